This design comes from an exercise in tuning for small area, a short achievable clock period and few clock cycles per item on the open sky130 flow, not from production work.
Where RTL was checked, it was by simulation tests only, not by an equivalence proof against the original.
The runs stand in the order in which they began. Some may have run side by side, so a run need not build on the results above it, and the first need not be the original design.
Not every run is shown, and edits may drop behaviour that the tests do not exercise.
Function not checked in run 2: the RTL went through the layout flow alone.
Power and IR drop assume default switching activity.

File: config.mk
export PLATFORM = sky130hd
export DESIGN_NAME = core_top
export DESIGN_NICKNAME = core_top
export VERILOG_FILES = /design/flow/design.v
export SDC_FILE = /design/flow/constraint.sdc
export NUM_CORES = 4
export LEC_CHECK = 0
export CAP_MARGIN = 20
export CORE_MARGIN = 2
export CORE_UTILIZATION = 40
export SLEW_MARGIN = 20
File: constraint.sdc
create_clock -name core_clock -period 7.0 [get_ports {clk}]
set_input_delay 1.4000 -clock core_clock [delete_from_list [all_inputs] [get_ports {clk}]]
set_output_delay 1.4000 -clock core_clock [all_outputs]
set_load 0.01 [all_outputs]
File: design.v
`default_nettype none
package core_pkg;
  typedef enum logic [6:0] {
    OPC_OP     = 7'b0110011,
    OPC_OP_IMM = 7'b0010011,
    OPC_LOAD   = 7'b0000011,
    OPC_STORE  = 7'b0100011,
    OPC_BRANCH = 7'b1100011,
    OPC_JAL    = 7'b1101111,
    OPC_SYSTEM = 7'b1110011
  } opcode_e;
  typedef enum logic [2:0] {
    ALU_ADD,
    ALU_SUB,
    ALU_AND,
    ALU_OR,
    ALU_XOR
  } alu_op_e;
  typedef enum logic [1:0] {
    WB_ALU,
    WB_MEM,
    WB_PC4
  } wb_sel_e;
  typedef struct packed {
    logic       rf_wen;      
    logic       mem_wen;     
    wb_sel_e    wb_sel;
    alu_op_e    alu_op;
    logic       use_imm;     
    logic       is_branch;
    logic       br_ne;       
    logic       is_jal;
    logic       is_ecall;
    logic [4:0] rs1;         
    logic [4:0] rs2;         
    logic [4:0] rd;          
  } ctrl_t;
  typedef struct packed {
    logic                  valid;
    ctrl_t                 ctrl;
    logic [32-1:0] pc;
    logic [32-1:0] rs1_val;
    logic [32-1:0] rs2_val;
    logic [32-1:0] imm;
  } id_ex_t;
  typedef struct packed {
    logic                  valid;
    ctrl_t                 ctrl;
    logic [32-1:0] pc;
    logic [32-1:0] alu_out;      
    logic [32-1:0] store_data;   
  } ex_mem_t;
  typedef struct packed {
    logic                  valid;
    ctrl_t                 ctrl;
    logic [32-1:0] pc;
    logic [32-1:0] result;   
  } mem_wb_t;
endpackage
`default_nettype wire
`default_nettype none
`timescale 1ns/100ps
module decoder (
  input  wire logic [32-1:0] inst,
  output core_pkg::ctrl_t            ctrl,
  output logic [32-1:0]      imm
);
  logic [32-1:0] imm_i;
  logic [32-1:0] imm_s;
  logic [32-1:0] imm_b;
  logic [32-1:0] imm_j;
  logic [2:0]            funct3;
  logic [6:0]            funct7;
  assign funct3 = inst[14:12];
  assign funct7 = inst[31:25];
  assign imm_i = {{20{inst[31]}}, inst[31:20]};
  assign imm_s = {{20{inst[31]}}, inst[31:25], inst[11:7]};
  assign imm_b = {{19{inst[31]}}, inst[31], inst[7], inst[30:25], inst[11:8], 1'b0};
  assign imm_j = {{11{inst[31]}}, inst[31], inst[19:12], inst[20], inst[30:21], 1'b0};
  always_comb begin
    ctrl = '0;                      
    ctrl.wb_sel = core_pkg::WB_ALU;
    ctrl.alu_op = core_pkg::ALU_ADD;
    imm  = '0;
    case (inst[6:0])
      core_pkg::OPC_OP: begin
        ctrl.rs1 = inst[19:15];
        ctrl.rs2 = inst[24:20];
        ctrl.rd  = inst[11:7];
        ctrl.rf_wen = 1'b1;
        case (funct3)
          3'b000: begin
            if (funct7 == 7'b0100000) ctrl.alu_op = core_pkg::ALU_SUB;
            else if (funct7 != 7'b0000000) ctrl = '0;   
          end
          3'b100: ctrl.alu_op = core_pkg::ALU_XOR;
          3'b110: ctrl.alu_op = core_pkg::ALU_OR;
          3'b111: ctrl.alu_op = core_pkg::ALU_AND;
          default: ctrl = '0;   
        endcase
      end
      core_pkg::OPC_OP_IMM: begin
        if (funct3 == 3'b000) begin   
          ctrl.rs1     = inst[19:15];
          ctrl.rd      = inst[11:7];
          ctrl.rf_wen  = 1'b1;
          ctrl.use_imm = 1'b1;
          imm = imm_i;
        end
      end
      core_pkg::OPC_LOAD: begin
        if (funct3 == 3'b010) begin   
          ctrl.rs1     = inst[19:15];
          ctrl.rd      = inst[11:7];
          ctrl.rf_wen  = 1'b1;
          ctrl.use_imm = 1'b1;
          ctrl.wb_sel  = core_pkg::WB_MEM;
          imm = imm_i;
        end
      end
      core_pkg::OPC_STORE: begin
        if (funct3 == 3'b010) begin   
          ctrl.rs1     = inst[19:15];
          ctrl.rs2     = inst[24:20];
          ctrl.mem_wen = 1'b1;
          ctrl.use_imm = 1'b1;   
          imm = imm_s;
        end
      end
      core_pkg::OPC_BRANCH: begin
        if (funct3[2:1] == 2'b00) begin   
          ctrl.rs1       = inst[19:15];
          ctrl.rs2       = inst[24:20];
          ctrl.is_branch = 1'b1;
          ctrl.br_ne     = funct3[0];
          imm = imm_b;
        end
      end
      core_pkg::OPC_JAL: begin
        ctrl.rd     = inst[11:7];
        ctrl.rf_wen = 1'b1;
        ctrl.is_jal = 1'b1;
        ctrl.wb_sel = core_pkg::WB_PC4;   
        imm = imm_j;
      end
      core_pkg::OPC_SYSTEM: ctrl.is_ecall = (inst == 32'h0000_0073);
      default: ;
    endcase
  end
endmodule
`default_nettype wire
`default_nettype none
`timescale 1ns/100ps
module reg_file (
  input  wire logic                  clk,
  input  wire logic                  rst,
  input  wire logic [4:0]            rs1,
  input  wire logic [4:0]            rs2,
  output logic [32-1:0]      rs1_val,
  output logic [32-1:0]      rs2_val,
  input  wire logic                  wen,
  input  wire logic [4:0]            rd,
  input  wire logic [32-1:0] wdata
);
  logic [32-1:0] regs [32];
  always_ff @(posedge clk) begin
    if (rst) begin
      for (int i = 0; i < 32; i++) regs[i] <= '0;
    end else if (wen && rd != 5'd0) begin   
      regs[rd] <= wdata;
    end
  end
  always_comb begin
    if (rs1 == 5'd0) rs1_val = '0;
    else if (wen && rd == rs1) rs1_val = wdata;
    else rs1_val = regs[rs1];
    if (rs2 == 5'd0) rs2_val = '0;
    else if (wen && rd == rs2) rs2_val = wdata;
    else rs2_val = regs[rs2];
  end
endmodule
`default_nettype wire
`default_nettype none
`timescale 1ns/100ps
module hazard_unit (
  input  wire core_pkg::ctrl_t id_ctrl,
  input  wire core_pkg::ctrl_t ex_ctrl,
  input  wire core_pkg::ctrl_t mem_ctrl,
  input  wire core_pkg::ctrl_t wb_ctrl,
  input  wire logic            ex_valid,
  input  wire logic            mem_valid,
  input  wire logic            wb_valid,
  output logic [1:0]           fwd_a,
  output logic [1:0]           fwd_b,
  output logic                 stall
);
  function automatic logic writes(input logic wen, input logic [4:0] rd, input logic v,
                                  input logic [4:0] rs);
    writes = v && wen && rd != 5'd0 && rd == rs;
  endfunction
  function automatic logic [1:0] pick(input logic [4:0] rs);
    if (writes(ex_ctrl.rf_wen, ex_ctrl.rd, ex_valid, rs) && ex_ctrl.wb_sel != core_pkg::WB_MEM)
      pick = 2'd1;   
    else if (writes(mem_ctrl.rf_wen, mem_ctrl.rd, mem_valid, rs))
      pick = 2'd2;
    else if (writes(wb_ctrl.rf_wen, wb_ctrl.rd, wb_valid, rs))
      pick = 2'd3;   
    else
      pick = 2'd0;
  endfunction
  always_comb begin
    fwd_a = pick(id_ctrl.rs1);
    fwd_b = pick(id_ctrl.rs2);
  end
  assign stall = ex_valid && ex_ctrl.rf_wen && ex_ctrl.wb_sel == core_pkg::WB_MEM &&
                 ex_ctrl.rd != 5'd0 &&
                 (ex_ctrl.rd == id_ctrl.rs1 || ex_ctrl.rd == id_ctrl.rs2);
endmodule
`default_nettype wire
`default_nettype none
`timescale 1ns/100ps
module execute_stage (
  input  wire core_pkg::id_ex_t      id_ex,
  input  wire logic [1:0]            fwd_a,
  input  wire logic [1:0]            fwd_b,
  input  wire logic [32-1:0] mem_fwd,    
  input  wire logic [32-1:0] wb_fwd,     
  output core_pkg::ex_mem_t          ex_mem_next,
  output logic                       redirect,
  output logic [32-1:0]      target
);
  logic [32-1:0] rs1_fwd;
  logic [32-1:0] rs2_fwd;
  logic [32-1:0] op_b;
  logic [32-1:0] alu_out;
  logic                  taken;
  function automatic logic [32-1:0] fwd_mux(input logic [1:0] sel,
                                                    input logic [32-1:0] rf_val);
    case (sel)
      2'd1:    fwd_mux = mem_fwd;
      2'd2:    fwd_mux = wb_fwd;
      default: fwd_mux = rf_val;   
    endcase
  endfunction
  always_comb begin
    rs1_fwd = fwd_mux(fwd_a, id_ex.rs1_val);
    rs2_fwd = fwd_mux(fwd_b, id_ex.rs2_val);
  end
  assign op_b = id_ex.ctrl.use_imm ? id_ex.imm : rs2_fwd;
  always_comb begin
    case (id_ex.ctrl.alu_op)
      core_pkg::ALU_SUB: alu_out = rs1_fwd - op_b;
      core_pkg::ALU_AND: alu_out = rs1_fwd & op_b;
      core_pkg::ALU_OR:  alu_out = rs1_fwd | op_b;
      core_pkg::ALU_XOR: alu_out = rs1_fwd ^ op_b;
      default:           alu_out = rs1_fwd + op_b;   
    endcase
  end
  assign taken    = id_ex.ctrl.is_branch && ((rs1_fwd == rs2_fwd) ^ id_ex.ctrl.br_ne);
  assign redirect = id_ex.valid && (id_ex.ctrl.is_jal || taken);
  assign target   = id_ex.pc + id_ex.imm;   
  always_comb begin
    ex_mem_next.valid      = id_ex.valid;
    ex_mem_next.ctrl       = id_ex.ctrl;
    ex_mem_next.pc         = id_ex.pc;
    ex_mem_next.alu_out    = alu_out;
    ex_mem_next.store_data = rs2_fwd;   
  end
endmodule
`default_nettype wire
`default_nettype none
`timescale 1ns/100ps
module core_top (
  input  wire logic                  clk,
  input  wire logic                  rst,
  output logic [32-1:0]      imem_addr,
  input  wire logic [32-1:0] imem_inst,
  output logic [32-1:0]      dmem_addr,
  output logic [32-1:0]      dmem_wdata,
  output logic                       dmem_wen,
  output logic                       dmem_ren,
  input  wire logic [32-1:0] dmem_rdata,
  output logic                       exit
);
  logic [32-1:0] pc;
  logic                  if_id_valid;
  logic [32-1:0] if_id_pc;
  logic [32-1:0] if_id_inst;
  logic [32-1:0] id_inst;
  core_pkg::ctrl_t       id_ctrl;
  logic [32-1:0] id_imm;
  logic [32-1:0] rs1_val;
  logic [32-1:0] rs2_val;
  logic [1:0]            fwd_a;
  logic [1:0]            fwd_b;
  logic [1:0]            fwd_a_q;    
  logic [1:0]            fwd_b_q;
  logic                  stall;
  logic                  redirect;
  logic [32-1:0] target;
  logic                  wb_wen;
  core_pkg::id_ex_t      id_ex_next;
  core_pkg::id_ex_t      id_ex;
  core_pkg::ex_mem_t     ex_mem_next;
  core_pkg::ex_mem_t     ex_mem;
  core_pkg::mem_wb_t     mem_wb_next;
  core_pkg::mem_wb_t     mem_wb;
  assign imem_addr = pc;
  always_ff @(posedge clk) begin
    if (rst) pc <= 32'h0000_0000;
    else if (redirect) pc <= target;
    else if (!stall) pc <= pc + 32'd4;
  end
  always_ff @(posedge clk) begin
    if (rst) if_id_valid <= 1'b0;
    else if (redirect) if_id_valid <= 1'b0;   
    else if (!stall) if_id_valid <= 1'b1;
  end
  always_ff @(posedge clk) begin
    if (!stall) begin
      if_id_pc   <= pc;
      if_id_inst <= imem_inst;
    end
  end
  assign id_inst = if_id_valid ? if_id_inst : 32'h0000_0013;
  decoder u_decoder (
    .inst (id_inst),
    .ctrl (id_ctrl),
    .imm  (id_imm)
  );
  assign wb_wen = mem_wb.valid && mem_wb.ctrl.rf_wen;
  reg_file u_reg_file (
    .clk     (clk),
    .rst     (rst),
    .rs1     (id_ctrl.rs1),
    .rs2     (id_ctrl.rs2),
    .rs1_val (rs1_val),
    .rs2_val (rs2_val),
    .wen     (wb_wen),
    .rd      (mem_wb.ctrl.rd),
    .wdata   (mem_wb.result)
  );
  hazard_unit u_hazard_unit (
    .id_ctrl   (id_ctrl),
    .ex_ctrl   (id_ex.ctrl),
    .mem_ctrl  (ex_mem.ctrl),
    .wb_ctrl   (mem_wb.ctrl),
    .ex_valid  (id_ex.valid),
    .mem_valid (ex_mem.valid),
    .wb_valid  (mem_wb.valid),
    .fwd_a     (fwd_a),
    .fwd_b     (fwd_b),
    .stall     (stall)
  );
  always_comb begin
    id_ex_next.valid   = if_id_valid && !stall && !redirect;   
    id_ex_next.ctrl    = id_ctrl;
    id_ex_next.pc      = if_id_pc;
    id_ex_next.rs1_val = rs1_val;
    id_ex_next.rs2_val = rs2_val;
    id_ex_next.imm     = id_imm;
  end
  always_ff @(posedge clk) begin
    if (rst) begin
      id_ex.valid <= 1'b0;
    end else begin
      id_ex   <= id_ex_next;
      fwd_a_q <= fwd_a;
      fwd_b_q <= fwd_b;
    end
  end
  execute_stage u_execute_stage (
    .id_ex       (id_ex),
    .fwd_a       (fwd_a_q),
    .fwd_b       (fwd_b_q),
    .mem_fwd     (ex_mem.alu_out),
    .wb_fwd      (mem_wb.result),
    .ex_mem_next (ex_mem_next),
    .redirect    (redirect),
    .target      (target)
  );
  always_ff @(posedge clk) begin
    if (rst) ex_mem.valid <= 1'b0;
    else ex_mem <= ex_mem_next;
  end
  assign dmem_addr  = ex_mem.alu_out;
  assign dmem_wdata = ex_mem.store_data;
  assign dmem_wen   = ex_mem.valid && ex_mem.ctrl.mem_wen;
  assign dmem_ren   = ex_mem.valid && ex_mem.ctrl.wb_sel == core_pkg::WB_MEM;   
  always_comb begin
    mem_wb_next.valid = ex_mem.valid;
    mem_wb_next.ctrl  = ex_mem.ctrl;
    mem_wb_next.pc    = ex_mem.pc;
    case (ex_mem.ctrl.wb_sel)
      core_pkg::WB_MEM: mem_wb_next.result = dmem_rdata;
      core_pkg::WB_PC4: mem_wb_next.result = ex_mem.pc + 32'd4;   
      default:          mem_wb_next.result = ex_mem.alu_out;
    endcase
  end
  always_ff @(posedge clk) begin
    if (rst) mem_wb.valid <= 1'b0;
    else mem_wb <= mem_wb_next;
  end
  always_ff @(posedge clk) begin
    if (rst) exit <= 1'b0;
    else if (mem_wb.valid && mem_wb.ctrl.is_ecall) exit <= 1'b1;
  end
endmodule
`default_nettype wire
File: run.sh
#!/bin/bash
# synth_recipe.tcl (not shown) runs the flow's synth.tcl, then flattens the netlist and writes it again
# the make line also repeats each setting of config.mk as NAME=value (left out here)
make -C /OpenROAD-flow-scripts/flow DESIGN_CONFIG=/design/flow/config.mk WORK_HOME=/design/flow/orfs CLKGATE_MAP_FILE= SYNTH_SCRIPT=/design/flow/synth_recipe.tcl finish
==> results of run 1 <==
## how the worst min path moves through the flow
stage	from	end	slack, ps	depth (start not counted)
2_1_floorplan	id_ex[143]$_SDFFCE_PP0N_	ex_mem[111]$_DFFE_PN_	400	0
3_3_place_gp	if_id_pc[17]$_DFFE_PN_	id_ex[113]$_DFFE_PN_	400	0
3_5_place_dp	if_id_pc[10]$_DFFE_PN_	id_ex[106]$_DFFE_PN_	400	0
4_1_cts	if_id_pc[31]$_DFFE_PN_	id_ex[127]$_DFFE_PN_	400	0
5_1_grt	if_id_pc[31]$_DFFE_PN_	id_ex[127]$_DFFE_PN_	400	0
6_report	if_id_pc[31]$_DFFE_PN_	id_ex[127]$_DFFE_PN_	400	0
## state kept, by name, indices dropped and copies added (netlist names)
register and count:
u_reg_file.regs 1024, id_ex 134, ex_mem 107, mem_wb 40, if_id_inst 32, if_id_pc 32
pc 32, fwd_a_q 2, fwd_b_q 2, exit 1, if_id_valid 1
## metrics by stage
stage	utilization, %	hold slack (ps)	TNS, ps
6_report	45.6	399	0
5_1_grt	45.6	404	0
4_1_cts	45.6	396	0
3_5_place_dp	43.0	405	0
3_3_place_gp	42.9	401	-81.4
2_1_floorplan	-	400	0
## synthesized netlist by cell type (11+ instances only)
library cell	count
edfxtp_1	1370
mux2i_1	235
a222oi_1	12
a31oi_1	106
a32oi_1	15
clkbuf_1	508
o22ai_1	70
buf_1	54
o21ai_0	218
a311oi_1	59
inv_1	143
nand2_1	1467
a21o_1	28
a32o_1	23
nor2_1	247
a2111oi_0	32
nor4_1	25
and2_1	1009
a221oi_1	38
o211ai_1	28
a211oi_1	54
mux4_2	106
o31ai_1	17
dfxtp_1	37
ha_1	142
or3_1	11
a22oi_1	71
xnor2_1	128
nor3_1	66
xor2_1	61
and3_1	113
nand4_1	74
nand3_1	481
buf_2	78
o21a_1	14
o221ai_1	20
nor2b_1	36
buf_4	69
nand2b_1	37
a21oi_1	252
a221o_1	34
## routing by layer
metal,vias up,global-route usage [%],routed length (um)
met5,-,0,207
li1,27800,-,-
met3,1194,10.4,47800
met1,32600,42.1,125000
met4,28,21.0,25400
met2,5256,46.8,143000
## area by class of cell
cell class	count	share of cell area [%]
clock inverter	92	0.817
antenna	13	0.0360
tap	2640	3.66
inverter	143	0.603
clock buffer	205	4.82
multi-input combinational	5548	39.0
timing repair buffer	457	4.64
sequential	1407	46.4
## where the power goes
group,switching [mW],total [mW],internal (mW)
clock,3.71,8.41,4.70
combinational,1.60,2.40,0.798
sequential,0.335,9.98,9.65
total,5.64,20.8,15.1
## worst max-delay path, stage by stage (launching register included)
cell and delay [ps]:
edfxtp_1 410, nor4bb_2 820, nand4_1 410, o22ai_4 770
buf_4 590, and2_4 370, o41ai_1 120, nand3_1 210
nor3_2 160, buf_4 290, nor2_2 800, a22oi_1 170
o22ai_1 1050
## timing repair
item,in CTS,in global routing
endpoints found under the hold margin,0,0
gates resized for setup,0,1
endpoints found under the setup margin,0,1
hold buffers,0,0
## logic make-up (layout without fill, tap and decap cells)
group / after synthesis / in the layout
compound gates: 1190 / 1190
xor+xnor: 189 / 189
fa+ha+maj: 144 / 144
buf+inv: 855 / 897
flops: 1407 / 1407
mux: 349 / 349
other cells: 1 / 45
simple gates: 3644 / 3644
==> notes.md, run 1 <==
Worst setup SP type=register; FF+latch count, synth=roughly 1.4k; Vias=between 60k and 70k; drt initial violations=about 11k; core area=0.198 mm2; Area after DPL=0.0851 mm2; endpoints failing hold=0; GRT overflow=0; Compound-Gate Fraction of Synth Area=approximately a tenth; Crit Reg-Reg Startpoint=if_id_inst[2]$_DFFE_PN_; Post-synth EDFFs=about 1.4k; Final setup viols=0; sequential share of the synthesized area=between 50% and 60%; Worst Path Required=between 7000 and 8000 ps; initial antenna violation count=40; reg2reg path depth=12; post-synthesis adder-cell area fraction=under 10%; io pins=roughly 170; relative slew slack=12.4%; chip width=~450 um; max-cap violations=0; vias in the first global route=around 63k; Netlist Area Pre-Place=0.0798 mm2; Synth top area share=~52%; DIE AREA=about 0.20 mm2; CTS H-Tree Depth=4; top cells by area, synth=edfxtp_1 52%, and2_1 7.9%, nand2_1 6.9%; setup slack after layout=a little over 400 ps; Setup crit start=if_id_inst[2]$_DFFE_PN_; Synth Flop Type=edfxtp_1; crit end category=register; peak supply drop=~300 uV; drc violations=0; CTS tree=built; nets=approximately 7.9k; multi-input logic area=between 0.03 and 0.04 mm2; buffer count from post-CTS setup fixing=0; share of cells above drive strength 1=slightly below 10%; clock buffer depth=3; clk sinks=about 1.4k; unrepaired setup endpoints after global routing=no; reg2reg setup slack=between 400 and 500 ps; FF-to-FF End=id_ex[33]$_SDFFCE_PN0N_; Die Y=451 um; crit-path max FO=25; Post-DRT Antenna Nets=0; largest family of logic cells by synthesized area=simple AND/OR/NAND/NOR gates; worst setup path endpoint=id_ex[33]$_SDFFCE_PN0N_; CP Data Arrival Time=just over 7000 ps; Min Clock Period, post-route=6590 ps; Via-to-Cell Ratio=6.36; GRT Total Usage=between 30 and 40%; Register Area=0.0419 mm2; GPL Wtd Cong=approximately 0.97; Slew Viols, Final=0; Ys Warns=5; Clock Skew=~43 ps; post-DP HPWL=around 220 mm; distinct cell type count after synthesis=between 90 and 100; Clock transition at path regs=70 ps; largest area contributor in the netlist=edfxtp_1; Avg Cell Area, Syn=between 10 and 15 um2; worst hold-check path type=reg -> reg; Initial Util=between 40% and 50%; Root Buffer=clkbuf_16; Final Non-Filler Cells=about 11k; outcome=complete, no violations; Pre-Repair DR Iteration Count=9; commonest non-fill, non-tap cell in the layout=nand2_1; leakage=33.5 nW; Fillers=18.2k; CTS Buf Count=161; Routed WL=about 340 mm; total power=roughly 21 mW; port buffer count=around 160; multiplexer area fraction after synthesis=~6.0%; Inst Count DP=~10k; post-synthesis async set-or-reset flop share=0%; first-pass GRT wire length=between 400 and 500 mm; Fmax=approximately 150 MHz; area fraction in and, or, nand and nor cells after synthesis=a little under a quarter; clock latency (worst-skew pair)=between 800 and 900 ps; Worst Setup Path Type=reg -> reg; most frequent cells in the layout=1459 x nand2_1, 1370 x edfxtp_1, 1007 x and2_1; Design Area, Final=between 0.09 and 0.1 mm2; Tightest Pin Transition=~1300 ps; Layout Area Growth over Synthesis=13.0%; pre-CTS setup slack=about 520 ps; Tcrit/Tclk final=between 90 and 100%; Mapped Cells=between 7k and 8k; Power Density=about 230 mW/mm2; pin count of the biggest net entering global routing=roughly 150; num rows=about 160; post-synthesis xor/xnor area fraction=under 10%; DR WL/cell=approximately 32 um
Testbench counts, summed over its fixed seeds: cycles 54,757, instrs 39,997.
==> inputs of run 2 (changes only) <==
==> design.v (replaced) <==
`default_nettype none
package core_pkg;
  localparam logic [6:0] OPC_OP     = 7'b0110011;
  localparam logic [6:0] OPC_OP_IMM = 7'b0010011;
  localparam logic [6:0] OPC_LOAD   = 7'b0000011;
  localparam logic [6:0] OPC_STORE  = 7'b0100011;
  localparam logic [6:0] OPC_BRANCH = 7'b1100011;
  localparam logic [6:0] OPC_JAL    = 7'b1101111;
endpackage
`default_nettype wire
`default_nettype none
`timescale 1ns/100ps
module reg_file (
  input  wire logic                  clk,
  input  wire logic                  rst,
  input  wire logic [4:0]            rs1,
  input  wire logic [4:0]            rs2,
  output logic [32-1:0]      rs1_val,
  output logic [32-1:0]      rs2_val,
  input  wire logic                  wen,      
  input  wire logic [4:0]            rd,
  input  wire logic [32-1:0] wdata
);
  logic [32-1:0] regs [1:32-1];
  logic [32-1:0] wd;
  assign wd = wdata & {32{~rst}};
  for (genvar i = 1; i < 32; i++) begin : g_reg
    always_ff @(posedge clk) begin
      if (rst || (wen && rd == i)) regs[i] <= wd;
    end
  end
  logic [32-1:0] r1, r2;
  always_comb begin
    r1 = '0;
    r2 = '0;
    for (int i = 1; i < 32; i++) begin
      r1 = r1 | (regs[i] & {32{rs1 == i}});
      r2 = r2 | (regs[i] & {32{rs2 == i}});
    end
  end
  assign rs1_val = (wen && rd == rs1) ? wdata : r1;
  assign rs2_val = (wen && rd == rs2) ? wdata : r2;
endmodule
`default_nettype wire
`default_nettype none
`timescale 1ns/100ps
module core_top (
  input  wire logic                  clk,
  input  wire logic                  rst,
  output logic [32-1:0]      imem_addr,
  input  wire logic [32-1:0] imem_inst,
  output logic [32-1:0]      dmem_addr,
  output logic [32-1:0]      dmem_wdata,
  output logic                       dmem_wen,
  output logic                       dmem_ren,
  input  wire logic [32-1:0] dmem_rdata,
  output logic                       exit
);
  localparam int XL = 32;
  logic [XL-1:0] pc;
  logic          x_we;       
  logic          x_ld;       
  logic          x_st;       
  logic          x_br;       
  logic          x_bne;
  logic          x_pred;     
  logic          x_ecall;
  logic          x_arith;    
  logic          x_sub;
  logic [1:0]    x_lop;      
  logic          x_fa, x_fb, x_fs;   
  logic [4:0]    x_rd;
  logic [XL-1:0] x_a;        
  logic [XL-1:0] x_b;        
  logic [XL-1:0] x_s;        
  logic          m_we;
  logic          m_ld;
  logic          m_st;
  logic [4:0]    m_rd;
  logic [XL-1:0] m_res;
  logic [XL-1:0] m_sd;
  logic [XL-1:0] inst;
  logic [6:0]    opc;
  logic [2:0]    f3;
  logic [6:0]    f7;
  logic [4:0]    rs1, rs2, rd;
  logic          d_op, d_addi, d_lw, d_sw, d_br, d_jal, d_ecall;
  logic          d_we, d_use1, d_use2, d_pred;
  logic [XL-1:0] imm_i, imm_s, imm_b, imm_j;
  logic [XL-1:0] pc4, tgt;
  logic [XL-1:0] rs1_val, rs2_val;
  logic [XL-1:0] wb_data;
  logic          stall, redirect, hold, x_go;
  assign inst = imem_inst;
  assign opc  = inst[6:0];
  assign f3   = inst[14:12];
  assign f7   = inst[31:25];
  assign rs1  = inst[19:15];
  assign rs2  = inst[24:20];
  assign rd   = inst[11:7];
  always_comb begin
    d_op    = opc == core_pkg::OPC_OP &&
              ((f3 == 3'b000 && (f7 == 7'b0000000 || f7 == 7'b0100000)) ||
               f3 == 3'b100 || f3 == 3'b110 || f3 == 3'b111);
    d_addi  = opc == core_pkg::OPC_OP_IMM && f3 == 3'b000;
    d_lw    = opc == core_pkg::OPC_LOAD && f3 == 3'b010;
    d_sw    = opc == core_pkg::OPC_STORE && f3 == 3'b010;
    d_br    = opc == core_pkg::OPC_BRANCH && f3[2:1] == 2'b00;
    d_jal   = opc == core_pkg::OPC_JAL;
    d_ecall = inst == 32'h0000_0073;
    d_we    = (d_op || d_addi || d_lw || d_jal) && rd != 5'd0;
    d_use1  = opc == core_pkg::OPC_OP || opc == core_pkg::OPC_OP_IMM ||
              opc == core_pkg::OPC_LOAD || opc == core_pkg::OPC_STORE ||
              opc == core_pkg::OPC_BRANCH;
    d_use2  = opc == core_pkg::OPC_OP || opc == core_pkg::OPC_STORE ||
              opc == core_pkg::OPC_BRANCH;
    d_pred  = d_jal || (d_br && (rs1 == rs2 ? !f3[0] : (inst[31] || f3[0])));
  end
  assign imm_i = {{20{inst[31]}}, inst[31:20]};
  assign imm_s = {{20{inst[31]}}, inst[31:25], inst[11:7]};
  assign imm_b = {{19{inst[31]}}, inst[31], inst[7], inst[30:25], inst[11:8], 1'b0};
  assign imm_j = {{11{inst[31]}}, inst[31], inst[19:12], inst[20], inst[30:21], 1'b0};
  assign pc4 = pc + 32'd4;
  logic [XL-1:0] tgt_b, tgt_j;
  assign tgt_b = pc + imm_b;
  assign tgt_j = pc + imm_j;
  assign tgt   = d_jal ? tgt_j : tgt_b;
  assign wb_data = m_ld ? dmem_rdata : m_res;
  reg_file u_reg_file (
    .clk     (clk),
    .rst     (rst),
    .rs1     (rs1),
    .rs2     (rs2),
    .rs1_val (rs1_val),
    .rs2_val (rs2_val),
    .wen     (m_we),
    .rd      (m_rd),
    .wdata   (wb_data)
  );
  assign stall = x_ld && x_we &&
                 ((d_use1 && rs1 == x_rd) || (d_use2 && rs2 == x_rd));
  assign hold  = stall || x_ecall || exit;
  assign x_go  = !redirect && !hold;
  logic [XL-1:0] a, b, s, sum, lres, res;
  logic          taken;
  assign a = x_fa ? m_res : x_a;
  assign b = x_fb ? m_res : x_b;
  assign s = x_fs ? m_res : x_s;
  assign sum = a + (x_sub ? ~b : b) + {{(XL-1){1'b0}}, x_sub};
  always_comb begin
    case (x_lop)
      2'b00:   lres = a ^ b;
      2'b10:   lres = a | b;
      2'b11:   lres = a & b;
      default: lres = b;
    endcase
  end
  assign res      = x_arith ? sum : lres;
  logic eq_rr, eq_mr, eq_rm;
  assign eq_rr    = x_a == x_s;
  assign eq_mr    = m_res == x_s;
  assign eq_rm    = x_a == m_res;
  always_comb begin
    case ({x_fa, x_fs})
      2'b00:   taken = eq_rr;
      2'b10:   taken = eq_mr;
      2'b01:   taken = eq_rm;
      default: taken = 1'b1;
    endcase
    taken = taken ^ x_bne;
  end
  assign redirect = x_br && (taken != x_pred);
  always_ff @(posedge clk) begin
    if (rst) pc <= 32'h0000_0000;
    else if (redirect) pc <= x_b;
    else if (!hold) pc <= d_pred ? tgt : pc4;
  end
  always_ff @(posedge clk) begin
    if (rst || !x_go) begin
      x_we    <= 1'b0;
      x_ld    <= 1'b0;
      x_st    <= 1'b0;
      x_br    <= 1'b0;
      x_ecall <= 1'b0;
    end else begin
      x_we    <= d_we;
      x_ld    <= d_lw;
      x_st    <= d_sw;
      x_br    <= d_br;
      x_ecall <= d_ecall;
    end
  end
  always_ff @(posedge clk) begin
    x_bne   <= f3[0];
    x_pred  <= d_pred;
    x_arith <= !(d_op && f3 != 3'b000) && !d_jal;
    x_sub   <= d_op && f3 == 3'b000 && f7[5];
    x_lop   <= d_jal ? 2'b01 : {f3[1], f3[0]};
    x_rd    <= rd;
    x_fa    <= x_we && x_rd == rs1;
    x_fb    <= x_we && x_rd == rs2 && !(d_br || d_jal || d_addi || d_lw || d_sw);
    x_fs    <= x_we && x_rd == rs2;
    x_a     <= rs1_val;
    x_s     <= rs2_val;
    if (d_br)                x_b <= d_pred ? pc4 : tgt_b;
    else if (d_jal)          x_b <= pc4;
    else if (d_addi || d_lw) x_b <= imm_i;
    else if (d_sw)           x_b <= imm_s;
    else                     x_b <= rs2_val;
  end
  always_ff @(posedge clk) begin
    if (rst) begin
      m_we <= 1'b0;
      m_ld <= 1'b0;
      m_st <= 1'b0;
    end else begin
      m_we <= x_we;
      m_ld <= x_ld;
      m_st <= x_st;
    end
  end
  always_ff @(posedge clk) begin
    m_rd  <= x_rd;
    m_res <= res;
    m_sd  <= s;
  end
  always_ff @(posedge clk) begin
    if (rst) exit <= 1'b0;
    else if (x_ecall) exit <= 1'b1;
  end
  assign imem_addr  = pc;
  assign dmem_addr  = m_res;
  assign dmem_wdata = m_sd;
  assign dmem_wen   = m_st;
  assign dmem_ren   = m_ld;
endmodule
`default_nettype wire
--- a/config.mk
+++ b/config.mk
@@ -9,3 +9,4 @@
 export CORE_MARGIN = 2
 export CORE_UTILIZATION = 40
+export SETUP_SLACK_MARGIN = 3.5
 export SLEW_MARGIN = 20
==> run 2 against run 1 <==
  * First-iteration DRC count rose by 11%
  * Largest power group unchanged
  * Synthesized cell count fell by 36%
  * Critical endpoint is now x_a[14]$_DFF_P_
  * Highest routed layer unchanged
  * Combinational power rose by 95%
  * Final cell count down 30%
  * Worst setup slack better by 3000 ps
  * Core utilization grew 3.6 points
  * Sequential power increased by 13%
  * Sequential share of layout area is 0.84 points higher
  * Flip-flop and latch count fell by 195
  * Hold slack barely moved
  * Still clean
  * Power up 11%
==> notes.md, run 2 <==
outcome=complete, no violations; Fmax=279 MHz (+84%); total power=23.0 mW (+11%); max-cap violations=0 (unchanged); Min Clock Period, post-route=3580 ps (-3000 ps); share of cells above drive strength 1=20.0% (+10 points); num rows=141 (-13%); Worst Path Required=7650 ps (+200 ps); post-DP HPWL=188 mm (-14%); drt initial violations=12.6k (+11%); Flop pwr share=49.1% (+1.1 points); FF+latch count, synth=1212 (-14%); pin count of the biggest net entering global routing=109 (-29%); initial antenna violation count=24 (-40%); Ys Warns=3 (-2); reg2reg setup slack=3560 ps (+3150 ps); clock buffer depth=3 (unchanged); commonest non-fill, non-tap cell in the layout=edfxtp_1; Crit Reg-Reg Startpoint=x_fs$_DFF_P_; switching share of power=33.6% (+6.5 points); GRT overflow=0 (unchanged); core area=0.147 mm2 (-26%); distinct cell type count after synthesis=81 (-15%); Hold Path Stages=0 (unchanged); Clock Skew=27.9 ps (-15.2 ps); Post-DRT Antenna Nets=0 (unchanged); NetSw=7.71 mW (+37%); port buffer count=164 (unchanged); Register Area=0.0343 mm2 (-18%); largest area contributor in the netlist=edfxtp_1; Tightest Pin Transition=1190 ps (-121 ps); post-synthesis async set-or-reset flop share=0% (unchanged); top cells by area, synth=edfxtp_1 50%, dfxtp_1 7.5%, a22oi_1 5.6%; DIE AREA=0.151 mm2 (-26%); CP Data Arrival Time=4230 ps (-2810 ps); CTS H-Tree Depth=4 (unchanged); Worst setup SP type=input port; Power Density=317 mW/mm2 (+38%); Slew Viols, Final=0 (unchanged); FF-to-FF End=x_st$_SDFF_PP0_; Root Buffer=clkbuf_16; Post-synth EDFFs=992 (-28%); clock latency (worst-skew pair)=820 ps (-40 ps); commonest cells in the netlist=992 x edfxtp_1, 444 x a22oi_1, 315 x clkbuf_1; peak supply drop=300 uV (+0.11%); io pins=165 (unchanged); reg2reg path depth=12 (unchanged); pre-CTS setup slack=932 ps (+407 ps); Routed WL=315 mm (-7.6%); setup TNS=0 ps (unchanged); sequential share of the synthesized area=57.8% (+5.4 points); multi-input logic area=0.0253 mm2 (-28%); Clock transition at path regs=60 ps (about the same); Fillers=12.8k (-30%); Hold-fix buffers, CTS=0 (unchanged); Reg with most FFs=u_reg_file.regs; CTS Buf Count=134 (-17%); Mapped Cells=4941 (-36%); Die Y=388 um (-14%); Tcrit/Tclk final=51.2% (-43 points); Via-to-Cell Ratio=7.44 (+17%); chip width=388 um (-14%); Largest register FFs=992 (-3.1%); nets=5538 (-30%); Layout Area Growth over Synthesis=22.6%; endpoints failing hold=0 (unchanged); CTS tree=built; GPL Wtd Cong=1.01 (+4.0%); Comb pwr share=20.3% (+8.8 points); Vias=54.9k (-18%); GRT Total Usage=40.3% (+7.8 points); vias in the first global route=50.8k (-19%); DR WL/cell=42.7 um (+32%); Inst Count DP=6893 (-32%); crit-path max FO=8 (-68%); first-pass GRT wire length=421 mm (-11%); Final Non-Filler Cells=7376 (-30%); unrepaired setup endpoints after global routing=yes; relative slew slack=20.5% (+8.1 points); Int Pwr=15.3 mW (+0.72%); Layout Utilization=49.2% (+3.6 points); Synth top area share=50.4% (-1.1 points); Clk pwr share=30.6% (-9.8 points); Netlist Area Pre-Place=0.0591 mm2 (-26%); WHS Endpoint=m_rd[0]$_DFF_P_; setup slack after layout=3420 ps (+3000 ps); Initial Util=40.1% (-0.23 points); most frequent cell after synthesis=edfxtp_1; Worst Setup Path Type=in -> reg; clk sinks=1212 (-14%); Avg Cell Area, Syn=12.0 um2 (+17%); most frequent cells in the layout=992 x edfxtp_1, 443 x a22oi_1, 366 x buf_4; Final setup viols=0 (unchanged); worst hold start=x_rd[0]$_DFF_P_; worst hold-check path type=reg -> reg; Pre-Repair DR Iteration Count=15 (+6); Synth Flop Type=edfxtp_1; leakage=26.4 nW (-21%); crit end category=register; drc violations=0 (unchanged)
==> run 2: layer usage <==
layer  share of wire (%)  global-route usage, %  vias to the layer above
li1                    -                      -                    20700
met1                  33                   46.6                    26200
met2                  40                   57.5                     6024
met3                  17                   19.7                     1971
met4                  10                   29.7                       42
met5                0.23                   2.11                        -
==> run 2: worst max-delay path by stage <==
stage	startpoint	to	slack [ps]	cells after the start
after floorplan	imem_inst[25]	pc[30]$_SDFFE_PP0P_	3050	12
after global placement	imem_inst[23]	x_b[17]$_DFF_P_	1010	11
after detailed placement	imem_inst[24]	x_b[17]$_DFF_P_	930	11
after CTS	imem_inst[3]	x_b[20]$_DFF_P_	3450	9
after global routing	imem_inst[8]	pc[19]$_SDFFE_PP0P_	3420	14
final	imem_inst[15]	x_a[14]$_DFF_P_	3420	10
==> run 2: cells by family after synthesis <==
logic type / synth area share [%]
mux: 2.73
xor+xnor: 3.13
fa+ha+maj: 3.02
simple gates: 8.80
compound gates: 21.3
buf+inv: 3.16
flops: 57.8
==> run 2: repair_timing <==
item                                    in CTS  in global routing
gates resized for setup                    324                164
pin swaps                                   75                 47
endpoints found under the setup margin     177                108
setup buffers                              168                 52
gates cloned                                 8                  3
==> run 2: metrics by stage <==
step | hold WS, ps | instance area [um2]
after global placement | 393 | 64500
after detailed placement | 394 | 64500
after global routing | 416 | 72500
after CTS | 405 | 71400
final | 400 | 72500
after floorplan | 373 | 59300
==> run 2: layout make-up <==
class | instances | share of cell area (%)
sequential | 1212 | 47.2
multi-input combinational | 3247 | 34.8
timing repair buffer | 608 | 8.01
clock buffer | 164 | 4.93
tap | 1930 | 3.33
clock inverter | 78 | 0.947
inverter | 128 | 0.668
antenna | 9 | 0.0311
==> run 2: critical path: stages <==
cell and delay [ps]:
clkdlybuf4s15_2 430, or2_4 390, nor2_4 160, buf_12 190, buf_4 170, a22o_1 230
a221oi_1 380, nand4_1 210, nor3_2 550, a21oi_1 80
==> run 2: power groups by stage <==
stage,registers [mW],clock network [mW],logic (mW)
after floorplan,10.5,0,2.25
after global placement,11.3,0,4.16
after detailed placement,11.2,0,4.19
after CTS,11.1,7.02,4.35
after global routing,11.3,7.31,4.86
final,11.3,7.03,4.67
==> inputs of run 3 (changes only) <==
--- a/design.v
+++ b/design.v
@@ -59,4 +59,6 @@
   localparam int XL = 32;
   logic [XL-1:0] pc;
+  logic          x_kill;     
+  logic          x_we_q, x_ld_q, x_st_q, x_br_q, x_ecall_q;
   logic          x_we;       
   logic          x_ld;       
@@ -69,5 +71,4 @@
   logic          x_sub;
   logic [1:0]    x_lop;      
-  logic          x_fa, x_fb, x_fs;   
   logic [4:0]    x_rd;
   logic [XL-1:0] x_a;        
@@ -141,10 +142,18 @@
                  ((d_use1 && rs1 == x_rd) || (d_use2 && rs2 == x_rd));
   assign hold  = stall || x_ecall || exit;
-  assign x_go  = !redirect && !hold;
+  logic fwd_a, fwd_s;
+  assign fwd_a = x_we && x_rd == rs1;
+  assign fwd_s = x_we && x_rd == rs2;
+  assign x_go  = !hold;   
+  assign x_we    = x_we_q && !x_kill;
+  assign x_ld    = x_ld_q && !x_kill;
+  assign x_st    = x_st_q && !x_kill;
+  assign x_br    = x_br_q && !x_kill;
+  assign x_ecall = x_ecall_q && !x_kill;
   logic [XL-1:0] a, b, s, sum, lres, res;
   logic          taken;
-  assign a = x_fa ? m_res : x_a;
-  assign b = x_fb ? m_res : x_b;
-  assign s = x_fs ? m_res : x_s;
+  assign a = x_a;
+  assign b = x_b;
+  assign s = x_s;
   assign sum = a + (x_sub ? ~b : b) + {{(XL-1){1'b0}}, x_sub};
   always_comb begin
@@ -157,17 +166,5 @@
   end
   assign res      = x_arith ? sum : lres;
-  logic eq_rr, eq_mr, eq_rm;
-  assign eq_rr    = x_a == x_s;
-  assign eq_mr    = m_res == x_s;
-  assign eq_rm    = x_a == m_res;
-  always_comb begin
-    case ({x_fa, x_fs})
-      2'b00:   taken = eq_rr;
-      2'b10:   taken = eq_mr;
-      2'b01:   taken = eq_rm;
-      default: taken = 1'b1;
-    endcase
-    taken = taken ^ x_bne;
-  end
+  assign taken    = (a == s) ^ x_bne;
   assign redirect = x_br && (taken != x_pred);
   always_ff @(posedge clk) begin
@@ -177,16 +174,18 @@
   end
   always_ff @(posedge clk) begin
+    if (rst) x_kill <= 1'b0;
+    else x_kill <= redirect;
     if (rst || !x_go) begin
-      x_we    <= 1'b0;
-      x_ld    <= 1'b0;
-      x_st    <= 1'b0;
-      x_br    <= 1'b0;
-      x_ecall <= 1'b0;
+      x_we_q    <= 1'b0;
+      x_ld_q    <= 1'b0;
+      x_st_q    <= 1'b0;
+      x_br_q    <= 1'b0;
+      x_ecall_q <= 1'b0;
     end else begin
-      x_we    <= d_we;
-      x_ld    <= d_lw;
-      x_st    <= d_sw;
-      x_br    <= d_br;
-      x_ecall <= d_ecall;
+      x_we_q    <= d_we;
+      x_ld_q    <= d_lw;
+      x_st_q    <= d_sw;
+      x_br_q    <= d_br;
+      x_ecall_q <= d_ecall;
     end
   end
@@ -198,13 +197,11 @@
     x_lop   <= d_jal ? 2'b01 : {f3[1], f3[0]};
     x_rd    <= rd;
-    x_fa    <= x_we && x_rd == rs1;
-    x_fb    <= x_we && x_rd == rs2 && !(d_br || d_jal || d_addi || d_lw || d_sw);
-    x_fs    <= x_we && x_rd == rs2;
-    x_a     <= rs1_val;
-    x_s     <= rs2_val;
+    x_a     <= fwd_a ? res : rs1_val;
+    x_s     <= fwd_s ? res : rs2_val;
     if (d_br)                x_b <= d_pred ? pc4 : tgt_b;
     else if (d_jal)          x_b <= pc4;
     else if (d_addi || d_lw) x_b <= imm_i;
     else if (d_sw)           x_b <= imm_s;
+    else if (fwd_s)          x_b <= res;
     else                     x_b <= rs2_val;
   end
--- a/config.mk
+++ b/config.mk
@@ -8,5 +8,8 @@
 export CAP_MARGIN = 20
 export CORE_MARGIN = 2
-export CORE_UTILIZATION = 40
+export CORE_UTILIZATION = 70
+export CTS_CLUSTER_DIAMETER = 70
+export CTS_CLUSTER_SIZE = 26
+export PLACE_DENSITY = 0.8
 export SETUP_SLACK_MARGIN = 3.5
 export SLEW_MARGIN = 20
==> run 3 against run 2 <==
  * The run now fails in 5_1_grt
  * Synthesized cell count rose by 1.9%
  * Area after synthesis shrank 0.46%
==> notes.md, run 3 <==
outcome=aborted with a tool error; Halt Stage=5_1_grt; tool error=[ERROR GRT-0232] Routing congestion too high. Check the congestion heatmap in the GUI.; post-synthesis async set-or-reset flop share=0% (unchanged); Die Y=294 um (-24%); num rows=106 (-25%); chip width=294 um (-24%); post-DP HPWL=173 mm (-8.3%); FF+latch count, synth=1210 (-0.17%); largest area contributor in the netlist=edfxtp_1; Mapped Cells=5035 (+1.9%); Post-synth EDFFs=992 (unchanged); GPL Wtd Cong=1.14 (+13%); Root Buffer=clkbuf_16; CTS Buf Count=58 (-57%); GRT Total Usage=around 76%; Ys Warns=3 (unchanged); Synth Flop Type=edfxtp_1; sequential share of the synthesized area=58.0% (+0.20 points); clk sinks=1210 (-0.17%); GRT overflow=4; pin count of the biggest net entering global routing=a little under 60; port buffer count=164 (unchanged); io pins=165 (unchanged); CTS H-Tree Depth=2 (-2); clock buffer depth=3 (unchanged); commonest cells in the netlist=992 x edfxtp_1, 781 x a22oi_1, 445 x nand2_1; distinct cell type count after synthesis=98 (+21%); Initial Util=70.5% (+30 points); top cells by area, synth=edfxtp_1 51%, a22oi_1 10%, dfxtp_1 7.4%; Synth top area share=50.6% (+0.23 points); most frequent cell after synthesis=edfxtp_1; Avg Cell Area, Syn=11.7 um2 (-2.3%); Netlist Area Pre-Place=0.0588 mm2 (-0.46%)
[run 3: worst max-delay path by stage]
stage	start	end	slack [ps]
floorplan	m_rd[3]$_DFF_P_	u_reg_file.regs[25][0]$_DFFE_PP_	3100
global placement	imem_inst[24]	x_b[21]$_DFF_P_	1180
detailed placement	imem_inst[24]	x_b[21]$_DFF_P_	1020
CTS	x_sub$_DFF_P_	x_b[21]$_DFF_P_	3410
[run 3: timing repair]
item	4_1_cts
hold buffers	0
pin swaps	104
resized for setup	341
setup buffers	214
endpoints found under the setup margin	169
cloned	10
[run 3: per-stage QoR]
stage	cells	utilization [%]	instance area [um2]	total power [mW]	setup WS, ps
floorplan	5035	-	59200	12.5	3100
global placement	6133	75.4	62900	14.8	1180
detailed placement	6135	75.4	62900	14.9	1020
CTS	6445	81.2	67700	19.0	3410
[run 3: power by group through the flow]
stage	Combinational [mW]	Clock, mW	Sequential, mW
after floorplan	2.13	0	10.4
after global placement	4.04	0	10.8
after detailed placement	4.11	0	10.8
after CTS	4.37	3.90	10.7
[run 3: logic make-up after synthesis]
| logic type | Yosys count | synth area share (%) |
|---|---|---|
| multiplexers | 89 | 2.05 |
| flip-flops | 1210 | 58.0 |
| adder cells (fa/ha/maj) | 141 | 3.04 |
| XOR/XNOR | 184 | 2.74 |
| buffers and inverters | 492 | 3.38 |
| AND/OR/NAND/NOR | 1330 | 10.8 |
| AO/OA/AOI/OAI | 1589 | 19.9 |
[run 3: routing by layer]
layer	GRT usage, %	overflow
met5	46.0	1
met4	71.6	1
met3	62.6	0
met2	89.1	2
met1	78.0	0
Testbench counts for the RTL of run 3, summed over its fixed seeds: cycles 41,425, instrs 39,997.
==> inputs of run 4 (changes only) <==
--- a/config.mk
+++ b/config.mk
@@ -8,8 +8,8 @@
 export CAP_MARGIN = 20
 export CORE_MARGIN = 2
-export CORE_UTILIZATION = 70
+export CORE_UTILIZATION = 40
 export CTS_CLUSTER_DIAMETER = 70
 export CTS_CLUSTER_SIZE = 26
-export PLACE_DENSITY = 0.8
+export PLACE_DENSITY = 0.6
 export SETUP_SLACK_MARGIN = 3.5
 export SLEW_MARGIN = 20
==> run 4 against run 3 <==
  * Now clean on timing, DRC and antenna
  * Area after synthesis did not move
  * Synthesized cell count did not move
==> notes.md, run 4 <==
clk sinks=1210 (unchanged); leakage=between 20 and 30 nW; Pre-Repair DR Iteration Count=14; FF+latch count, synth=1210 (unchanged); relative slew slack=~15%; commonest cells in the netlist=992 x edfxtp_1, 781 x a22oi_1, 445 x nand2_1; Ys Warns=3 (unchanged); Root Buffer=clkbuf_16; Worst setup SP type=input port; core area=0.146 mm2; Tightest Pin Transition=between 1000 and 1500 ps; peak supply drop=roughly 190 uV; drt initial violations=roughly 13k; GPL Wtd Cong=1.04 (-8.7%); Worst Path Required=around 7700 ps; chip width=388 um (+32%); worst hold start=x_s[23]$_DFF_P_; most frequent cell after synthesis=edfxtp_1; post-DP HPWL=198 mm (+14%); Synth top area share=50.6% (unchanged); endpoints failing hold=0; GRT Total Usage=just over 40%; most frequent cells in the layout=992 x edfxtp_1, 775 x a22oi_1, 441 x buf_4; io pins=165 (unchanged); Slew Viols, Final=0; reg2reg setup slack=approximately 3400 ps; Via-to-Cell Ratio=between 7 and 8; Fmax=between 200 and 300 MHz; outcome=complete, no violations; Largest register FFs=a little under 1k; Post-synth EDFFs=992 (unchanged); initial antenna violation count=20; Routed WL=around 320 mm; Hold Slack=398 ps; Final setup viols=0; drc violations=0; CP Data Arrival Time=4330 ps; WHS Endpoint=m_sd[23]$_DFF_P_; CTS H-Tree Depth=3 (+1); Clock transition at path regs=80 ps; Power Density=302 mW/mm2; reg2reg path depth=16; Die Y=388 um (+32%); Avg Cell Area, Syn=11.7 um2 (unchanged); CTS Buf Count=84 (+45%); Crit Reg-Reg Startpoint=x_sub$_DFF_P_; nets=5686; Reg with most FFs=u_reg_file.regs; clock latency (worst-skew pair)=between 700 and 800 ps; Mapped Cells=5035 (unchanged); first-pass GRT wire length=428 mm; vias in the first global route=50.8k; DR WL/cell=approximately 43 um; FF-to-FF End=x_b[22]$_DFF_P_; Vias=55.3k; Layout Area Growth over Synthesis=22.4%; post-synthesis async set-or-reset flop share=0% (unchanged); num rows=140 (+32%); sequential share of the synthesized area=58.0% (unchanged); Synth Flop Type=edfxtp_1; CTS tree=built; crit end category=register; port buffer count=164 (unchanged); commonest non-fill, non-tap cell in the layout=edfxtp_1; Clock Skew=approximately 53 ps; Post-DRT Antenna Nets=0; GRT overflow=0; unrepaired setup endpoints after global routing=yes; Hold Path Stages=0; crit-path max FO=15; Tcrit/Tclk final=52.2%; Initial Util=40.3% (-30 points); largest area contributor in the netlist=edfxtp_1; pin count of the biggest net entering global routing=60; distinct cell type count after synthesis=98 (unchanged); worst hold-check path type=reg -> reg; Min Clock Period, post-route=~3700 ps; share of cells above drive strength 1=between 20% and 30%; Netlist Area Pre-Place=0.0588 mm2 (unchanged); max-cap violations=0; setup TNS=0 ps; top cells by area, synth=edfxtp_1 51%, a22oi_1 10%, dfxtp_1 7.4%; clock buffer depth=3 (unchanged); Worst Setup Path Type=in -> reg; DIE AREA=approximately 0.15 mm2
[run 4: power breakdown]
group / switching, mW / internal, mW / leakage [nW]
sequential: 1.23 / 9.63 / 11.9
combinational: 3.47 / 1.74 / 13.8
clock: 3.10 / 2.57 / 1.49
[run 4: worst max-delay path, stage by stage]
cell and delay [ps]:
buf_8 140, or3_4 430, nor2_4 580, buf_4 500
a22oi_1 130, nand2_1 90, nor2_1 40, nand4_1 460
a22o_1 320, a21oi_2 80, o21bai_1 140
[run 4: routing by layer]
metal  track usage (%)  up-vias  part of all wire [%]
met4              34.5       26                    12
met5              2.07        -                  0.16
met3              18.4     2032                    16
met1              47.5    26600                    32
li1                  -    20700                     -
met2              58.3     5945                    40
[run 4: through the flow]
step / instance area [um2] / power [mW] / instances / util, % / setup slack [ps]
floorplan: 59200 / 12.5 / 5035 / - / 3100
global placement: 64400 / 15.3 / 7020 / 44.1 / 853
detailed placement: 64400 / 15.3 / 7021 / 44.1 / 725
CTS: 70500 / 21.0 / 7377 / 48.3 / 3330
global route: 72000 / 22.1 / 7466 / 49.4 / 3390
finish: 72000 / 21.8 / 7478 / 49.4 / 3350
[run 4: cells by family (layout without fill, tap and decap cells)]
logic type	Yosys count	after routing	share of synthesized area, %
AO/OA/AOI/OAI	1589	1589	19.9
XOR/XNOR	184	184	2.74
adder cells (fa/ha/maj)	141	141	3.04
buffers and inverters	492	995	3.38
flip-flops	1210	1210	58.0
multiplexers	89	89	2.05
other	0	15	0
AND/OR/NAND/NOR	1330	1338	10.8
[run 4: repair_timing]
action	CTS	global route
gates resized for setup	334	199
pin swaps	87	79
endpoints found under the setup margin	149	140
cloned	5	5
hold buffers	0	0
setup buffers	198	80
[run 4: worst max-delay path by stage]
stage	slack, ps	startpoint	cells past startpoint	to
2_1_floorplan	3100	m_rd[3]$_DFF_P_	4	u_reg_file.regs[25][0]$_DFFE_PP_
3_3_place_gp	850	imem_inst[24]	12	x_b[30]$_DFF_P_
3_5_place_dp	730	imem_inst[21]	12	x_b[30]$_DFF_P_
4_1_cts	3330	imem_inst[24]	13	x_b[30]$_DFF_P_
5_1_grt	3390	x_b[0]$_DFF_P_	16	x_b[22]$_DFF_P_
6_report	3350	imem_inst[24]	11	x_b[10]$_DFF_P_
[run 4: cell type report]
cell class              count  area, um2
diodes                     15       37.5
clock buffers              92       2240
clock inverters            61        851
fillers                 12700      73900
inverters                 142        546
multi-input cells        3341      25200
flip-flops and latches   1210      34200
well taps                1917       2400
repair buffers            700       6610
==> inputs of run 5 (changes only) <==
--- a/config.mk
+++ b/config.mk
@@ -6,10 +6,11 @@
 export NUM_CORES = 4
 export LEC_CHECK = 0
+export ABC_AREA = 1
 export CAP_MARGIN = 20
 export CORE_MARGIN = 2
 export CORE_UTILIZATION = 40
-export CTS_CLUSTER_DIAMETER = 70
-export CTS_CLUSTER_SIZE = 26
+export CTS_CLUSTER_DIAMETER = 80
+export CTS_CLUSTER_SIZE = 28
 export PLACE_DENSITY = 0.6
-export SETUP_SLACK_MARGIN = 3.5
+export SETUP_SLACK_MARGIN = 4.0
 export SLEW_MARGIN = 20
==> run 5 against run 4 <==
  * Power grew 1.8%
  * Core utilization increased by 1.2 points
  * Worst setup slack improved by 470 ps
  * Hold slack got worse by 17 ps
  * Flip-flop and latch count did not move
  * Cell area is 9.8% higher
  * Via count up 18%
  * Wire length is 23% higher
==> notes.md, run 5 <==
DR WL/cell=40.6 um (-6.4%); setup TNS=0 ps (unchanged); Vias=65.2k (+18%); Die Y=401 um (+3.5%); Reg with most FFs=u_reg_file.regs; Routed met1 length=132 mm (+26%); crit-path max FO=23 (+8); top cells by area, synth=edfxtp_1 47%, nand2_1 11%, dfxtp_1 6.9%; most frequent cells in the layout=1639 x nand2_1, 992 x edfxtp_1, 887 x inv_1; clock latency (worst-skew pair)=810 ps (+20 ps); Slew Viols, Final=0 (unchanged); pin count of the biggest net entering global routing=65 (+8.3%); commonest non-fill, non-tap cell in the layout=nand2_1; largest area contributor in the netlist=edfxtp_1; FF+latch count, synth=1210 (unchanged); commonest cells in the netlist=1767 x nand2_1, 992 x edfxtp_1, 924 x inv_1; Final Non-Filler Cells=9797 (+31%); Layout Utilization=50.6% (+1.2 points); Avg Cell Area, Syn=8.89 um2 (-24%); Netlist Area Pre-Place=0.0631 mm2 (+7.2%); GRT overflow=0 (unchanged); Routed WL=397 mm (+23%); drc violations=0 (unchanged); max-cap violations=0 (unchanged); Initial Util=40.3% (about the same); Synth top area share=47.2% (-3.4 points); worst hold-check path type=reg -> reg; initial antenna violation count=53 (+170%); Root Buffer=clkbuf_16; clk sinks=1210 (unchanged); Tightest Pin Transition=1230 ps (-5.39 ps); Layout Area Growth over Synthesis=25.3%; Fmax=314 MHz (+15%); Area after DPL=0.0686 mm2 (+6.5%); Pre-Repair DR Iteration Count=13 (-1); Min Clock Period, post-route=3180 ps (-470 ps); first-pass GRT wire length=512 mm (+20%); Inst Count DP=9273 (+32%); Clock Skew=94.9 ps (+42.3 ps); nets=7819 (+38%); Synth Flop Type=edfxtp_1; leakage=32.0 nW (+17%); Power Density=280 mW/mm2 (-7.3%); CTS Buf Count=80 (-4.8%); num rows=145 (+3.6%); CTS tree=built; vias in the first global route=57.5k (+13%); Largest register FFs=992 (unchanged); Routed met3 length=58.5 mm (+11%); Worst Setup Path Type=in -> reg; chip width=401 um (+3.5%); clock buffer depth=3 (unchanged); Post-synth EDFFs=992 (unchanged); Clock transition at path regs=100 ps (+20 ps); core area=0.156 mm2 (+7.2%); Hold-fix buffers, CTS=0 (unchanged); port buffer count=164 (unchanged); outcome=complete, no violations; GPL Wtd Cong=1.02 (-1.7%); unrepaired setup endpoints after global routing=yes; endpoints failing hold=0 (unchanged); distinct cell type count after synthesis=61 (-38%); Final setup viols=0 (unchanged); crit end category=register; Tcrit/Tclk final=45.5% (-6.7 points); DIE AREA=0.161 mm2 (+7.1%); CP Data Arrival Time=3830 ps (-500 ps); peak supply drop=234 uV (+22%); post-synthesis async set-or-reset flop share=0% (unchanged); Via-to-Cell Ratio=6.65 (-10%); drt initial violations=12.1k (-4.7%); relative slew slack=15.5% (+0.37 points); reg2reg setup slack=3950 ps (+540 ps); CTS H-Tree Depth=3 (unchanged); Post-DRT Antenna Nets=0 (unchanged); Worst setup SP type=input port; post-DP HPWL=246 mm (+25%); io pins=165 (unchanged); top layer used by detailed routing=met5; most frequent cell after synthesis=nand2_1; share of cells above drive strength 1=18.9% (-2.4 points); met2 WL post-DR=160 mm (+25%); Design Area, Final=0.0791 mm2 (+9.8%); Worst Path Required=7640 ps (-40 ps); GRT Total Usage=47.2% (+6.0 points); Mapped Cells=7095 (+41%); sequential share of the synthesized area=54.1% (-3.9 points); Ys Warns=3 (unchanged)
[run 5: changes by cell type in the layout (fill, tap and decap cells not counted), moves of 111 or more]
| cell | previous run | this run |
|---|---|---|
| nand2_1 | 422 | 1639 |
| a22oi_1 | 775 | 36 |
| o22ai_1 | 12 | 309 |
| inv_1 | 136 | 887 |
| nand4_1 | 64 | 175 |
| o21ai_0 | 99 | 301 |
| nor2_1 | 232 | 457 |
| nand3_1 | 130 | 300 |
[run 5: report_power, final]
group          internal, mW  total (mW)  switching (mW)
combinational          1.63        5.82            4.19
clock                  2.50        5.70            3.20
sequential             9.61        10.6            1.00
[run 5: worst paths after layout]
path | from | end | cells after the start
worst min register to register | x_s[31]$_DFF_P_ | m_sd[31]$_DFF_P_ | 0
worst min-delay path | x_s[31]$_DFF_P_ | m_sd[31]$_DFF_P_ | 0
worst max-delay path | imem_inst[24] | x_b[12]$_DFF_P_ | 15
worst max register to register | x_a[22]$_DFF_P_ | x_b[25]$_DFF_P_ | 14
[run 5: stage by stage]
step	setup slack (ps)	power [mW]	hold slack, ps
2_1_floorplan	3660	12.5	344
3_3_place_gp	1420	15.5	355
3_5_place_dp	1440	15.6	357
4_1_cts	3850	21.2	371
5_1_grt	3840	22.5	385
6_report	3820	22.1	381
[run 5: logic make-up (layout without fill, tap and decap cells)]
family / count (synthesis) / in the layout / share of synthesized area (%)
AO/OA/AOI/OAI: 1261 / 1261 / 12.3
XOR/XNOR: 115 / 115 / 1.60
adder cells (fa/ha/maj): 141 / 141 / 2.83
buffers and inverters: 1239 / 1818 / 7.87
flip-flops: 1210 / 1210 / 54.1
multiplexers: 33 / 33 / 0.524
other: 0 / 62 / 0
AND/OR/NAND/NOR: 3096 / 3099 / 20.8
[run 5: per-layer routing]
layer / up-vias / GRT usage (%)
li1: 25600 / -
met1: 31000 / 54.0
met2: 6419 / 67.4
met3: 2186 / 19.6
met4: 32 / 41.6
met5: - / 1.46
[run 5: worst max-delay path, stage by stage]
cell,delay (ps)
buf_4,170
inv_8,230
nor3_2,100
buf_6,220
a22o_1,330
nor2_1,90
nand2_1,60
nor2_1,250
nand3_4,230
nand2_1,110
nand2_1,180
nand2_1,110
nand2_1,60
nand2_1,70
nand2_1,50
[run 5: layout make-up]
class / count / area, um2
Antenna cell: 62 / 155
Clock buffer: 87 / 2050
Clock inverter: 60 / 988
Fill cell: 14600 / 77300
Inverter: 956 / 3910
Multi-Input combinational cell: 4649 / 27600
Sequential cell: 1210 / 34300
Tap cell: 2058 / 2570
Timing Repair Buffer: 714 / 7530
Timing Repair inverter: 1 / 8.76
[run 5: what timing repair did]
| action | CTS | global route |
|---|---|---|
| setup buffers | 176 | 117 |
| gates cloned | 7 | 11 |
| pin swaps | 63 | 115 |
| endpoints found under the setup margin | 562 | 126 |
| gates resized for setup | 841 | 459 |
==> inputs of run 6 (changes only) <==
--- a/config.mk
+++ b/config.mk
@@ -10,7 +10,7 @@
 export CORE_MARGIN = 2
 export CORE_UTILIZATION = 40
-export CTS_CLUSTER_DIAMETER = 80
-export CTS_CLUSTER_SIZE = 28
+export CTS_CLUSTER_DIAMETER = 70
+export CTS_CLUSTER_SIZE = 26
 export PLACE_DENSITY = 0.6
-export SETUP_SLACK_MARGIN = 4.0
+export SETUP_SLACK_MARGIN = 4.1
 export SLEW_MARGIN = 20
==> run 6 against run 5 <==
  * Clock skew fell by 38 ps
  * Still clean
  * Synthesized cell count did not move
  * Critical path type unchanged
  * Flip-flop and latch count did not move
  * Final cell count rose by 0.67%
  * Die area did not move
  * Hold slack improved by 11 ps
  * Core utilization rose by 1.6 points
  * Clock power rose by 2%
==> notes.md, run 6 <==
initial antenna violation count=45 (-15%); CP Data Arrival Time=3830 ps (about the same); drc violations=0 (unchanged); setup TNS=0 ps (unchanged); clock buffer depth=3 (unchanged); Die Y=401 um (unchanged); Slew Viols, Final=0 (unchanged); DR WL/cell=39.9 um (-1.7%); Layout Utilization=52.1% (+1.6 points); Synth Flop Type=edfxtp_1; Comb pwr share=26.9% (+0.6 points); num rows=145 (unchanged); DIE AREA=0.161 mm2 (unchanged); Mapped Cells=7095 (unchanged); peak supply drop=228 uV (-2.6%); Worst setup SP type=input port; core area=0.156 mm2 (unchanged); GPL Wtd Cong=1.03 (+0.92%); Ys Warns=3 (unchanged); Vias=66.9k (+2.7%); Initial Util=40.3% (unchanged); Pre-Repair DR Iteration Count=14 (+1); Synth top area share=47.2% (unchanged); max-cap violations=0 (unchanged); most frequent cells in the layout=1593 x nand2_1, 992 x edfxtp_1, 876 x inv_1; pin count of the biggest net entering global routing=65 (unchanged); commonest non-fill, non-tap cell in the layout=nand2_1; drt initial violations=13.4k (+11%); slowest CP cell=nand4_1; pre-CTS setup slack=1470 ps (+38.9 ps); post-synthesis async set-or-reset flop share=0% (unchanged); Clock Skew=57.0 ps (-37.9 ps); relative slew slack=9.88% (-5.6 points); most frequent cell after synthesis=nand2_1; Final setup viols=0 (unchanged); distinct cell type count after synthesis=61 (unchanged); vias in the first global route=59.0k (+2.7%); Worst Setup Path Type=in -> reg; crit-path max FO=6 (-74%); CTS H-Tree Depth=3 (unchanged); Post-DRT Antenna Nets=0 (unchanged); unrepaired setup endpoints after global routing=yes; CP most frequent cell=buf_12; Power Density=277 mW/mm2 (-0.94%); crit end category=register; Post-synth EDFFs=992 (unchanged); Design Area, Final=0.0816 mm2 (+3.1%); FF+latch count, synth=1210 (unchanged); GRT Total Usage=46.0% (-1.2 points); CTS tree=built; chip width=401 um (unchanged); io pins=165 (unchanged); Reg with most FFs=u_reg_file.regs; setup slack after layout=3800 ps (-14.1 ps); Routed WL=393 mm (-0.99%); Worst Path Required=7630 ps (about the same); Flop pwr share=47.3% (-0.7 points); Layout Area Growth over Synthesis=29.3%; endpoints failing hold=0 (unchanged); critical path, cell by cell=buf_12, clkbuf_16, buf_12, nand2_4, clkinvlp_4, buf_12, nand2_1, o21ai_0, nor4_1, nand4_1, nand3_1, nand2_1; worst hold-check path type=reg -> reg; total power=22.6 mW (+2.2%); worst stage delay on the critical path=540 ps (+210 ps); Fmax=313 MHz (-0.44%); Area after DPL=0.0690 mm2 (+0.57%); switching share of power=37.8% (-0.15 points); nets=7881 (+0.79%); Via-to-Cell Ratio=6.78 (+2.0%); NetSw=8.54 mW (+1.8%); Avg Cell Area, Syn=8.89 um2 (unchanged); CTS Buf Count=87 (+8.8%); Largest register FFs=992 (unchanged); Tightest Pin Transition=1310 ps (+82.2 ps); Fillers=14.1k (-3.3%); Root Buffer=clkbuf_16; Netlist Area Pre-Place=0.0631 mm2 (unchanged); largest area contributor in the netlist=edfxtp_1; Int Pwr=14.1 mW (+2.4%); Clock transition at path regs=80 ps (-20 ps); share of cells above drive strength 1=21.9% (+3.1 points); top cells by area, synth=edfxtp_1 47%, nand2_1 11%, dfxtp_1 6.9%; commonest cells in the netlist=1767 x nand2_1, 992 x edfxtp_1, 924 x inv_1; Min Clock Period, post-route=3200 ps (+14.1 ps); outcome=complete, no violations; clock latency (worst-skew pair)=800 ps (about the same); GRT overflow=0 (unchanged); first-pass GRT wire length=503 mm (-1.7%); post-DP HPWL=234 mm (-5.1%); Clk pwr share=25.8% (about the same); clk sinks=1210 (unchanged); port buffer count=164 (unchanged); leakage=32.8 nW (+2.5%); Tcrit/Tclk final=45.7% (+0.20 points); Hold-fix buffers, CTS=0 (unchanged); sequential share of the synthesized area=54.1% (unchanged)
-- run 6: metrics by stage --
stage | std cells | hold slack (ps)
2_1_floorplan | 7095 | 344
3_3_place_gp | 9248 | 377
3_5_place_dp | 9251 | 378
4_1_cts | 9649 | 386
5_1_grt | 9811 | 386
6_report | 9863 | 392
-- run 6: repair_timing --
action	4_1_cts	5_1_grt
setup buffers	214	136
pin swaps	70	202
endpoints found under the hold margin	0	0
endpoints found under the setup margin	1536	666
resized for setup	905	663
gates cloned	22	19
-- run 6: cells by family (layout without fill, tap and decap cells) --
kind of cell	Yosys count	in the layout	share of synthesized area (%)
xor gates and xnor gates	115	115	1.60
and+or+nand+nor	3096	3099	20.8
DFF	1210	1210	54.1
adders and majority gates	141	141	2.83
other	0	58	0
buffers and inverters	1239	1888	7.87
muxes	33	33	0.524
AOI/OAI and AO/OA	1261	1261	12.3
-- run 6: path summary, 6_finish.rpt --
| path | from | endpoint | slack (ps) | cells after the start |
|---|---|---|---|---|
| hold / removal | x_s[21]$_DFF_P_ | m_sd[21]$_DFF_P_ | 390 | 0 |
| setup / recovery | imem_inst[19] | x_a[23]$_DFF_P_ | 3800 | 12 |
| hold reg to reg | x_s[21]$_DFF_P_ | m_sd[21]$_DFF_P_ | 390 | 0 |
| setup reg to reg | x_sub$_DFF_P_ | x_a[15]$_DFF_P_ | 4050 | 16 |
-- run 6: worst max-delay path, delay by kind of cell --
kind                   cells  cell delay, ps
AOI/OAI and AO/OA          1              80
and+or+nand+nor            6            1530
buffers and inverters      5             790
-- run 6: area by class of cell --
cell class              instances  area (um2)  share of cell area, %
inverters                     956        3960                   4.85
well taps                    2058        2570                   3.16
flip-flops and latches       1210       34300                   42.1
clock buffers                 100        2280                   2.79
clock inverters                62         905                   1.11
diodes                         58         145                  0.178
repair buffers                761        8450                   10.4
multi-input cells            4649       28800                   35.4
repair inverters                9        82.6                  0.101
-- run 6: power groups by stage --
stage	logic [mW]	clock network, mW	registers (mW)
final	6.08	5.84	10.7
after CTS	5.02	5.78	10.6
after floorplan	2.28	0	10.3
after global routing	6.20	6.03	10.7
after global placement	4.74	0	10.7
after detailed placement	4.76	0	10.7
-- run 6: routing by layer --
| metal | GRT usage (%) | up-vias | wire, um | share of wire (%) |
|---|---|---|---|---|
| li1 | - | 25700 | - | - |
| met1 | 52.2 | 31400 | 126000 | 32 |
| met2 | 63.3 | 7247 | 154000 | 39 |
| met3 | 23.4 | 2478 | 66800 | 17 |
| met4 | 39.9 | 48 | 46300 | 12 |
| met5 | 0.833 | - | 1070 | 0.27 |
==> inputs of run 7 (changes only) <==
--- a/config.mk
+++ b/config.mk
@@ -10,7 +10,7 @@
 export CORE_MARGIN = 2
 export CORE_UTILIZATION = 40
-export CTS_CLUSTER_DIAMETER = 70
-export CTS_CLUSTER_SIZE = 26
-export PLACE_DENSITY = 0.6
-export SETUP_SLACK_MARGIN = 4.1
+export CTS_CLUSTER_DIAMETER = 80
+export CTS_CLUSTER_SIZE = 28
+export PLACE_DENSITY = 0.65
+export SETUP_SLACK_MARGIN = 4.0
 export SLEW_MARGIN = 20
==> run 7 against run 6 <==
  * Still clean on timing, DRC and antenna
  * Synthesized cell count unchanged
  * Register-to-register slack worse by 120 ps
  * Maximum frequency decreased by 1.7%
  * Sequential power barely moved
  * First-iteration DRC count up 5.5%
  * Critical path depth up 1
  * Clock-buffer cell count down 22
  * Clock power shrank 6.7%
  * Combinational power fell by 2%
  * Hold slack got worse by 34 ps
  * Via count is essentially flat
  * Largest power group unchanged
==> notes.md, run 7 <==
DIE AREA=0.161 mm2 (unchanged); drc violations=0 (unchanged); CTS Buf Count=75 (-14%); share of cells above drive strength 1=19.9% (-2.0 points); Worst setup SP type=input port; Worst Path Required=7660 ps (+30 ps); worst hold-check path type=reg -> reg; core area=0.156 mm2 (unchanged); top cells by area, synth=edfxtp_1 47%, nand2_1 11%, dfxtp_1 6.9%; Synth top area share=47.2% (unchanged); GR Layer Usage met1=52.5% (+0.36 points); endpoints failing hold=0 (unchanged); nets=7834 (-0.60%); clk sinks=1210 (unchanged); global routing usage on met3=21.8% (-1.6 points); FF+latch count, synth=1210 (unchanged); crit-path max FO=9 (+3); sequential share of the synthesized area=54.1% (unchanged); post-synthesis async set-or-reset flop share=0% (unchanged); clock latency (worst-skew pair)=800 ps (about the same); Clock Skew=64.1 ps (+7.11 ps); post-DP HPWL=241 mm (+3.0%); setup slack after layout=3750 ps (-53.9 ps); Tightest Pin Transition=1420 ps (+107 ps); port buffer count=164 (unchanged); DR WL/cell=39.6 um (-0.71%); pre-CTS setup slack=1290 ps (-188 ps); Crit Reg-Reg Startpoint=x_sub$_DFF_P_; Tcrit/Tclk final=46.4% (+0.77 points); clock buffer depth=3 (unchanged); vias in the first global route=59.1k (+0.12%); Synth Flop Type=edfxtp_1; most frequent cells in the layout=1612 x nand2_1, 992 x edfxtp_1, 883 x inv_1; commonest non-fill, non-tap cell in the layout=nand2_1; peak supply drop=222 uV (-2.4%); Slew Viols, Final=0 (unchanged); Via-to-Cell Ratio=6.81 (+0.39%); setup TNS=0 ps (unchanged); GRT overflow=0 (unchanged); initial antenna violation count=59 (+31%); multiplexer area fraction after synthesis=0.524% (unchanged); reg2reg setup slack=3930 ps (-120 ps); CP Data Arrival Time=3910 ps (+80 ps); relative slew slack=2.57% (-7.3 points); pin count of the biggest net entering global routing=61 (-6.2%); distinct cell type count after synthesis=61 (unchanged); GPL Wtd Cong=1.07 (+4.0%); post-synthesis xor/xnor area fraction=1.60% (unchanged); Worst Setup Path Type=in -> reg; Avg Cell Area, Syn=8.89 um2 (unchanged); io pins=165 (unchanged); Die Y=401 um (unchanged); leakage=32.4 nW (-1.2%); max-cap violations=0 (unchanged); drt initial violations=14.2k (+5.5%); chip width=401 um (unchanged); area fraction in and, or, nand and nor cells after synthesis=20.8% (unchanged); crit end category=register; GRT Total Usage=45.6% (-0.38 points); Netlist Area Pre-Place=0.0631 mm2 (unchanged); CTS tree=built; Root Buffer=clkbuf_16; Final setup viols=0 (unchanged); unrepaired setup endpoints after global routing=yes; Mapped Cells=7095 (unchanged); Routed WL=389 mm (-1.1%); reg2reg path depth=20 (+4); num rows=145 (unchanged); Fmax=308 MHz (-1.7%); Compound-Gate Fraction of Synth Area=12.3% (unchanged); Hold-fix buffers, CTS=0 (unchanged); Largest register FFs=992 (unchanged); largest area contributor in the netlist=edfxtp_1; Post-DRT Antenna Nets=0 (unchanged); FF-to-FF End=x_b[19]$_DFF_P_; commonest cells in the netlist=1767 x nand2_1, 992 x edfxtp_1, 924 x inv_1; met2 Resource Use GR=62.7% (-0.59 points); Power Density=275 mW/mm2 (-0.88%); CTS H-Tree Depth=3 (unchanged); Vias=66.9k (-0.039%); Ys Warns=3 (unchanged); Setup crit start=imem_inst[15]; post-synthesis adder-cell area fraction=2.83% (unchanged); Clock transition at path regs=110 ps (+30 ps); Layout Area Growth over Synthesis=26.9%; Pre-Repair DR Iteration Count=12 (-2); Reg with most FFs=u_reg_file.regs; first-pass GRT wire length=502 mm (-0.32%); largest family of logic cells by synthesized area=simple AND/OR/NAND/NOR gates; Initial Util=40.3% (unchanged); worst setup path endpoint=x_a[23]$_DFF_P_; Min Clock Period, post-route=3250 ps (+53.9 ps); most frequent cell after synthesis=nand2_1; outcome=complete, no violations; Post-synth EDFFs=992 (unchanged); global route hottest layer=met2
-- run 7: cell counts after synthesis --
No cell type changed its count.
-- run 7: per-stage QoR --
step	cell area (um2)	power, mW	cells	hold WS (ps)	util [%]
floorplan	63300	12.5	7095	344	-
global placement	68500	15.4	9267	355	43.8
detailed placement	68800	15.5	9279	358	44.0
CTS	76200	20.9	9608	358	48.8
global route	79900	22.3	9761	353	51.1
finish	80000	22.0	9821	358	51.2
-- run 7: worst max-delay path: stages --
cell	delay (ps)
buf_6	140
inv_1	140
nor2_1	110
nand2_1	140
nor2_4	70
buf_12	160
clkinv_1	100
buf_6	280
o22ai_1	110
nor4_1	310
nand4_1	540
nand3_1	260
nand2_1	70
-- run 7: layer usage --
layer  routed length, um  vias to the layer above
li1                    -                    25600
met1              126000                    31500
met2              152000                     7290
met3               64800                     2436
met4               44600                       54
met5                1440                        -
-- run 7: worst min-delay path by stage --
stage / start / endpoint / slack (ps) / cells after the start
after floorplan: x_s[13]$_DFF_P_ / m_sd[13]$_DFF_P_ / 340 / 0
after global placement: x_s[27]$_DFF_P_ / m_sd[27]$_DFF_P_ / 350 / 0
after detailed placement: x_s[30]$_DFF_P_ / m_sd[30]$_DFF_P_ / 360 / 0
after CTS: x_s[27]$_DFF_P_ / m_sd[27]$_DFF_P_ / 360 / 0
after global routing: x_s[27]$_DFF_P_ / m_sd[27]$_DFF_P_ / 350 / 0
final: x_s[27]$_DFF_P_ / m_sd[27]$_DFF_P_ / 360 / 0
-- run 7: timing repair --
item / 4_1_cts / 5_1_grt
cloned: 11 / 13
pin swaps: 67 / 153
endpoints found under the hold margin: 0 / 0
setup buffers: 181 / 121
setup endpoints to repair: 547 / 220
resized for setup: 933 / 535
-- run 7: area by class of cell --
type / instances / area, um2
Tap cell: 2058 / 2570
Antenna cell: 76 / 190
Timing Repair inverter: 1 / 6.26
Fill cell: 14100 / 76400
Timing Repair Buffer: 734 / 8120
Sequential cell: 1210 / 34300
Multi-Input combinational cell: 4649 / 28100
Clock buffer: 78 / 1910
Clock inverter: 59 / 905
Inverter: 956 / 3890
-- run 7: logic make-up after synthesis --
family          count (synthesis)
simple gates                 3096
compound gates               1261
buf+inv                      1239
flops                        1210
fa+ha+maj                     141
xor+xnor                      115
mux                            33
-- run 7: power breakdown --
part	total [mW]	internal (mW)	switching, mW
clock network	5.45	2.36	3.09
registers	10.6	9.61	0.983
logic	5.95	1.69	4.27
total	22.0	13.7	8.34

[static timing again, ports no longer ideal]
Ports are ideal in the flow. The routed layouts listed here were re-timed in OpenROAD.
Step 1: set_driving_cell puts a clkbuf_16 on clk and a buf_2 on each other input, an assumption about the parent block.
Step 2 times the ports against the registers' clock, not the clock port: input delays grow and output delays shrink by t, the midpoint of the rising clock arrivals with the driver on.
Three values: ideal, step 1, step 2; two values: the first two.
run	t (ns)	setup slack, ns	pins driven straight from the clock port
run 1	0.924	0.414 / 0.414 / 0.414	1
run 2	0.882	3.417 / 3.376 / 2.494	1
run 4	0.851	3.347 / 3.398 / 2.548	1
run 5	0.839	3.817 / 3.813 / 2.975	1
run 6	0.846	3.803 / 3.828 / 2.982	1
run 7	0.843	3.749 / 3.795 / 2.952	1
After both steps every run listed still meets setup and hold. The setup slack of run 2, which loses most, moves by -0.041 ns with the drivers and by -0.923 ns with both steps.
